From an optimization exercise on the open Yosys and OpenROAD flow, aimed at small area; shortcuts taken in it are not production practice.
Only simulation tests tie the RTL to the original design; equivalence was not proved.
The runs stand in the order in which they began. Some may have run side by side, so a run need not build on the results above it, and the first need not be the original design.
Not every run is shown, and edits may drop behaviour that the tests do not exercise.
Power figures rest on the tool's default switching activity, not on a simulated workload.

===== config.mk =====
export PLATFORM = sky130hd
export DESIGN_NAME = twobit_26x18_mesh
export DESIGN_NICKNAME = twobit_26x18_mesh
export VERILOG_FILES = /design/flow/design.v
export SDC_FILE = /design/flow/constraint.sdc
export NUM_CORES = 4
export LEC_CHECK = 0
export CAP_MARGIN = 20
export CORE_AREA = 5 5 395 395
export DIE_AREA = 0 0 400 400
export SLEW_MARGIN = 20

===== constraint.sdc =====
create_clock -name core_clock -period 4.0 [get_ports {clk}]
set_input_delay 0.8000 -clock core_clock [delete_from_list [all_inputs] [get_ports {clk}]]
set_output_delay 0.8000 -clock core_clock [all_outputs]
set_load 0.01 [all_outputs]

===== design.v =====
package mesh_pkg;
  localparam int ROWS   = 26;
  localparam int COLS   = 18;
  localparam int THRESH = 5;
  localparam int CELLS  = ROWS * COLS;
  function automatic int cell_index(input int r, input int c, input int cols);
    cell_index = r * cols + c;
  endfunction
  function automatic int west_of(input int k, input int cols);
    int r;
    int c;
    r = k / cols;
    c = k % cols;
    west_of = r * cols + ((c + cols - 1) % cols);
  endfunction
  function automatic int north_of(input int k, input int rows, input int cols);
    int r;
    int c;
    r = k / cols;
    c = k % cols;
    north_of = ((r + rows - 1) % rows) * cols + c;
  endfunction
endpackage
module mesh_cell #(
  parameter int THRESH = mesh_pkg::THRESH
) (
  input  logic       clk,
  input  logic       rst,
  input  logic [1:0] i_own,
  input  logic [1:0] i_west,
  input  logic [1:0] i_north,
  output logic       o_flag
);
  logic [3:0] w_sum;
  logic       r_flag;
  assign w_sum = 4'(i_own) + 4'(i_west) + 4'(i_north);
  always_ff @(posedge clk) begin
    if (rst) begin
      r_flag <= 1'b0;
    end else begin
      r_flag <= (w_sum >= 4'(THRESH));
    end
  end
  assign o_flag = r_flag;
endmodule
module twobit_26x18_mesh #(
  parameter int ROWS   = mesh_pkg::ROWS,
  parameter int COLS   = mesh_pkg::COLS,
  parameter int THRESH = mesh_pkg::THRESH
) (
  input  logic                       clk,
  input  logic                       rst,
  input  logic [2*ROWS*COLS-1:0]     inp,
  output logic [ROWS*COLS-1:0]       out
);
  localparam int NCELLS = ROWS * COLS;
  logic [NCELLS-1:0][1:0] r_in_q;
  logic [NCELLS-1:0]      w_flags;
  always_ff @(posedge clk) begin
    if (rst) begin
      r_in_q <= '0;
    end else begin
      r_in_q <= inp;
    end
  end
  genvar gi, gj;
  generate
    for (gi = 0; gi < ROWS; gi++) begin : g_row
      for (gj = 0; gj < COLS; gj++) begin : g_col
        localparam int K  = mesh_pkg::cell_index(gi, gj, COLS);
        localparam int KW = mesh_pkg::west_of(K, COLS);
        localparam int KN = mesh_pkg::north_of(K, ROWS, COLS);
        mesh_cell #(
          .THRESH (THRESH)
        ) u_cell (
          .clk     (clk),
          .rst     (rst),
          .i_own   (r_in_q[K]),
          .i_west  (r_in_q[KW]),
          .i_north (r_in_q[KN]),
          .o_flag  (w_flags[K])
        );
      end
    end
  endgenerate
  assign out = w_flags;
endmodule

===== run.sh =====
#!/bin/bash
# synth_recipe.tcl (not shown) runs the flow's synth.tcl, then flattens the netlist and writes it again
# the make line also repeats each setting of config.mk as NAME=value (left out here)
make -C /OpenROAD-flow-scripts/flow DESIGN_CONFIG=/design/flow/config.mk WORK_HOME=/design/flow/orfs CLKGATE_MAP_FILE= SYNTH_SCRIPT=/design/flow/synth_recipe.tcl finish

==> impl_metrics.csv, run 1 <==
group,metric,value,unit
worst_setup_path,critPathMaxStageDelay,650,ps
power,p_leak,50.29,nW
route,post_drt_wl_per_cell,25.38,um
power,p_seq_share,39.1,%
worst_setup_path,worstPathArrival,2050,ps
route,wl,311.5,mm
power,ir_worst_vdd,0.4184,mV
power,p_int,28.69,mW
clock_tree,cts_resized,0,
logic_synthesis,synth_top_cell_by_area,"dfxtp_1",
logic_synthesis,yosys-top-cells-area,"dfxtp_1 30%, fa_1 20%, ha_1 19%",
global_routing,grt_start_max_net_pins,137,
route,vias_per_cell,5.408,
worst_setup_path,rr_worst_depth,6,
worst_setup_path,path_class,"register to output port",
clock_tree,cts.sinks,1404,
clock_tree,path_clk_slew,60,ps
logic_synthesis,synth_top_area_share,29.93,%
clock_tree,cts_setup_buffers,0,
clock_tree,clk_latency,780,ps
route,drt_iter0_markers,3849,
global_routing,track_usage,38.50,%
logic_synthesis,synth.yosys.seq_area_share,29.93,%
timing,fin_crit,2851,ps
status,status,"complete, no violations",
logic_synthesis,synth.distinct_cells,20,
timing,maxSlewViolCount,0,
clock_tree,cts_max_level,4,
timing,setup-tns-final,0,ps
logic_synthesis,synthCells,9038,
power,switchingPower,11.91,mW
worst_hold_path,worstHoldPathCells,2,
route,ant_nets,0,
worst_setup_path,crit_slowest_cell,"clkdlybuf4s50_1",
timing,grt_setup_unrepaired,"false",
logic_synthesis,syn_area,93920,um2
worst_setup_path,path_cells,"clkdlybuf4s50_1",
placed_design,place_congestion,0.9971,
route,drt_pass1_iterations,6,
placed_design,port-buffer-count,1405,
timing,worst_pin_slew,871.9,ps
power,p_comb_share,23.0,%
logic_synthesis,synth-seq-cells,1404,
timing,finalSetupViolCount,0,
logic_synthesis,avgSynthCellArea,10.39,um2
die,initial_core_util,61.97,%
die,std_cell_rows,143,
placed_design,hpwl,265.7,mm
clock_tree,cts.path.max_buffers,3,
cells_and_area,layout-drive-gt1-share,2.814,%
cells_and_area,nNetsFinal,13290,
global_routing,antenna_found_initial,168,
worst_setup_path,required,3200,ps
die,die_area,160000,um2
clock_tree,cts_buffers,159,
worst_setup_path,crit_fanout,1,
timing,maxSlewHeadroom,41.88,%
timing,fmax,350.8,MHz
global_routing,grt_pass1_wl,447.6,mm
clock_tree,ctsHoldBuffers,0,
die,die_h,400,um
logic_synthesis,syn_nets,12320,
clock_tree,tritoncts,"done",
timing,period_share,71.27,%
die,fp.dieW,400,um
global_routing,grt_pass1_vias,70220,
worst_hold_path,hp-class,"input port to register",
worst_setup_path,end_kind,"output port",
cells_and_area,post-route-util,74.10,%
power,swShare,29.33,%
power,clkPwrFrac,37.9,%
worst_setup_path,cp.buffers_inverters,1,
global_routing,grt_overflow,0,
logic_synthesis,yosys_warnings,2,
die,ios,1406,
worst_setup_path,cp_top_family,"buffers and inverters",
worst_setup_path,cp.depth,1,
cells_and_area,syn_to_final_growth,19.58,%
route,route.detailed.drc,0,
job,cap_violations,0,
worst_setup_path,startpoint_type,"register",
power,power_density,361.5,nW/um2
timing,finClkSkew,22.04,ps
clock_tree,cts-root-buf,"clkbuf_16",
route,num_vias,66370,
timing,hold_viol,0,
die,core_area,151500,um2
==> power groups by stage <==
stage                     Sequential, mW  Combinational, mW  Clock [mW]
after global placement              16.2               8.63           0
after CTS                           15.9               9.31        15.5
final                               15.9               9.32        15.4
after detailed placement            16.2               9.16           0
after floorplan                     15.6               6.09           0
after global routing                15.9               10.5        16.2
==> layout make-up <==
type,count,area [um2]
multi-input combinational,5606,56220
inverter,1404,5270
sequential,1404,28110
tap,2030,2540
antenna,115,287.8
clock buffer,235,4843
timing repair buffer,1437,14420
clock inverter,41,609.3
fill,10860,39240
==> cells by family (layout without fill, tap and decap cells) <==
family          Yosys count  after routing  synth area share (%)
buf+inv                2028           3117                 10.21
fa+ha+maj              2340           2340                 38.66
flops                  1404           1404                 29.93
xor+xnor                454            454                 4.234
compound gates          968            968                 7.112
other cells               0            115                     0
simple gates           1844           1844                 9.864
==> per-stage QoR <==
step / power [mW] / hold WS [ps] / std cells / instance area, um2 / worst slack, ps
after CTS: 40.70 / 512.6 / 12160 / 112000 / 1094
after detailed placement: 25.31 / 806.0 / 11880 / 106600 / 1442
final: 40.60 / 506.1 / 12270 / 112300 / 1149
after floorplan: 21.74 / 696.0 / 9038 / 93920 / 2032
after global placement: 24.79 / 790.3 / 11880 / 106600 / 1474
after global routing: 42.59 / 511.1 / 12240 / 112200 / 1075
==> per-layer routing <==
metal / part of all wire (%) / GRT usage (%) / up-vias
met5: 0.052 / 0 / -
met4: 9.1 / 29.53 / 24
met3: 8.8 / 10.17 / 818
met2: 46 / 60.98 / 2537
met1: 36 / 44.69 / 32660
li1: - / - / 30330
==> flip-flops by register name, summed over array words and instances, names as in the netlist <==
register	cells
g_row.g_col.u_cell.r_flag	468
r_in_q	936
==> path summary, 6_finish.rpt <==
path	from	to	slack (ps)
setup reg to reg	r_in_q[209]	g_row[5].g_col[15].u_cell.r_flag	1550
setup / recovery	g_row[23].g_col[16].u_cell.r_flag	out[430]	1150
hold reg to reg	r_in_q[165]	g_row[5].g_col[10].u_cell.r_flag	810
hold / removal	rst	r_in_q[769]	510
==> synth_stat cells <==
cell type,instances
o211ai_1,4
nor2_1,908
xor2_1,454
dfxtp_1,1404
a221oi_2,2
nor2b_1,936
buf_2,122
a21o_1,4
o21ai_0,10
a21oi_1,462
fa_1,936
a211oi_1,10
inv_1,1404
buf_6,7
o22a_1,454
buf_4,471
o21bai_1,14
a221oi_1,8
ha_1,1404
clkbuf_1,24
==> cell usage in the layout, fill, tap and decap left out, types with 2 or more instances in the layout <==
cell	count
o21ai_0	10
o211ai_1	4
nor2b_1	936
diode_2	115
nor2_1	908
o22a_1	454
clkbuf_16	166
clkdlybuf4s50_1	1404
xor2_1	454
clkbuf_8	43
inv_6	4
clkinv_2	20
buf_4	23
a221oi_1	8
buf_12	9
dfxtp_1	1404
a211oi_1	10
o21bai_1	14
clkbuf_1	26
a221oi_2	2
fa_1	936
ha_1	1404
inv_1	1404
a21o_1	4
a21oi_1	462
bufinv_16	15
==> run 2: changes to the inputs <==
==> design.v (replaced) <==
package mesh_pkg;
  localparam int ROWS   = 26;
  localparam int COLS   = 18;
  localparam int THRESH = 5;
  localparam int CELLS  = ROWS * COLS;
  function automatic int cell_index(input int r, input int c, input int cols);
    cell_index = r * cols + c;
  endfunction
  function automatic int west_of(input int k, input int cols);
    int r;
    int c;
    r = k / cols;
    c = k % cols;
    west_of = r * cols + ((c + cols - 1) % cols);
  endfunction
  function automatic int north_of(input int k, input int rows, input int cols);
    int r;
    int c;
    r = k / cols;
    c = k % cols;
    north_of = ((r + rows - 1) % rows) * cols + c;
  endfunction
endpackage
module mesh_cell (
  input  logic [1:0] i_own,
  input  logic [1:0] i_west,
  input  logic [1:0] i_north,
  output logic       o_flag_n
);
  logic w_p_n;
  logic w_q_n;
  mesh_ao32_n u_p (
    .i_a0 (i_own[0]), .i_a1 (i_west[0]), .i_a2 (i_north[0]),
    .i_b0 (i_west[1]), .i_b1 (i_north[1]),
    .o_y_n (w_p_n)
  );
  mesh_oa32_n u_q (
    .i_a0 (i_own[0]), .i_a1 (i_west[0]), .i_a2 (i_north[0]),
    .i_b0 (i_west[1]), .i_b1 (i_north[1]),
    .o_y_n (w_q_n)
  );
  mesh_maj_n u_maj (
    .i_p_n (w_p_n),
    .i_q_n (w_q_n),
    .i_c   (i_own[1]),
    .o_y_n (o_flag_n)
  );
endmodule
module mesh_ao32_n (
  input  logic i_a0, i_a1, i_a2, i_b0, i_b1,
  output logic o_y_n
);
  assign o_y_n = ~((i_a0 & i_a1 & i_a2) | (i_b0 & i_b1));
endmodule
module mesh_oa32_n (
  input  logic i_a0, i_a1, i_a2, i_b0, i_b1,
  output logic o_y_n
);
  assign o_y_n = ~((i_a0 | i_a1 | i_a2) & (i_b0 | i_b1));
endmodule
module mesh_maj_n (
  input  logic i_p_n, i_q_n, i_c,
  output logic o_y_n
);
  assign o_y_n = ~((~i_p_n & ~i_q_n) | (i_c & ~(i_p_n & i_q_n)));
endmodule
module mesh_or2 (
  input  logic i_a, i_b,
  output logic o_y
);
  assign o_y = i_a | i_b;
endmodule
module twobit_26x18_mesh #(
  parameter int ROWS   = mesh_pkg::ROWS,
  parameter int COLS   = mesh_pkg::COLS,
  parameter int THRESH = mesh_pkg::THRESH
) (
  input  logic                       clk,
  input  logic                       rst,
  input  logic [2*ROWS*COLS-1:0]     inp,
  output logic [ROWS*COLS-1:0]       out
);
  localparam int NCELLS = ROWS * COLS;
  logic [NCELLS-1:0][1:0] w_in;
  logic [NCELLS-1:0]      w_flags_n;
  logic [NCELLS-1:0]      r_flag_n_q;   
  logic [NCELLS-1:0]      r_out_q;
  logic                   r_rst_q;
  logic                   w_clr;
  assign w_in = inp;
  genvar gi, gj;
  generate
    for (gi = 0; gi < ROWS; gi++) begin : g_row
      for (gj = 0; gj < COLS; gj++) begin : g_col
        localparam int K  = mesh_pkg::cell_index(gi, gj, COLS);
        localparam int KW = mesh_pkg::west_of(K, COLS);
        localparam int KN = mesh_pkg::north_of(K, ROWS, COLS);
        mesh_cell u_cell (
          .i_own    (w_in[K]),
          .i_west   (w_in[KW]),
          .i_north  (w_in[KN]),
          .o_flag_n (w_flags_n[K])
        );
      end
    end
  endgenerate
  mesh_or2 u_clr (
    .i_a (rst),
    .i_b (r_rst_q),
    .o_y (w_clr)
  );
  always_ff @(posedge clk) begin
    r_rst_q    <= rst;
    r_flag_n_q <= w_flags_n;
    r_out_q    <= ~(r_flag_n_q | {NCELLS{w_clr}});
  end
  assign out = r_out_q;
endmodule
==> flow/run.sh (new file) <==
#!/bin/bash
# Own layout flow: the standard ORFS flow, with two changes.
#  1. Synthesis is synth_recipe.tcl unchanged except that ABC maps each module
#     for area with a plain "map -a" (flow/abc_map.script), so the small gate
#     modules of the RTL each become the one cell they describe.
#  2. The port buffers that ORFS inserts are the smallest buffer, buf_1.
# Each tool's full output goes to a log file of its own in this folder.
set -euo pipefail
W=$(pwd)
RES=$W/orfs/results/$FLOW_PLATFORM/twobit_26x18_mesh/base

cat > $W/own_synth.tcl <<EOT
proc abc {args} {
  set i [lsearch -exact \$args -script]
  if {\$i >= 0} { set args [lreplace \$args \$i [expr {\$i + 1}]] }
  set i [lsearch -exact \$args -D]
  if {\$i >= 0} { set args [lreplace \$args \$i [expr {\$i + 1}]] }
  yosys abc -script $W/flow/abc_map.script {*}\$args
}
source $W/synth_recipe.tcl
EOT

MK=(make -C "$FLOW_HOME" DESIGN_CONFIG="$W/config.mk" WORK_HOME="$W/orfs" CLKGATE_MAP_FILE=
    SYNTH_SCRIPT="$W/own_synth.tcl"
    "BUFFER_PORTS_ARGS=-buffer_cell sky130_fd_sc_hd__buf_1")

"${MK[@]}" synth > "$W/synth.log" 2>&1
"${MK[@]}" finish > "$W/layout.log" 2>&1

: # left out here: write the final layout as DEF
==> flow/abc_map.script (new file) <==
strash
map -a
topo
stime -c
==> standard.sh (new file) <==
#!/bin/bash
# synth_recipe.tcl (not shown) runs the flow's synth.tcl, then flattens the netlist and writes it again
# the make line also repeats each setting of config.mk as NAME=value (left out here)
make -C /OpenROAD-flow-scripts/flow DESIGN_CONFIG=/design/flow/config.mk WORK_HOME=/design/flow/orfs CLKGATE_MAP_FILE= SYNTH_SCRIPT=/design/flow/synth_recipe.tcl "${@:-finish}"
--- a/config.mk
+++ b/config.mk
@@ -6,6 +6,7 @@
 export NUM_CORES = 4
 export LEC_CHECK = 0
 export CAP_MARGIN = 20
-export CORE_AREA = 5 5 395 395
-export DIE_AREA = 0 0 400 400
+export CORE_AREA = 5 5 295 295
+export DIE_AREA = 0 0 300 300
 export SLEW_MARGIN = 20
+export SYNTH_HIERARCHICAL = 1
removed: run.sh
==> run 2 against run 1 <==
The flow now stops in I/O pin placement (3_2_place_iop). Synthesized area fell by 63%. Synthesized cell count fell by 59%.
==> impl_metrics.csv, run 2 <==
group,metric,value,unit
die,die_h,300,um
status,lastStage,"I/O pin placement (3_2_place_iop)",
logic_synthesis,avgSynthCellArea,9.230,um2
logic_synthesis,synthArstFlopShare,0,%
logic_synthesis,synth_top_cell_by_area,"dfxtp_1",
logic_synthesis,synth-seq-cells,937,
logic_synthesis,syn_area,34570,um2
status,status,"stopped before the end",
logic_synthesis,synth.distinct_cells,7,
logic_synthesis,yosys-top-cells-area,"dfxtp_1 54%, a32oi_1 12%, o32ai_1 12%",
logic_synthesis,ys.flop_type,"dfxtp_1",
logic_synthesis,synthCells,3746,
logic_synthesis,synth.yosys.seq_area_share,54.25,%
logic_synthesis,synth_top_area_share,54.25,%
logic_synthesis,synth-edff-count,0,
die,fp.dieW,300,um
logic_synthesis,yosys_warnings,7,
status,error_line,"[ERROR PPL-0024] Number of IO pins (1406) exceeds maximum number of available positions (1082). Increase the die perimeter from 1200.00um to 1912.16um.",
logic_synthesis,syn_nets,4684,
logic_synthesis,yosys-top-cells-count,"937 x dfxtp_1, 936 x nor2_1",
die,initial_core_util,41.38,%
logic_synthesis,yosysMostFrequentCell,"dfxtp_1",
die,std_cell_rows,106,
## run 2: Yosys stat by module (local to each module, per instance), a selection
module	area [um2]	flops+latches	copies in the design	cells inside
mesh_ao32_n	8.758	0	468	1
mesh_maj_n	12.51	0	468	3
mesh_oa32_n	8.758	0	468	1
mesh_or2	6.256	0	1	1
twobit_26x18_mesh	20510	937	1	1405
## run 2: cell families after synthesis
kind of cell,share of synthesized area [%]
simple gates,15.26
compound gates,30.49
flops,54.25
==> run 3: changes to the inputs <==
--- a/config.mk
+++ b/config.mk
@@ -6,7 +6,7 @@
 export NUM_CORES = 4
 export LEC_CHECK = 0
 export CAP_MARGIN = 20
-export CORE_AREA = 5 5 295 295
-export DIE_AREA = 0 0 300 300
+export CORE_AREA = 5 5 395 395
+export DIE_AREA = 0 0 400 400
 export SLEW_MARGIN = 20
 export SYNTH_HIERARCHICAL = 1
==> run 3 against run 2 <==
The run now finishes clean. Synthesized area unchanged. Synthesized cell count unchanged.
==> impl_metrics.csv, run 3 <==
group,metric,value,unit
power,power_density,535.7,nW/um2
logic_synthesis,syn_area,34570,um2
route,wl,230.1,mm
worst_setup_path,r2r_slack,2160,ps
global_routing,grt_start_max_net_pins,149,
route,vias_per_cell,5.495,
worst_setup_path,end_kind,"output port",
timing,maxSlewHeadroom,40.00,%
worst_setup_path,worstPathArrival,1680,ps
placed_design,port-buffer-count,1405,
logic_synthesis,yosysMostFrequentCell,"dfxtp_1",
global_routing,antenna_found_initial,39,
logic_synthesis,synthXorXnorAreaFrac,0,%
worst_setup_path,required,3200,ps
status,status,"complete, no violations",
clock_tree,clk_latency,720,ps
clock_tree,cts.sinks,937,
worst_setup_path,path_cells,"buf_1",
timing,period_share,62.05,%
global_routing,grt_pass1_wl,295.6,mm
power,p_total,24.95,mW
route,num_vias,40810,
die,ios,1406,
logic_synthesis,yosys.area_share.simple,15.26,%
die,die_area,160000,um2
clock_tree,cts_max_level,3,
worst_setup_path,reg2reg_from,"r_rst_q",
worst_setup_path,cp.buffers_inverters,1,
logic_synthesis,synth-seq-cells,937,
worst_setup_path,cp_top_family,"buffers and inverters",
worst_hold_path,worstHoldPathCells,1,
clock_tree,ctsHoldBuffers,0,
route,post_drt_wl_per_cell,30.98,um
worst_setup_path,r2r-end,"r_out_q[438]",
timing,grt_setup_unrepaired,"false",
logic_synthesis,muxShareOfSynthArea,0,%
clock_tree,path_clk_slew,60,ps
clock_tree,tritoncts,"done",
logic_synthesis,yosys_warnings,7,
cells_and_area,final_common_cell,"buf_1",
route,drt_pass1_iterations,6,
die,die_h,400,um
cells_and_area,n_fill_cell,16370,
timing,setup-tns-final,0,ps
global_routing,grt_pass1_vias,35440,
timing,fmax,402.9,MHz
global_routing,grt_overflow,0,
timing,hold_viol,0,
die,core_area,151500,um2
logic_synthesis,synth-compound-area-share,30.49,%
logic_synthesis,synthCells,3746,
route,route.detailed.drc,0,
worst_hold_path,hp-class,"input port to register",
placed_design,place_congestion,1.004,
timing,fin_crit,2482,ps
job,cap_violations,0,
clock_tree,cts_setup_buffers,0,
logic_synthesis,avgSynthCellArea,9.230,um2
clock_tree,cts_buffers,105,
logic_synthesis,synth-edff-count,0,
logic_synthesis,synthAdderAreaFrac,0,%
logic_synthesis,syn_nets,4684,
die,fp.dieW,400,um
logic_synthesis,synth_comb_area_leader,"compound AO/OA/AOI/OAI gates",
worst_setup_path,critPathMaxStageDelay,670,ps
logic_synthesis,synth.yosys.seq_area_share,54.25,%
global_routing,track_usage,26.68,%
worst_hold_path,min-delay-start,"rst",
logic_synthesis,yosys-top-cells-count,"937 x dfxtp_1, 936 x nor2_1",
worst_setup_path,startpoint_type,"register",
clock_tree,cts.path.max_buffers,3,
power,p_leak,16.11,nW
route,drt_iter0_markers,4820,
cells_and_area,layout-drive-gt1-share,3.802,%
worst_setup_path,rr_worst_depth,3,
cells_and_area,regArea,18760,um2
cells_and_area,mostFrequentLayoutCells,"1405 x buf_1, 937 x dfxtp_1, 936 x nor2_1",
placed_design,placedCellCount,7197,
timing,maxSlewViolCount,0,
cells_and_area,fin_area,46580,um2
logic_synthesis,ys.flop_type,"dfxtp_1",
cells_and_area,reg_top3,"r_flag_n_q: 468 flops, r_out_q: 468 flops, r_rst_q: 1 flops",
worst_hold_path,holdPathEnd,"r_rst_q",
cells_and_area,multi_input_area,15820,um2
cells_and_area,fin_cells,7427,
worst_setup_path,crit_fanout,1,
placed_design,postPlaceCellArea,42560,um2
timing,finClkSkew,47.85,ps
power,ir_worst_vdd,0.3999,mV
logic_synthesis,synth_top_area_share,54.25,%
clock_tree,cts-root-buf,"clkbuf_16",
clock_tree,cts_resized,0,
timing,worst_pin_slew,903.6,ps
worst_setup_path,crit_slowest_cell,"buf_1",
die,initial_core_util,22.81,%
route,ant_nets,0,
logic_synthesis,synth_top_cell_by_area,"dfxtp_1",
logic_synthesis,synthArstFlopShare,0,%
logic_synthesis,synth.distinct_cells,7,
logic_synthesis,yosys-top-cells-area,"dfxtp_1 54%, a32oi_1 12%, o32ai_1 12%",
cells_and_area,nNetsFinal,6212,
placed_design,hpwl,193.7,mm
die,std_cell_rows,143,
timing,finalSetupViolCount,0,
cells_and_area,syn_to_final_growth,34.73,%
worst_setup_path,path_class,"register to output port",
==> run 3: cell counts after synthesis <==
Identical to the previous run, type by type.
==> run 3: modules after synthesis (local to each module, per instance), excerpt <==
module,copies in the design,cells inside
mesh_ao32_n,468,1
mesh_or2,1,1
mesh_maj_n,468,3
twobit_26x18_mesh,1,1405
mesh_oa32_n,468,1
==> run 3: per-stage QoR <==
step           utilization, %  hold slack [ps]  setup WS [ps]
6_report                30.74            214.6           1518
5_1_grt                 30.73            174.1           1407
4_1_cts                 30.69            138.3           1452
3_5_place_dp            28.08            365.3           1625
3_3_place_gp            28.08            363.5           1649
2_1_floorplan               -            362.7          452.9
==> run 3: worst max-delay path by stage <==
stage               cells past startpoint         start            to
detailed placement                      4           rst   r_out_q[55]
global route                            1   r_out_q[14]       out[14]
floorplan                               2           rst    r_out_q[0]
global placement                        4           rst  r_out_q[441]
CTS                                     1  r_out_q[229]      out[229]
finish                                  1  r_out_q[211]      out[211]
==> run 3: final cells by class <==
type / count / area share, %
flip-flops and latches: 937 / 40.27
multi-input cells: 2809 / 33.96
repair buffers: 1421 / 11.69
clock buffers: 136 / 6.369
well taps: 2030 / 5.453
clock inverters: 62 / 2.092
diodes: 32 / 0.1719
==> run 3: kinds of logic (layout without fill, tap and decap cells) <==
| group | count (synthesis) | count (layout) |
|---|---|---|
| compound gates | 1404 | 1404 |
| buf+inv | 0 | 1619 |
| flops | 937 | 937 |
| other cells | 0 | 32 |
| simple gates | 1405 | 1405 |
==> run 3: report_power, final <==
| group | switching (mW) | internal [mW] | leakage, nW |
|---|---|---|---|
| combinational | 2.51 | 0.976 | 6.39 |
| clock | 4.37 | 6.59 | 1.92 |
| sequential | 0.395 | 10.1 | 7.80 |
| total | 7.27 | 17.7 | 16.1 |
==> run 3: layer usage <==
| metal | vias up | global-route usage [%] | part of all wire [%] |
|---|---|---|---|
| met3 | 426 | 8.024 | 11 |
| met5 | - | 0 | 0.012 |
| met1 | 20060 | 33.85 | 40 |
| li1 | 17790 | - | - |
| met2 | 2535 | 40.71 | 44 |
| met4 | 4 | 14.25 | 5.7 |
==> run 4: changes to the inputs <==
--- a/flow/run.sh
+++ b/flow/run.sh
@@ -4,6 +4,7 @@
 #     for area with a plain "map -a" (flow/abc_map.script), so the small gate
 #     modules of the RTL each become the one cell they describe.
 #  2. The port buffers that ORFS inserts are the smallest buffer, buf_1.
+#  3. The clock tree uses small clock buffers and no dummy loads.
 # Each tool's full output goes to a log file of its own in this folder.
 set -euo pipefail
 W=$(pwd)
@@ -22,7 +23,8 @@
 
 MK=(make -C "$FLOW_HOME" DESIGN_CONFIG="$W/config.mk" WORK_HOME="$W/orfs" CLKGATE_MAP_FILE=
     SYNTH_SCRIPT="$W/own_synth.tcl"
-    "BUFFER_PORTS_ARGS=-buffer_cell sky130_fd_sc_hd__buf_1")
+    "BUFFER_PORTS_ARGS=-buffer_cell sky130_fd_sc_hd__buf_1"
+    "CTS_ARGS=-sink_clustering_enable -repair_clock_nets -dont_use_dummy_load -buf_list {sky130_fd_sc_hd__clkbuf_8} -sink_clustering_size 12 -sink_clustering_max_diameter 40")
 
 "${MK[@]}" synth > "$W/synth.log" 2>&1
 "${MK[@]}" finish > "$W/layout.log" 2>&1
==> run 4 against run 3 <==
Still clean. Via count is 0.10% lower. Clock skew is 81 ps higher. Worst hold slack improved by 48 ps. Die area unchanged. Fmax is 3.1% lower. Register-to-register slack got worse by 40 ps. Core utilization decreased by 1.1 points. Synthesized cell count did not move. Sequential share of layout area up 1.5 points. Total power fell by 15%. Critical path type unchanged. Largest power group is now registers.
==> impl_metrics.csv, run 4 <==
group,metric,value,unit
route,ant_nets,0,
timing,worst_pin_slew,891.3,ps
worst_hold_path,hp-class,"input port to register",
cells_and_area,final_common_cell,"buf_1",
worst_setup_path,worstPathArrival,1760,ps
cells_and_area,regArea,18760,um2
clock_tree,cts-root-buf,"clkbuf_8",
power,p_leak,15.37,nW
global_routing,grt_pass1_vias,35710,
timing,maxSlewHeadroom,40.58,%
die,initial_core_util,22.81,%
route,post_drt_wl_per_cell,31.05,um
route,drt_iter0_markers,4630,
timing,maxSlewViolCount,0,
logic_synthesis,yosys-top-cells-count,"937 x dfxtp_1, 936 x nor2_1",
worst_setup_path,end_kind,"output port",
placed_design,port-buffer-count,1405,
worst_setup_path,critPathMaxStageDelay,560,ps
timing,period_share,64.07,%
logic_synthesis,synth-seq-cells,937,
logic_synthesis,synth_comb_area_leader,"compound AO/OA/AOI/OAI gates",
placed_design,hpwl,193.7,mm
cells_and_area,fin_cells,7397,
route,route.detailed.drc,0,
logic_synthesis,synth-compound-area-share,30.49,%
logic_synthesis,avgSynthCellArea,9.230,um2
worst_setup_path,cp_top_family,"buffers and inverters",
logic_synthesis,yosys-top-cells-area,"dfxtp_1 54%, a32oi_1 12%, o32ai_1 12%",
logic_synthesis,synth-edff-count,0,
die,core_area,151500,um2
timing,hold_viol,0,
global_routing,track_usage,26.68,%
logic_synthesis,yosys_warnings,7,
clock_tree,cts_setup_buffers,0,
placed_design,place_congestion,1.004,
clock_tree,path_clk_slew,70,ps
cells_and_area,syn_to_final_growth,29.88,%
global_routing,grt_start_max_net_pins,149,
worst_setup_path,path_class,"register to output port",
cells_and_area,mostFrequentLayoutCells,"1405 x buf_1, 937 x dfxtp_1, 936 x nor2_1",
die,die_area,160000,um2
clock_tree,clk_latency,880,ps
logic_synthesis,synthXorXnorAreaFrac,0,%
timing,fmax,390.2,MHz
die,die_h,400,um
logic_synthesis,synthArstFlopShare,0,%
timing,fin_crit,2563,ps
die,std_cell_rows,143,
worst_setup_path,cp.buffers_inverters,1,
clock_tree,tritoncts,"done",
worst_setup_path,crit_slowest_cell,"buf_1",
logic_synthesis,synthAdderAreaFrac,0,%
route,vias_per_cell,5.512,
cells_and_area,n_fill_cell,16540,
route,wl,229.6,mm
route,drt_pass1_iterations,8,
timing,finClkSkew,128.6,ps
logic_synthesis,yosys.area_share.simple,15.26,%
power,power_density,471.2,nW/um2
logic_synthesis,synth_top_area_share,54.25,%
clock_tree,cts_buffers,163,
logic_synthesis,ys.flop_type,"dfxtp_1",
timing,grt_setup_unrepaired,"false",
logic_synthesis,syn_nets,4684,
logic_synthesis,synth_top_cell_by_area,"dfxtp_1",
clock_tree,cts_max_level,4,
worst_setup_path,startpoint_type,"register",
placed_design,placedCellCount,7197,
timing,finalSetupViolCount,0,
global_routing,grt_pass1_wl,295.1,mm
status,status,"complete, no violations",
global_routing,antenna_found_initial,42,
logic_synthesis,syn_area,34570,um2
die,fp.dieW,400,um
clock_tree,cts.sinks,937,
logic_synthesis,synth.distinct_cells,7,
logic_synthesis,muxShareOfSynthArea,0,%
timing,setup-tns-final,0,ps
clock_tree,cts.path.max_buffers,3,
cells_and_area,reg_top3,"r_flag_n_q: 468 flops, r_out_q: 468 flops, r_rst_q: 1 flops",
worst_setup_path,path_cells,"buf_1",
logic_synthesis,yosysMostFrequentCell,"dfxtp_1",
job,cap_violations,0,
logic_synthesis,synth.yosys.seq_area_share,54.25,%
worst_setup_path,required,3200,ps
cells_and_area,nNetsFinal,6271,
global_routing,grt_overflow,0,
route,num_vias,40770,
die,ios,1406,
cells_and_area,multi_input_area,15820,um2
worst_setup_path,crit_fanout,1,
logic_synthesis,synthCells,3746,
power,ir_worst_vdd,0.2887,mV
cells_and_area,layout-drive-gt1-share,3.376,%
[run 4: changes by cell type in the layout (fill, tap and decap cells not counted), sizes merged]
cell         before  now
clkinvlp          8    0
clkbuf          136  163
clkinv           24    0
bufinv           20    0
diode            32   36
inv              10    0
dlygate4sd3       0    1
[run 4: report_power, final]
part	leakage (nW)	internal (mW)	switching [mW]
Combinational	6.39	0.977	2.51
Clock	1.17	3.55	3.60
Sequential	7.80	10.1	0.393
[run 4: timing repair]
| action | CTS | global route |
|---|---|---|
| hold buffers | 1 | 0 |
| gates resized for setup | 0 | 0 |
| endpoints found under the hold margin | 1 | 0 |
[run 4: final cells by class]
type                            count  share of cell area [%]
Timing Repair Buffer             1422                   12.15
Antenna cell                       36                  0.2006
Tap cell                         2030                   5.656
Clock buffer                      163                   4.996
Multi-Input combinational cell   2809                   35.23
Sequential cell                   937                   41.77
[run 4: cell families (layout without fill, tap and decap cells)]
group	Yosys count	in the layout
AOI/OAI and AO/OA	1404	1404
DFF	937	937
other	0	36
and+or+nand+nor	1405	1405
buffers and inverters	0	1585
[run 4: modules after synthesis, one instance, submodules excluded, excerpt]
module / cells inside / times used
mesh_ao32_n: 1 / 468
mesh_maj_n: 3 / 468
mesh_oa32_n: 1 / 468
mesh_or2: 1 / 1
twobit_26x18_mesh: 1405 / 1
[run 4: final timing paths]
kind,startpoint,end,slack [ps],cells after the start
worst max-delay path,r_out_q[211],out[211],1440,1
worst min-delay path,inp[117],r_flag_n_q[58],260,2
worst max register to register,r_rst_q,r_out_q[14],2120,3
worst min register to register,r_flag_n_q[99],r_out_q[99],290,1
[run 4: layer usage]
layer | vias up | track usage [%] | share of wire (%)
li1 | 17800 | - | -
met1 | 19880 | 33.44 | 39
met2 | 2613 | 40.80 | 44
met3 | 468 | 8.808 | 11
met4 | 10 | 13.80 | 5.7
met5 | - | 0 | 0.028
[run 4: metrics by stage]
step	area (um2)	util [%]	total power, mW	worst slack, ps	hold slack (ps)
after floorplan	34580	-	11.86	452.9	362.7
after detailed placement	42560	28.08	14.08	1625	365.3
final	44900	29.63	21.16	1437	262.3
after global routing	44880	29.62	21.99	1263	204.3
after CTS	44810	29.57	21.25	1233	164.6
after global placement	42560	28.08	14.05	1649	363.5
==> run 5: changes to the inputs <==
--- a/flow/run.sh
+++ b/flow/run.sh
@@ -24,7 +24,7 @@
 MK=(make -C "$FLOW_HOME" DESIGN_CONFIG="$W/config.mk" WORK_HOME="$W/orfs" CLKGATE_MAP_FILE=
     SYNTH_SCRIPT="$W/own_synth.tcl"
     "BUFFER_PORTS_ARGS=-buffer_cell sky130_fd_sc_hd__buf_1"
-    "CTS_ARGS=-sink_clustering_enable -repair_clock_nets -dont_use_dummy_load -buf_list {sky130_fd_sc_hd__clkbuf_8} -sink_clustering_size 12 -sink_clustering_max_diameter 40")
+    "CTS_ARGS=-sink_clustering_enable -repair_clock_nets -dont_use_dummy_load -buf_list {sky130_fd_sc_hd__clkbuf_8} -sink_clustering_size 16 -sink_clustering_max_diameter 50")
 
 "${MK[@]}" synth > "$W/synth.log" 2>&1
 "${MK[@]}" finish > "$W/layout.log" 2>&1
==> run 5 against run 4 <==
Synthesized cell count unchanged. Total power decreased by 6.6%. Flip-flop and latch count stayed put. Core utilization shrank 0.47 points. Critical path type unchanged. Critical endpoint unchanged. Largest power group unchanged.
==> impl_metrics.csv, run 5 <==
group,metric,value,unit
status,status,"complete, no violations",
placed_design,port-buffer-count,1405,
worst_setup_path,rr_worst_depth,3,
logic_synthesis,synth-seq-cells,937,
route,wl,228.8,mm
power,switchingPower,6.267,mW
global_routing,grt_overflow,0,
die,core_area,151500,um2
worst_setup_path,end_kind,"output port",
power,power_density,447.3,nW/um2
timing,worst_pin_slew,917.8,ps
worst_hold_path,hp-class,"register to register",
die,std_cell_rows,143,
worst_setup_path,required,3200,ps
worst_setup_path,crit_slowest_cell,"buf_1",
cells_and_area,mostFrequentLayoutCells,"1405 x buf_1, 937 x dfxtp_1, 936 x nor2_1",
die,ios,1406,
route,drt_pass1_iterations,9,
global_routing,grt_pass1_vias,35220,
logic_synthesis,synth_top_area_share,54.25,%
logic_synthesis,synth-edff-count,0,
cells_and_area,regArea,18760,um2
cells_and_area,final_common_cell,"buf_1",
worst_setup_path,cp_top_family,"buffers and inverters",
clock_tree,clk_latency,840,ps
worst_setup_path,startpoint_type,"register",
die,die_h,400,um
clock_tree,cts-root-buf,"clkbuf_8",
route,num_vias,40440,
route,route.detailed.drc,0,
clock_tree,cts.sinks,937,
clock_tree,cts_max_level,3,
timing,period_share,64.56,%
worst_setup_path,worstPathArrival,1780,ps
route,ant_nets,0,
timing,fin_crit,2582,ps
worst_hold_path,worstHoldPathCells,1,
logic_synthesis,synth.distinct_cells,7,
logic_synthesis,yosysMostFrequentCell,"dfxtp_1",
power,clkPwrFrac,29.2,%
route,dr.max_layer_used,"met5",
logic_synthesis,yosys_warnings,7,
worst_setup_path,path_class,"register to output port",
clock_tree,path_clk_slew,100,ps
timing,hold_ws,247.4,ps
logic_synthesis,ys.flop_type,"dfxtp_1",
cells_and_area,post-route-util,29.16,%
route,wl_met2,100.1,mm
timing,grt_setup_unrepaired,"false",
clock_tree,cts_resized,0,
clock_tree,cts_buffers,110,
cells_and_area,reg_top3,"r_flag_n_q: 468 flops, r_out_q: 468 flops, r_rst_q: 1 flops",
logic_synthesis,syn_area,34570,um2
clock_tree,cts.path.max_buffers,3,
worst_setup_path,crit_fanout,1,
logic_synthesis,yosys-top-cells-area,"dfxtp_1 54%, a32oi_1 12%, o32ai_1 12%",
power,p_comb_share,17.6,%
worst_setup_path,cp.depth,1,
clock_tree,tritoncts,"done",
die,initial_core_util,22.81,%
power,p_seq_share,53.1,%
logic_synthesis,avgSynthCellArea,9.230,um2
die,die_area,160000,um2
placed_design,hpwl,193.7,mm
power,swShare,31.71,%
worst_setup_path,cp.buffers_inverters,1,
route,wl_met3,24.33,mm
placed_design,placedCellCount,7197,
global_routing,track_usage,26.57,%
logic_synthesis,synth_top_cell_by_area,"dfxtp_1",
cells_and_area,n_fill_cell,16570,
placed_design,place_congestion,1.004,
cells_and_area,nNetsFinal,6218,
power,ir_worst_vdd,0.2710,mV
global_routing,grt_start_max_net_pins,149,
logic_synthesis,syn_nets,4684,
job,cap_violations,0,
logic_synthesis,yosys-top-cells-count,"937 x dfxtp_1, 936 x nor2_1",
timing,hold_viol,0,
power,p_leak,14.99,nW
power,p_total,19.76,mW
die,fp.dieW,400,um
cells_and_area,syn_to_final_growth,27.80,%
worst_setup_path,path_cells,"buf_1",
global_routing,antenna_found_initial,41,
timing,maxSlewViolCount,0,
route,met1Wirelength,91.26,mm
route,drt_iter0_markers,4764,
cells_and_area,fin_cells,7348,
logic_synthesis,synthArstFlopShare,0,%
cells_and_area,layout-drive-gt1-share,2.406,%
global_routing,grt_pass1_wl,294.3,mm
power,p_int,13.50,mW
cells_and_area,multi_input_area,15820,um2
route,vias_per_cell,5.503,
timing,finalSetupViolCount,0,
timing,finClkSkew,138.5,ps
route,post_drt_wl_per_cell,31.14,um
timing,fmax,387.2,MHz
timing,setup-tns-final,0,ps
timing,maxSlewHeadroom,39.06,%
logic_synthesis,synth.yosys.seq_area_share,54.25,%
logic_synthesis,synthCells,3746,
worst_setup_path,critPathMaxStageDelay,680,ps
## run 5: cell counts after synthesis
Identical to the previous run, type by type.
## run 5: cell families (layout without fill, tap and decap cells)
kind of cell / count (synthesis) / count (layout) / synth area share, %
other: 0 / 40 / 0
DFF: 937 / 937 / 54.25
AOI/OAI and AO/OA: 1404 / 1404 / 30.49
and+or+nand+nor: 1405 / 1405 / 15.26
buffers and inverters: 0 / 1532 / 0
## run 5: final timing paths
| check | startpoint | to | slack, ps |
|---|---|---|---|
| min | r_flag_n_q[267] | r_out_q[267] | 250 |
| max reg2reg | r_rst_q | r_out_q[433] | 2080 |
| min reg2reg | r_flag_n_q[267] | r_out_q[267] | 250 |
| max | r_out_q[211] | out[211] | 1420 |
## run 5: metal layers
metal | GRT usage, % | vias to the layer above
li1 | - | 17690
met1 | 33.94 | 19810
met2 | 40.68 | 2491
met3 | 7.610 | 441
met4 | 13.93 | 6
met5 | 0 | -
## run 5: timing repair
action	CTS	global route
hold buffers	1	0
setup buffers	0	0
hold endpoints to repair	1	0
## run 5: final cells by class
| cell class | instances | area share, % |
|---|---|---|
| Sequential cell | 937 | 42.45 |
| Multi-Input combinational cell | 2809 | 35.80 |
| Timing Repair Buffer | 1422 | 12.34 |
| Tap cell | 2030 | 5.748 |
| Clock buffer | 110 | 3.426 |
| Antenna cell | 40 | 0.2265 |
## run 5: through the flow
stage          worst slack, ps  area (um2)
4_1_cts                   1319       44080
5_1_grt                   1295       44150
3_5_place_dp              1625       42560
2_1_floorplan            452.9       34580
6_report                  1418       44180
3_3_place_gp              1649       42560
## run 5: power by group through the flow
stage,combinational [mW],clock [mW],sequential [mW]
after floorplan,1.25,0,10.6
after global placement,3.34,0,10.7
after detailed placement,3.40,0,10.7
after CTS,3.41,5.95,10.5
after global routing,3.73,6.26,10.5
final,3.48,5.78,10.5
## run 5: Yosys stat by module, one instance, submodules excluded, a selection
| module | cells | times used | area (um2) | flip-flops and latches |
|---|---|---|---|---|
| mesh_oa32_n | 1 | 468 | 8.758 | 0 |
| twobit_26x18_mesh | 1405 | 1 | 20510 | 937 |
| mesh_or2 | 1 | 1 | 6.256 | 0 |
| mesh_ao32_n | 1 | 468 | 8.758 | 0 |
| mesh_maj_n | 3 | 468 | 12.51 | 0 |
==> run 6: changes to the inputs <==
--- a/flow/run.sh
+++ b/flow/run.sh
@@ -24,6 +24,7 @@
 MK=(make -C "$FLOW_HOME" DESIGN_CONFIG="$W/config.mk" WORK_HOME="$W/orfs" CLKGATE_MAP_FILE=
     SYNTH_SCRIPT="$W/own_synth.tcl"
     "BUFFER_PORTS_ARGS=-buffer_cell sky130_fd_sc_hd__buf_1"
+    "PLACE_PINS_ARGS=-min_distance 1 -min_distance_in_tracks"
     "CTS_ARGS=-sink_clustering_enable -repair_clock_nets -dont_use_dummy_load -buf_list {sky130_fd_sc_hd__clkbuf_8} -sink_clustering_size 16 -sink_clustering_max_diameter 50")
 
 "${MK[@]}" synth > "$W/synth.log" 2>&1
--- a/config.mk
+++ b/config.mk
@@ -6,7 +6,7 @@
 export NUM_CORES = 4
 export LEC_CHECK = 0
 export CAP_MARGIN = 20
-export CORE_AREA = 5 5 395 395
-export DIE_AREA = 0 0 400 400
+export CORE_AREA = 5 5 275 275
+export DIE_AREA = 0 0 280 280
 export SLEW_MARGIN = 20
 export SYNTH_HIERARCHICAL = 1
==> run 6 against run 5 <==
Sequential power barely moved. Critical path type unchanged. Synthesized cell count did not move. Clock-buffer cell count fell by 16. Total power fell by 5.8%. Flip-flop and latch count did not move. Via count fell by 2.7%. Critical endpoint is now out[217]. Largest cell class unchanged. Non-clock buffer count fell by 8. Design area fell by 3.2%. Synthesized area did not move.
==> impl_metrics.csv, run 6 <==
group,metric,value,unit
clock_tree,cts.path.max_buffers,3,
worst_setup_path,critPathMaxStageDelay,540,ps
worst_hold_path,worstHoldPathCells,1,
cells_and_area,nNetsFinal,6194,
die,die_area,78400,um2
cells_and_area,n_fill_cell,6982,
logic_synthesis,synth.yosys.seq_area_share,54.25,%
timing,maxSlewViolCount,0,
timing,worst_pin_slew,712.3,ps
worst_setup_path,crit_fanout,1,
global_routing,antenna_found_initial,144,
clock_tree,cts_max_level,3,
logic_synthesis,avgSynthCellArea,9.230,um2
logic_synthesis,synth_top_area_share,54.25,%
route,num_vias,39330,
worst_setup_path,startpoint_type,"register",
die,core_area,72590,um2
logic_synthesis,synthCells,3746,
power,ir_worst_vdd,0.3348,mV
placed_design,place_congestion,1.039,
logic_synthesis,synth.distinct_cells,7,
route,drt_pass1_iterations,8,
die,initial_core_util,47.63,%
die,std_cell_rows,99,
placed_design,hpwl,135.2,mm
cells_and_area,multi_input_area,15820,um2
logic_synthesis,synth-edff-count,0,
route,drt_iter0_markers,3671,
timing,fin_crit,2349,ps
cells_and_area,final_common_cell,"buf_1",
die,fp.dieW,280,um
cells_and_area,syn_to_final_growth,23.73,%
clock_tree,cts.sinks,937,
logic_synthesis,syn_area,34570,um2
cells_and_area,post-route-util,58.94,%
global_routing,grt_overflow,0,
timing,period_share,58.72,%
worst_setup_path,end_kind,"output port",
worst_setup_path,cp.buffers_inverters,1,
timing,hold_viol,0,
logic_synthesis,yosys_warnings,7,
route,vias_per_cell,6.209,
clock_tree,cts_resized,0,
global_routing,grt_pass1_vias,34290,
logic_synthesis,syn_nets,4684,
logic_synthesis,yosysMostFrequentCell,"dfxtp_1",
timing,hold_ws,216.8,ps
route,post_drt_wl_per_cell,26.85,um
worst_setup_path,cp.depth,1,
die,ios,1406,
logic_synthesis,ys.flop_type,"dfxtp_1",
clock_tree,path_clk_slew,90,ps
status,status,"complete, no violations",
route,wl,170.1,mm
clock_tree,tritoncts,"done",
worst_setup_path,crit_slowest_cell,"buf_1",
timing,fmax,425.7,MHz
cells_and_area,reg_top3,"r_flag_n_q: 468 flops, r_out_q: 468 flops, r_rst_q: 1 flops",
timing,setup_slack,1651,ps
route,route.detailed.drc,0,
logic_synthesis,yosys-top-cells-area,"dfxtp_1 54%, a32oi_1 12%, o32ai_1 12%",
power,power_density,435.2,nW/um2
worst_setup_path,path_class,"register to output port",
timing,grt_setup_unrepaired,"false",
logic_synthesis,synthArstFlopShare,0,%
placed_design,port-buffer-count,1405,
global_routing,grt_start_max_net_pins,109,
cells_and_area,mostFrequentLayoutCells,"1405 x buf_1, 937 x dfxtp_1, 936 x nor2_1",
clock_tree,ctsHoldBuffers,0,
worst_setup_path,path_cells,"buf_1",
clock_tree,cts_buffers,94,
global_routing,grt_pass1_wl,233.5,mm
timing,setup-tns-final,0,ps
worst_setup_path,worstPathArrival,1550,ps
worst_setup_path,rr_worst_depth,3,
timing,maxSlewHeadroom,52.70,%
logic_synthesis,yosys-top-cells-count,"937 x dfxtp_1, 936 x nor2_1",
clock_tree,cts_setup_buffers,0,
cells_and_area,regArea,18760,um2
job,cap_violations,0,
worst_hold_path,hp-class,"input port to register",
logic_synthesis,synth_top_cell_by_area,"dfxtp_1",
power,p_leak,14.85,nW
placed_design,pre_cts_ws,1892,ps
worst_setup_path,required,3200,ps
global_routing,track_usage,40.29,%
timing,finClkSkew,42.02,ps
clock_tree,clk_latency,710,ps
clock_tree,cts-root-buf,"clkbuf_8",
worst_setup_path,cp_top_family,"buffers and inverters",
cells_and_area,layout-drive-gt1-share,1.979,%
power,p_total,18.62,mW
die,die_h,280,um
route,ant_nets,0,
logic_synthesis,synth-seq-cells,937,
timing,finalSetupViolCount,0,
run 6: final timing paths:
kind	from	end	slack [ps]
worst max-delay path	r_out_q[217]	out[217]	1650
worst min-delay path	rst	r_rst_q	220
worst min register to register	r_flag_n_q[213]	r_out_q[213]	330
worst max register to register	r_rst_q	r_out_q[75]	2460
run 6: worst register-to-register path, cell delays in order, from the launching register on:
cell     delay (ps)
dfxtp_1         320
or2_4           350
buf_4           560
nor2_1          180
run 6: cell families after synthesis:
family	synth area share, %
AND/OR/NAND/NOR	15.26
AO/OA/AOI/OAI	30.49
flip-flops	54.25
run 6: routing by layer:
metal | global-route usage, % | up-vias | wire, um
li1 | - | 17770 | -
met1 | 46.48 | 18440 | 61220
met2 | 56.51 | 2472 | 69890
met3 | 21.66 | 588 | 24530
met4 | 29.17 | 66 | 14060
met5 | 0.6105 | - | 412
run 6: report_power, final:
group | internal (mW) | leakage (nW) | switching, mW | total, mW
logic | 0.975 | 6.36 | 2.11 | 3.09
clock network | 2.09 | 0.677 | 3.12 | 5.21
registers | 10.1 | 7.80 | 0.223 | 10.3
total | 13.2 | 14.8 | 5.46 | 18.6
run 6: Yosys stat by module (local to each module, per instance), excerpt:
module | flip-flops and latches | cells
mesh_ao32_n | 0 | 1
mesh_or2 | 0 | 1
twobit_26x18_mesh | 937 | 1405
mesh_oa32_n | 0 | 1
mesh_maj_n | 0 | 3
run 6: area by class of cell:
cell class / instances / area share (%)
clock buffers: 94 / 3.024
multi-input cells: 2809 / 36.98
well taps: 959 / 2.805
diodes: 122 / 0.7136
repair buffers: 1414 / 12.63
flip-flops and latches: 937 / 43.85
run 6: through the flow:
stage | instance area, um2 | cells
6_report | 42780 | 6335
5_1_grt | 42690 | 6301
4_1_cts | 42470 | 6213
3_5_place_dp | 41180 | 6119
3_3_place_gp | 41180 | 6119
2_1_floorplan | 34580 | 3746
==> run 7: changes to the inputs <==
--- a/flow/run.sh
+++ b/flow/run.sh
@@ -1,10 +1,11 @@
 #!/bin/bash
-# Own layout flow: the standard ORFS flow, with two changes.
+# Own layout flow: the standard ORFS flow, with these changes.
 #  1. Synthesis is synth_recipe.tcl unchanged except that ABC maps each module
 #     for area with a plain "map -a" (flow/abc_map.script), so the small gate
 #     modules of the RTL each become the one cell they describe.
 #  2. The port buffers that ORFS inserts are the smallest buffer, buf_1.
 #  3. The clock tree uses small clock buffers and no dummy loads.
+#  4. IO pins may sit one routing track apart, so the die can be smaller.
 # Each tool's full output goes to a log file of its own in this folder.
 set -euo pipefail
 W=$(pwd)
@@ -25,7 +26,7 @@
     SYNTH_SCRIPT="$W/own_synth.tcl"
     "BUFFER_PORTS_ARGS=-buffer_cell sky130_fd_sc_hd__buf_1"
     "PLACE_PINS_ARGS=-min_distance 1 -min_distance_in_tracks"
-    "CTS_ARGS=-sink_clustering_enable -repair_clock_nets -dont_use_dummy_load -buf_list {sky130_fd_sc_hd__clkbuf_8} -sink_clustering_size 16 -sink_clustering_max_diameter 50")
+    "CTS_ARGS=-sink_clustering_enable -repair_clock_nets -dont_use_dummy_load -buf_list {sky130_fd_sc_hd__clkbuf_4} -sink_clustering_size 10 -sink_clustering_max_diameter 30")
 
 "${MK[@]}" synth > "$W/synth.log" 2>&1
 "${MK[@]}" finish > "$W/layout.log" 2>&1
==> run 7 against run 6 <==
Sequential share of layout area is 0.78 points lower. Fmax is 12% lower. Non-clock buffer count is 71 higher. Combinational power is 2% higher. Flip-flop and latch count stayed put. Wire length is 0.61% higher. Total power is 0.39% higher. Worst setup slack worse by 310 ps. Register-to-register slack worse by 70 ps. Worst hold slack worse by 170 ps. Synthesized area stayed put. Core utilization is 1.1 points higher. Largest cell class unchanged.
==> impl_metrics.csv, run 7 <==
group,metric,value,unit
route,num_vias,40150,
logic_synthesis,synthXorXnorAreaFrac,0,%
logic_synthesis,yosys-top-cells-count,"937 x dfxtp_1, 936 x nor2_1",
global_routing,antenna_found_initial,167,
clock_tree,cts-root-buf,"clkbuf_4",
logic_synthesis,avgSynthCellArea,9.230,um2
route,post_drt_wl_per_cell,26.32,um
worst_setup_path,cp.buffers_inverters,1,
timing,setup_slack,1339,ps
worst_setup_path,end_kind,"output port",
timing,maxSlewViolCount,0,
global_routing,grt_util_met3,23.89,%
power,swShare,29.86,%
route,ant_nets,0,
logic_synthesis,yosysMostFrequentCell,"dfxtp_1",
logic_synthesis,synthArstFlopShare,0,%
power,clkPwrFrac,27.9,%
logic_synthesis,ys.flop_type,"dfxtp_1",
worst_setup_path,path_class,"register to output port",
logic_synthesis,synth_top_area_share,54.25,%
die,std_cell_rows,99,
logic_synthesis,yosys_warnings,7,
global_routing,grt_start_max_net_pins,109,
cells_and_area,syn_to_final_growth,25.96,%
worst_setup_path,worstPathArrival,1860,ps
logic_synthesis,synth.distinct_cells,7,
global_routing,use_met1,45.63,%
die,die_h,280,um
power,power_density,429.2,nW/um2
cells_and_area,layout-drive-gt1-share,3.422,%
clock_tree,cts_max_level,4,
power,p_total,18.69,mW
timing,finClkSkew,125.8,ps
logic_synthesis,synth-seq-cells,937,
route,drt_pass1_iterations,8,
placed_design,postPlaceCellArea,41180,um2
die,fp.dieW,280,um
cells_and_area,n_fill_cell,6972,
power,switchingPower,5.581,mW
worst_setup_path,critical_path.startpoint,"r_out_q[252]",
timing,maxSlewHeadroom,54.57,%
placed_design,pre_cts_ws,1892,ps
logic_synthesis,synth_top_cell_by_area,"dfxtp_1",
cells_and_area,post-route-util,60.00,%
worst_setup_path,crit_fanout,1,
cells_and_area,fin_area,43550,um2
logic_synthesis,yosys-top-cells-area,"dfxtp_1 54%, a32oi_1 12%, o32ai_1 12%",
clock_tree,cts.path.max_buffers,3,
worst_setup_path,crit_slowest_cell,"buf_1",
route,vias_per_cell,6.174,
clock_tree,cts_setup_buffers,0,
worst_setup_path,path_cells,"buf_1",
route,wl,171.1,mm
clock_tree,cts_resized,0,
worst_setup_path,required,3200,ps
timing,finalSetupViolCount,0,
placed_design,port-buffer-count,1405,
worst_setup_path,startpoint_type,"register",
timing,fmax,375.8,MHz
logic_synthesis,synth-edff-count,0,
global_routing,grt_pass1_wl,235.7,mm
global_routing,grt_pass1_vias,35440,
cells_and_area,nNetsFinal,6346,
job,cap_violations,0,
worst_setup_path,reg2reg_from,"r_rst_q",
status,status,"complete, no violations",
logic_synthesis,synth_comb_area_leader,"compound AO/OA/AOI/OAI gates",
global_routing,grtUsageMet2,56.97,%
global_routing,track_usage,40.80,%
clock_tree,clk_latency,1120,ps
clock_tree,ctsHoldBuffers,71,
placed_design,place_congestion,1.039,
die,ios,1406,
timing,grt_setup_unrepaired,"false",
clock_tree,path_clk_slew,80,ps
cells_and_area,reg_top3,"r_flag_n_q: 468 flops, r_out_q: 468 flops, r_rst_q: 1 flops",
logic_synthesis,synthAdderAreaFrac,0,%
timing,worst_pin_slew,681.5,ps
global_routing,grt_overflow,0,
die,die_area,78400,um2
logic_synthesis,synth-compound-area-share,30.49,%
power,ir_worst_vdd,0.3096,mV
global_routing,grt_busiest_layer,"met2",
power,p_comb_share,16.8,%
worst_hold_path,hp-class,"input port to register",
clock_tree,cts_buffers,175,
die,initial_core_util,47.63,%
worst_setup_path,critPathMaxStageDelay,510,ps
route,route.detailed.drc,0,
placed_design,hpwl,135.2,mm
cells_and_area,mostFrequentLayoutCells,"1405 x buf_1, 937 x dfxtp_1, 936 x nor2_1",
timing,setup-tns-final,0,ps
clock_tree,cts.sinks,937,
logic_synthesis,synth.yosys.seq_area_share,54.25,%
logic_synthesis,syn_nets,4684,
worst_hold_path,min-delay-start,"inp[501]",
die,core_area,72590,um2
worst_setup_path,cp_top_family,"buffers and inverters",
power,p_seq_share,55.2,%
timing,fin_crit,2661,ps
cells_and_area,final_common_cell,"buf_1",
timing,hold_viol,0,
timing,period_share,66.52,%
logic_synthesis,synthCells,3746,
power,p_leak,15.27,nW
logic_synthesis,muxShareOfSynthArea,0,%
logic_synthesis,syn_area,34570,um2
clock_tree,tritoncts,"done",
power,p_int,13.11,mW
route,drt_iter0_markers,3533,
logic_synthesis,yosys.area_share.simple,15.26,%
run 7: layout make-up:
type | count | area, um2 | share of cell area (%)
Multi-Input combinational cell | 2809 | 15820 | 36.32
Clock buffer | 175 | 1314 | 3.017
Sequential cell | 937 | 18760 | 43.07
Timing Repair Buffer | 1485 | 6115 | 14.04
Antenna cell | 138 | 345.3 | 0.7929
Tap cell | 959 | 1200 | 2.755
run 7: power groups by stage:
stage,sequential [mW],clock (mW),combinational (mW)
after global routing,10.4,5.70,3.41
after detailed placement,10.5,0,2.98
after CTS,10.3,5.29,3.05
final,10.3,5.22,3.15
after floorplan,10.6,0,1.25
after global placement,10.5,0,2.90
run 7: cell families (layout without fill, tap and decap cells):
logic type,Yosys count,after routing
other cells,0,138
compound gates,1404,1404
flops,937,937
buf+inv,0,1660
simple gates,1405,1405
run 7: per-layer routing:
metal  part of all wire, %  vias up
met5                  0.34        -
met4                   8.1       86
met3                    15      655
met2                    41     2656
met1                    35    18590
li1                      -    18170
run 7: Yosys stat by module, one instance, submodules excluded, a selection:
| module | cells | area, um2 |
|---|---|---|
| twobit_26x18_mesh | 1405 | 20510 |
| mesh_or2 | 1 | 6.256 |
| mesh_maj_n | 3 | 12.51 |
| mesh_ao32_n | 1 | 8.758 |
| mesh_oa32_n | 1 | 8.758 |
run 7: path summary, 6_finish.rpt:
check	to	slack (ps)	depth (start not counted)
min reg2reg	r_out_q[39]	290	1
min	r_flag_n_q[250]	50	2
max reg2reg	r_out_q[75]	2390	3
max	out[252]	1340	1
run 7: per-stage QoR:
step	hold WS, ps	instances
floorplan	362.7	3746
global placement	362.8	6119
detailed placement	365.3	6119
CTS	0.1018	6365
global route	23.28	6467
finish	49.54	6503
==> run 8: changes to the inputs <==
--- a/flow/run.sh
+++ b/flow/run.sh
@@ -26,7 +26,7 @@
     SYNTH_SCRIPT="$W/own_synth.tcl"
     "BUFFER_PORTS_ARGS=-buffer_cell sky130_fd_sc_hd__buf_1"
     "PLACE_PINS_ARGS=-min_distance 1 -min_distance_in_tracks"
-    "CTS_ARGS=-sink_clustering_enable -repair_clock_nets -dont_use_dummy_load -buf_list {sky130_fd_sc_hd__clkbuf_4} -sink_clustering_size 10 -sink_clustering_max_diameter 30")
+    "CTS_ARGS=-sink_clustering_enable -repair_clock_nets -dont_use_dummy_load -buf_list {sky130_fd_sc_hd__clkbuf_8} -sink_clustering_size 24 -sink_clustering_max_diameter 40")
 
 "${MK[@]}" synth > "$W/synth.log" 2>&1
 "${MK[@]}" finish > "$W/layout.log" 2>&1
==> run 8 against run 7 <==
Cell count fell by 2.1%. Wire length about the same. Sequential share of layout area rose by 0.22 points. Non-clock buffer count decreased by 71. Via count is 1.4% lower. Synthesized area is the same. Clock-buffer cell count down 39. Core utilization shrank 0.31 points. Critical endpoint is now out[218]. Largest cell class unchanged. Highest routed layer unchanged.
==> impl_metrics.csv, run 8 <==
group,metric,value,unit
logic_synthesis,yosysMostFrequentCell,"dfxtp_1",
status,status,"complete, no violations",
die,die_area,78400,um2
global_routing,track_usage,40.62,%
power,power_density,455.8,nW/um2
logic_synthesis,syn_area,34570,um2
logic_synthesis,yosys_warnings,7,
placed_design,pre_cts_ws,1892,ps
timing,maxSlewHeadroom,51.39,%
die,die_h,280,um
timing,grt_setup_unrepaired,"false",
power,switchingPower,5.664,mW
worst_setup_path,end_kind,"output port",
cells_and_area,mostFrequentLayoutCells,"1405 x buf_1, 937 x dfxtp_1, 936 x nor2_1",
clock_tree,tritoncts,"done",
worst_setup_path,r2r_slack,2440,ps
route,route.detailed.drc,0,
cells_and_area,layout-drive-gt1-share,2.757,%
cells_and_area,nNetsFinal,6236,
timing,setup-tns-final,0,ps
logic_synthesis,synth_top_cell_by_area,"dfxtp_1",
logic_synthesis,yosys-top-cells-area,"dfxtp_1 54%, a32oi_1 12%, o32ai_1 12%",
timing,worst_pin_slew,732.2,ps
power,p_comb_share,15.6,%
logic_synthesis,yosys-top-cells-count,"937 x dfxtp_1, 936 x nor2_1",
route,num_vias,39610,
logic_synthesis,synth.yosys.seq_area_share,54.25,%
die,fp.dieW,280,um
clock_tree,cts_resized,0,
clock_tree,cts_buffers,136,
global_routing,grt_start_max_net_pins,109,
cells_and_area,n_fill_cell,6939,
clock_tree,cts_max_level,4,
timing,setup_slack,1553,ps
timing,maxSlewViolCount,0,
logic_synthesis,synth-edff-count,0,
power,ir_worst_vdd,0.3532,mV
route,drt_pass1_iterations,8,
timing,fin_crit,2447,ps
placed_design,place_congestion,1.039,
timing,period_share,61.17,%
die,core_area,72590,um2
clock_tree,path_clk_slew,80,ps
die,std_cell_rows,99,
cells_and_area,fin_cells,6365,
route,wl,171.0,mm
clock_tree,clk_latency,790,ps
timing,hold_viol,0,
cells_and_area,post-route-util,59.69,%
timing,finalSetupViolCount,0,
placed_design,port-buffer-count,1405,
power,swShare,28.68,%
cells_and_area,syn_to_final_growth,25.32,%
worst_setup_path,cp.buffers_inverters,1,
worst_hold_path,hp-class,"input port to register",
route,drt_iter0_markers,3835,
clock_tree,cts_setup_buffers,0,
logic_synthesis,synth.distinct_cells,7,
job,cap_violations,0,
worst_setup_path,worstPathArrival,1650,ps
power,p_seq_share,52.3,%
cells_and_area,final_common_cell,"buf_1",
worst_setup_path,cp_top_family,"buffers and inverters",
worst_setup_path,critPathMaxStageDelay,560,ps
logic_synthesis,syn_nets,4684,
clock_tree,cts.path.max_buffers,3,
worst_hold_path,worstHoldPathCells,1,
route,post_drt_wl_per_cell,26.87,um
power,clkPwrFrac,32.0,%
power,p_total,19.75,mW
power,p_int,14.08,mW
placed_design,placedCellCount,6119,
worst_setup_path,path_class,"register to output port",
logic_synthesis,synthArstFlopShare,0,%
clock_tree,cts.sinks,937,
worst_setup_path,required,3200,ps
global_routing,grt_overflow,0,
placed_design,hpwl,135.2,mm
logic_synthesis,synth-seq-cells,937,
worst_setup_path,cp.depth,1,
route,vias_per_cell,6.223,
logic_synthesis,ys.flop_type,"dfxtp_1",
clock_tree,ctsHoldBuffers,0,
worst_setup_path,crit_fanout,1,
placed_design,postPlaceCellArea,41180,um2
worst_setup_path,rr_worst_depth,3,
worst_setup_path,startpoint_type,"register",
route,ant_nets,0,
logic_synthesis,avgSynthCellArea,9.230,um2
cells_and_area,reg_top3,"r_flag_n_q: 468 flops, r_out_q: 468 flops, r_rst_q: 1 flops",
logic_synthesis,synthCells,3746,
worst_setup_path,path_cells,"buf_1",
cells_and_area,fin_area,43330,um2
worst_setup_path,crit_slowest_cell,"buf_1",
timing,finClkSkew,71.73,ps
timing,fmax,408.7,MHz
global_routing,grt_pass1_wl,234.8,mm
logic_synthesis,synth_top_area_share,54.25,%
global_routing,antenna_found_initial,143,
power,p_leak,15.15,nW
timing,hold_ws,124.0,ps
die,ios,1406,
global_routing,grt_pass1_vias,34680,
die,initial_core_util,47.63,%
clock_tree,cts-root-buf,"clkbuf_8",
run 8: changes by cell type in the layout (fill, tap and decap cells not counted), sizes merged:
cell	delta
diode	-28
dlygate4sd3	-71
clkbuf	-39
run 8: routing by layer:
metal  global-route usage [%]  part of all wire (%)  vias up
li1                         -                     -    17850
met1                    46.55                    36    18530
met2                    57.29                    42     2533
met3                    22.83                    15      616
met4                    28.01                   7.6       74
met5                   0.5495                  0.27        -
run 8: path summary, 6_finish.rpt:
| path | start | to |
|---|---|---|
| setup reg to reg | r_rst_q | r_out_q[75] |
| hold reg to reg | r_flag_n_q[466] | r_out_q[466] |
| hold / removal | rst | r_rst_q |
| setup / recovery | r_out_q[218] | out[218] |
run 8: cell families after synthesis:
kind of cell	Yosys count	share of synthesized area, %
flops	937	54.25
compound gates	1404	30.49
simple gates	1405	15.26
run 8: layout make-up:
class	count	area, um2	share of cell area [%]
diodes	110	275.3	0.6353
repair buffers	1414	5404	12.47
well taps	959	1200	2.769
clock buffers	136	1872	4.320
flip-flops and latches	937	18760	43.29
multi-input cells	2809	15820	36.51
run 8: power by group through the flow:
stage	Sequential [mW]	Clock, mW	Combinational [mW]
3_3_place_gp	10.5	0	2.90
5_1_grt	10.4	6.78	3.35
4_1_cts	10.3	6.40	2.99
6_report	10.3	6.32	3.09
3_5_place_dp	10.5	0	2.98
2_1_floorplan	10.6	0	1.25
run 8: per-module statistics from Yosys, one instance, submodules excluded, excerpt:
module | cell area, um2 | flip-flops and latches
mesh_or2 | 6.256 | 0
mesh_maj_n | 12.51 | 0
mesh_ao32_n | 8.758 | 0
mesh_oa32_n | 8.758 | 0
twobit_26x18_mesh | 20510 | 937
==> run 9: changes to the inputs <==
--- a/flow/run.sh
+++ b/flow/run.sh
@@ -26,7 +26,7 @@
     SYNTH_SCRIPT="$W/own_synth.tcl"
     "BUFFER_PORTS_ARGS=-buffer_cell sky130_fd_sc_hd__buf_1"
     "PLACE_PINS_ARGS=-min_distance 1 -min_distance_in_tracks"
-    "CTS_ARGS=-sink_clustering_enable -repair_clock_nets -dont_use_dummy_load -buf_list {sky130_fd_sc_hd__clkbuf_8} -sink_clustering_size 24 -sink_clustering_max_diameter 40")
+    "CTS_ARGS=-sink_clustering_enable -repair_clock_nets -dont_use_dummy_load -buf_list {sky130_fd_sc_hd__clkbuf_8} -sink_clustering_size 16 -sink_clustering_max_diameter 50")
 
 "${MK[@]}" synth > "$W/synth.log" 2>&1
 "${MK[@]}" finish > "$W/layout.log" 2>&1
==> run 9 against run 8 <==
Flip-flop and latch count unchanged. Sequential power hardly changed. Cell count down 0.47%. Clock-buffer cell count is 42 lower. Global-route usage is 0.33 points lower. Fmax increased by 4.2%. Design area decreased by 1.3%. Synthesized area is the same. Die area unchanged.
==> impl_metrics.csv, run 9 <==
group,metric,value,unit
clock_tree,cts-root-buf,"clkbuf_8",
timing,fmax,425.7,MHz
clock_tree,clk_latency,710,ps
cells_and_area,layout-drive-gt1-share,1.979,%
cells_and_area,nNetsFinal,6194,
logic_synthesis,avgSynthCellArea,9.230,um2
route,num_vias,39330,
worst_setup_path,worstPathArrival,1550,ps
route,post_drt_wl_per_cell,26.85,um
cells_and_area,reg_top3,"r_flag_n_q: 468 flops, r_out_q: 468 flops, r_rst_q: 1 flops",
logic_synthesis,ys.flop_type,"dfxtp_1",
route,route.detailed.drc,0,
timing,maxSlewViolCount,0,
worst_setup_path,cp.buffers_inverters,1,
timing,maxSlewHeadroom,52.70,%
die,ios,1406,
logic_synthesis,synth_top_cell_by_area,"dfxtp_1",
clock_tree,cts.path.max_buffers,3,
power,power_density,435.2,nW/um2
global_routing,grt_pass1_wl,233.5,mm
placed_design,port-buffer-count,1405,
worst_setup_path,cp_top_family,"buffers and inverters",
global_routing,grt_pass1_vias,34290,
logic_synthesis,syn_nets,4684,
clock_tree,cts_resized,0,
worst_setup_path,path_class,"register to output port",
worst_setup_path,crit_fanout,1,
clock_tree,cts_max_level,3,
job,cap_violations,0,
global_routing,track_usage,40.29,%
logic_synthesis,yosysMostFrequentCell,"dfxtp_1",
worst_setup_path,startpoint_type,"register",
route,drt_pass1_iterations,8,
power,p_leak,14.85,nW
global_routing,grt_overflow,0,
logic_synthesis,syn_area,34570,um2
timing,finClkSkew,42.02,ps
logic_synthesis,synth_top_area_share,54.25,%
placed_design,postPlaceCellArea,41180,um2
die,fp.dieW,280,um
die,die_h,280,um
die,initial_core_util,47.63,%
logic_synthesis,yosys_warnings,7,
timing,period_share,58.72,%
logic_synthesis,yosys-top-cells-area,"dfxtp_1 54%, a32oi_1 12%, o32ai_1 12%",
clock_tree,cts_buffers,94,
timing,worst_pin_slew,712.3,ps
die,die_area,78400,um2
logic_synthesis,synth-seq-cells,937,
timing,setup-tns-final,0,ps
die,std_cell_rows,99,
route,vias_per_cell,6.209,
cells_and_area,syn_to_final_growth,23.73,%
logic_synthesis,synth-edff-count,0,
cells_and_area,final_common_cell,"buf_1",
clock_tree,ctsHoldBuffers,0,
placed_design,pre_cts_ws,1892,ps
worst_setup_path,end_kind,"output port",
global_routing,grt_start_max_net_pins,109,
worst_setup_path,required,3200,ps
placed_design,place_congestion,1.039,
logic_synthesis,synth.yosys.seq_area_share,54.25,%
power,ir_worst_vdd,0.3348,mV
timing,grt_setup_unrepaired,"false",
clock_tree,path_clk_slew,90,ps
clock_tree,cts.sinks,937,
route,drt_iter0_markers,3671,
worst_setup_path,critPathMaxStageDelay,540,ps
cells_and_area,fin_area,42780,um2
route,ant_nets,0,
clock_tree,cts_setup_buffers,0,
placed_design,hpwl,135.2,mm
logic_synthesis,synth.distinct_cells,7,
worst_setup_path,path_cells,"buf_1",
timing,hold_viol,0,
cells_and_area,mostFrequentLayoutCells,"1405 x buf_1, 937 x dfxtp_1, 936 x nor2_1",
timing,finalSetupViolCount,0,
worst_hold_path,hp-class,"input port to register",
status,status,"complete, no violations",
clock_tree,tritoncts,"done",
route,wl,170.1,mm
logic_synthesis,synthArstFlopShare,0,%
worst_setup_path,crit_slowest_cell,"buf_1",
global_routing,antenna_found_initial,144,
die,core_area,72590,um2
logic_synthesis,yosys-top-cells-count,"937 x dfxtp_1, 936 x nor2_1",
timing,fin_crit,2349,ps
logic_synthesis,synthCells,3746,
timing,setup_slack,1651,ps
run 9: stage by stage:
stage	hold WS [ps]	cells	total power [mW]	utilization, %
final	216.8	6335	18.62	58.94
after global routing	209.3	6301	19.35	58.82
after CTS	170.5	6213	18.56	58.52
after detailed placement	365.3	6119	13.50	56.73
after global placement	362.8	6119	13.42	56.73
after floorplan	362.7	3746	11.86	-
run 9: report_power, final:
group          total (mW)  leakage (nW)  switching, mW  internal [mW]
clock                5.21         0.677           3.12           2.09
sequential           10.3          7.80          0.223           10.1
combinational        3.09          6.36           2.11          0.975
run 9: per-module statistics from Yosys (local to each module, per instance), excerpt:
module	flops+latches	copies in the design
mesh_or2	0	1
mesh_maj_n	0	468
twobit_26x18_mesh	937	1
mesh_oa32_n	0	468
mesh_ao32_n	0	468
run 9: final timing paths:
kind	startpoint	endpoint	slack, ps	depth (start not counted)
min	rst	r_rst_q	220	1
max	r_out_q[217]	out[217]	1650	1
min reg2reg	r_flag_n_q[213]	r_out_q[213]	330	1
max reg2reg	r_rst_q	r_out_q[75]	2460	3
run 9: kinds of logic (layout without fill, tap and decap cells):
| logic type | Yosys count | in the layout | synth area share [%] |
|---|---|---|---|
| AO/OA/AOI/OAI | 1404 | 1404 | 30.49 |
| flip-flops | 937 | 937 | 54.25 |
| AND/OR/NAND/NOR | 1405 | 1405 | 15.26 |
| buffers and inverters | 0 | 1508 | 0 |
| other | 0 | 122 | 0 |
run 9: metal layers:
metal | share of wire (%) | GRT usage, %
met2 | 41 | 56.51
met5 | 0.24 | 0.6105
met1 | 36 | 46.48
met4 | 8.3 | 29.17
met3 | 14 | 21.66
run 9: cell type report:
type	instances	area (um2)
Antenna cell	122	305.3
Clock buffer	94	1294
Fill cell	6982	29810
Multi-Input combinational cell	2809	15820
Sequential cell	937	18760
Tap cell	959	1200
Timing Repair Buffer	1414	5404
==> run 10: changes to the inputs <==
--- a/flow/run.sh
+++ b/flow/run.sh
@@ -26,7 +26,7 @@
     SYNTH_SCRIPT="$W/own_synth.tcl"
     "BUFFER_PORTS_ARGS=-buffer_cell sky130_fd_sc_hd__buf_1"
     "PLACE_PINS_ARGS=-min_distance 1 -min_distance_in_tracks"
-    "CTS_ARGS=-sink_clustering_enable -repair_clock_nets -dont_use_dummy_load -buf_list {sky130_fd_sc_hd__clkbuf_8} -sink_clustering_size 16 -sink_clustering_max_diameter 50")
+    "CTS_ARGS=-sink_clustering_enable -repair_clock_nets -dont_use_dummy_load -buf_list {sky130_fd_sc_hd__clkbuf_16} -sink_clustering_size 36 -sink_clustering_max_diameter 60")
 
 "${MK[@]}" synth > "$W/synth.log" 2>&1
 "${MK[@]}" finish > "$W/layout.log" 2>&1
==> run 10 against run 9 <==
Still clean. Cell count down 0.47%. Synthesized area unchanged. Synthesized cell count unchanged. Critical path depth unchanged. Core utilization up 0.49 points. Flip-flop and latch count unchanged. Worst setup slack better by 140 ps. Die area unchanged. Design area up 0.82%. Sequential share of layout area down 0.36 points. Register-to-register slack better by 40 ps. Global-route usage up 0.057 points.
==> impl_metrics.csv, run 10 <==
group,metric,value,unit
die,std_cell_rows,99,
timing,finClkSkew,53.84,ps
die,die_area,78400,um2
clock_tree,clk_latency,630,ps
cells_and_area,mostFrequentLayoutCells,"1405 x buf_1, 937 x dfxtp_1, 936 x nor2_1",
worst_setup_path,cp_top_family,"buffers and inverters",
logic_synthesis,synth.yosys.seq_area_share,54.25,%
timing,fin_crit,2208,ps
placed_design,hpwl,135.2,mm
worst_setup_path,crit_fanout,1,
route,route.detailed.drc,0,
power,p_int,14.00,mW
die,ios,1406,
logic_synthesis,synth-edff-count,0,
clock_tree,cts.path.max_buffers,3,
logic_synthesis,synth-seq-cells,937,
status,status,"complete, no violations",
die,core_area,72590,um2
worst_setup_path,worstPathArrival,1410,ps
route,drt_iter0_markers,3758,
cells_and_area,post-route-util,59.42,%
power,ir_worst_vdd,0.4025,mV
clock_tree,ctsHoldBuffers,0,
logic_synthesis,yosysMostFrequentCell,"dfxtp_1",
logic_synthesis,yosys_warnings,7,
route,drt_pass1_iterations,8,
timing,maxSlewViolCount,0,
timing,period_share,55.19,%
power,p_leak,14.98,nW
logic_synthesis,synth_top_area_share,54.25,%
worst_setup_path,startpoint_type,"register",
timing,grt_setup_unrepaired,"false",
power,p_comb_share,15.8,%
timing,hold_viol,0,
logic_synthesis,synthCells,3746,
clock_tree,cts.sinks,937,
clock_tree,path_clk_slew,90,ps
logic_synthesis,syn_area,34570,um2
logic_synthesis,synthArstFlopShare,0,%
power,swShare,28.15,%
logic_synthesis,synth.distinct_cells,7,
cells_and_area,nNetsFinal,6166,
logic_synthesis,yosys-top-cells-count,"937 x dfxtp_1, 936 x nor2_1",
route,ant_nets,0,
logic_synthesis,synth_top_cell_by_area,"dfxtp_1",
cells_and_area,n_fill_cell,6942,
global_routing,grt_overflow,0,
placed_design,place_congestion,1.039,
global_routing,grt_start_max_net_pins,109,
worst_setup_path,required,3200,ps
timing,finalSetupViolCount,0,
route,vias_per_cell,6.235,
power,switchingPower,5.487,mW
cells_and_area,regArea,18760,um2
cells_and_area,syn_to_final_growth,24.75,%
timing,worst_pin_slew,717.4,ps
worst_setup_path,crit_slowest_cell,"buf_1",
placed_design,port-buffer-count,1405,
logic_synthesis,syn_nets,4684,
route,post_drt_wl_per_cell,26.91,um
logic_synthesis,avgSynthCellArea,9.230,um2
cells_and_area,layout-drive-gt1-share,1.454,%
power,power_density,451.9,nW/um2
power,p_total,19.49,mW
worst_setup_path,end_kind,"output port",
cells_and_area,multi_input_area,15820,um2
power,p_seq_share,53.0,%
route,wl,169.6,mm
clock_tree,cts-root-buf,"clkbuf_16",
clock_tree,cts_max_level,3,
logic_synthesis,yosys-top-cells-area,"dfxtp_1 54%, a32oi_1 12%, o32ai_1 12%",
cells_and_area,final_common_cell,"buf_1",
cells_and_area,reg_top3,"r_flag_n_q: 468 flops, r_out_q: 468 flops, r_rst_q: 1 flops",
logic_synthesis,ys.flop_type,"dfxtp_1",
global_routing,grt_pass1_vias,34270,
die,initial_core_util,47.63,%
timing,setup-tns-final,0,ps
power,clkPwrFrac,31.2,%
die,fp.dieW,280,um
worst_setup_path,cp.buffers_inverters,1,
job,cap_violations,0,
worst_setup_path,path_cells,"buf_1",
worst_setup_path,critPathMaxStageDelay,470,ps
clock_tree,cts_resized,0,
clock_tree,cts_buffers,66,
global_routing,track_usage,40.35,%
global_routing,antenna_found_initial,151,
worst_setup_path,path_class,"register to output port",
route,num_vias,39310,
clock_tree,cts_setup_buffers,0,
clock_tree,tritoncts,"done",
worst_hold_path,hp-class,"register to register",
global_routing,grt_pass1_wl,233.7,mm
die,die_h,280,um
timing,fmax,452.9,MHz
timing,maxSlewHeadroom,52.17,%
[run 10: stage by stage]
| step | worst slack, ps | hold WS [ps] | cells | cell area, um2 |
|---|---|---|---|---|
| final | 1792 | 327.2 | 6305 | 43130 |
| after global routing | 1762 | 342.7 | 6276 | 43060 |
| after CTS | 1817 | 316.3 | 6185 | 42830 |
| after detailed placement | 1892 | 365.3 | 6119 | 41180 |
| after global placement | 1921 | 362.8 | 6119 | 41180 |
| after floorplan | 452.9 | 362.7 | 3746 | 34580 |
[run 10: area by class of cell]
cell class	count	share of cell area (%)
Sequential cell	937	43.49
Multi-Input combinational cell	2809	36.68
Timing Repair Buffer	1414	12.53
Clock buffer	66	3.829
Tap cell	959	2.782
Antenna cell	120	0.6962
[run 10: power by group through the flow]
stage | combinational (mW) | clock, mW | sequential (mW)
2_1_floorplan | 1.25 | 0 | 10.6
3_3_place_gp | 2.90 | 0 | 10.5
3_5_place_dp | 2.98 | 0 | 10.5
6_report | 3.09 | 6.08 | 10.3
4_1_cts | 2.99 | 6.15 | 10.3
5_1_grt | 3.35 | 6.49 | 10.4
[run 10: kinds of logic after synthesis]
group           count (synthesis)  synth area share (%)
simple gates                 1405                 15.26
compound gates               1404                 30.49
flops                         937                 54.25
[run 10: path summary, 6_finish.rpt]
check | depth (start not counted) | endpoint | startpoint | slack, ps
min reg2reg | 1 | r_out_q[214] | r_flag_n_q[214] | 330
min | 1 | r_out_q[214] | r_flag_n_q[214] | 330
max reg2reg | 3 | r_out_q[75] | r_rst_q | 2500
max | 1 | out[252] | r_out_q[252] | 1790
[run 10: per-layer routing]
| layer | share of wire (%) | global-route usage (%) | wire length [um] | vias to the layer above |
|---|---|---|---|---|
| li1 | - | - | - | 17740 |
| met1 | 36 | 46.32 | 60410 | 18460 |
| met2 | 42 | 56.73 | 70420 | 2438 |
| met3 | 15 | 21.96 | 24760 | 611 |
| met4 | 8.1 | 29.06 | 13660 | 62 |
| met5 | 0.23 | 0.7326 | 383 | - |
[run 10: per-module statistics from Yosys, one instance, submodules excluded, excerpt]
| module | cell area, um2 | cells | times used | flops+latches |
|---|---|---|---|---|
| mesh_maj_n | 12.51 | 3 | 468 | 0 |
| mesh_or2 | 6.256 | 1 | 1 | 0 |
| twobit_26x18_mesh | 20510 | 1405 | 1 | 937 |
| mesh_ao32_n | 8.758 | 1 | 468 | 0 |
| mesh_oa32_n | 8.758 | 1 | 468 | 0 |
==> run 11: changes to the inputs <==
--- a/flow/run.sh
+++ b/flow/run.sh
@@ -26,7 +26,7 @@
     SYNTH_SCRIPT="$W/own_synth.tcl"
     "BUFFER_PORTS_ARGS=-buffer_cell sky130_fd_sc_hd__buf_1"
     "PLACE_PINS_ARGS=-min_distance 1 -min_distance_in_tracks"
-    "CTS_ARGS=-sink_clustering_enable -repair_clock_nets -dont_use_dummy_load -buf_list {sky130_fd_sc_hd__clkbuf_16} -sink_clustering_size 36 -sink_clustering_max_diameter 60")
+    "CTS_ARGS=-sink_clustering_enable -repair_clock_nets -dont_use_dummy_load -buf_list {sky130_fd_sc_hd__clkbuf_8} -sink_clustering_size 20 -sink_clustering_max_diameter 50")
 
 "${MK[@]}" synth > "$W/synth.log" 2>&1
 "${MK[@]}" finish > "$W/layout.log" 2>&1
==> run 11 against run 10 <==
Core utilization is 0.52 points lower. Sequential power hardly changed. Worst hold slack worse by 120 ps. First-iteration DRC count is 1.4% higher. Synthesized cell count stayed put. Clock skew is 5.0 ps higher. Still clean. Via count is 0.10% lower. Clock-buffer cell count is 26 higher.
==> impl_metrics.csv, run 11 <==
group,metric,value,unit
worst_setup_path,r2r_slack,2440,ps
die,core_area,72590,um2
clock_tree,cts.sinks,937,
cells_and_area,n_fill_cell,6994,
global_routing,grt_overflow,0,
route,ant_nets,0,
route,wl,169.8,mm
worst_setup_path,required,3200,ps
cells_and_area,final_common_cell,"buf_1",
die,fp.dieW,280,um
route,post_drt_wl_per_cell,26.82,um
clock_tree,ctsHoldBuffers,0,
route,num_vias,39270,
logic_synthesis,synthCells,3746,
worst_setup_path,cp.buffers_inverters,1,
status,status,"complete, no violations",
timing,period_share,57.71,%
clock_tree,cts_max_level,3,
worst_setup_path,cp_top_family,"buffers and inverters",
worst_setup_path,path_class,"register to output port",
logic_synthesis,yosys_warnings,7,
logic_synthesis,yosysMostFrequentCell,"dfxtp_1",
logic_synthesis,synth_top_cell_by_area,"dfxtp_1",
logic_synthesis,syn_area,34570,um2
power,power_density,433.9,nW/um2
die,std_cell_rows,99,
route,drt_iter0_markers,3810,
timing,grt_setup_unrepaired,"false",
global_routing,grt_pass1_wl,233.2,mm
timing,worst_pin_slew,694.2,ps
worst_setup_path,critPathMaxStageDelay,460,ps
worst_hold_path,hp-class,"input port to register",
worst_setup_path,worstPathArrival,1510,ps
logic_synthesis,synthXorXnorAreaFrac,0,%
clock_tree,cts_buffers,92,
clock_tree,tritoncts,"done",
clock_tree,path_clk_slew,110,ps
cells_and_area,post-route-util,58.90,%
logic_synthesis,synth_comb_area_leader,"compound AO/OA/AOI/OAI gates",
cells_and_area,fin_cells,6334,
logic_synthesis,avgSynthCellArea,9.230,um2
cells_and_area,nNetsFinal,6192,
clock_tree,cts.path.max_buffers,3,
global_routing,track_usage,40.23,%
logic_synthesis,syn_nets,4684,
worst_setup_path,end_kind,"output port",
logic_synthesis,synthArstFlopShare,0,%
cells_and_area,reg_top3,"r_flag_n_q: 468 flops, r_out_q: 468 flops, r_rst_q: 1 flops",
placed_design,placedCellCount,6119,
logic_synthesis,synth.distinct_cells,7,
die,ios,1406,
route,vias_per_cell,6.200,
logic_synthesis,ys.flop_type,"dfxtp_1",
clock_tree,cts-root-buf,"clkbuf_8",
worst_setup_path,crit_fanout,1,
worst_setup_path,startpoint_type,"register",
worst_setup_path,crit_slowest_cell,"buf_1",
placed_design,port-buffer-count,1405,
cells_and_area,mostFrequentLayoutCells,"1405 x buf_1, 937 x dfxtp_1, 936 x nor2_1",
clock_tree,cts_setup_buffers,0,
cells_and_area,layout-drive-gt1-share,1.942,%
placed_design,place_congestion,1.039,
timing,fin_crit,2309,ps
timing,setup-tns-final,0,ps
timing,hold_viol,0,
cells_and_area,syn_to_final_growth,23.66,%
timing,maxSlewViolCount,0,
logic_synthesis,synth-compound-area-share,30.49,%
timing,maxSlewHeadroom,53.72,%
timing,finClkSkew,58.81,ps
timing,fmax,433.2,MHz
global_routing,antenna_found_initial,146,
global_routing,grt_start_max_net_pins,109,
logic_synthesis,muxShareOfSynthArea,0,%
die,die_h,280,um
clock_tree,clk_latency,720,ps
logic_synthesis,yosys-top-cells-area,"dfxtp_1 54%, a32oi_1 12%, o32ai_1 12%",
logic_synthesis,synth-edff-count,0,
logic_synthesis,synth_top_area_share,54.25,%
timing,finalSetupViolCount,0,
global_routing,grt_pass1_vias,34210,
power,p_leak,14.83,nW
placed_design,pre_cts_ws,1892,ps
die,initial_core_util,47.63,%
job,cap_violations,0,
power,ir_worst_vdd,0.3373,mV
placed_design,hpwl,135.2,mm
route,route.detailed.drc,0,
logic_synthesis,yosys.area_share.simple,15.26,%
clock_tree,cts_resized,0,
logic_synthesis,synth.yosys.seq_area_share,54.25,%
die,die_area,78400,um2
route,drt_pass1_iterations,8,
logic_synthesis,synth-seq-cells,937,
logic_synthesis,synthAdderAreaFrac,0,%
worst_setup_path,path_cells,"buf_1",
logic_synthesis,yosys-top-cells-count,"937 x dfxtp_1, 936 x nor2_1",
timing,setup_slack,1691,ps
## run 11: cell counts after synthesis
Identical to the previous run, type by type.
## run 11: layout make-up
class	count	area, um2	share of cell area (%)
clock buffers	92	1266	2.962
repair buffers	1414	5404	12.64
diodes	123	307.8	0.7199
flip-flops and latches	937	18760	43.87
multi-input cells	2809	15820	37.00
well taps	959	1200	2.806
## run 11: kinds of logic (layout without fill, tap and decap cells)
logic type	after synthesis	after routing
other	0	123
DFF	937	937
AOI/OAI and AO/OA	1404	1404
buffers and inverters	0	1506
and+or+nand+nor	1405	1405
## run 11: final timing paths
kind,from,end,cells after the start
worst max-delay path,r_out_q[321],out[321],1
worst min-delay path,rst,r_rst_q,1
worst max register to register,r_rst_q,r_out_q[75],3
worst min register to register,r_flag_n_q[440],r_out_q[440],1
## run 11: where the power goes
part	internal, mW	switching [mW]	total [mW]
Combinational	0.975	2.11	3.09
Clock	2.04	3.10	5.14
Sequential	10.1	0.224	10.3
## run 11: per-module statistics from Yosys, one instance, submodules excluded, excerpt
module             flops+latches  cells inside  times used  area, um2
mesh_oa32_n                    0             1         468      8.758
mesh_ao32_n                    0             1         468      8.758
mesh_or2                       0             1           1      6.256
twobit_26x18_mesh            937          1405           1      20510
mesh_maj_n                     0             3         468      12.51
## run 11: through the flow
step                cell area [um2]  power (mW)  hold WS [ps]
finish                        42750       18.55         210.7
global route                  42660       19.29         197.1
CTS                           42450       18.50         169.9
detailed placement            41180       13.50         365.3
global placement              41180       13.42         362.8
floorplan                     34580       11.86         362.7
## run 11: per-layer routing
metal,routed length (um),GRT usage [%]
met5,398,0.4884
met2,69860,56.67
met3,24190,21.39
met4,13890,28.58
met1,61510,46.61
==> run 12: changes to the inputs <==
--- a/flow/run.sh
+++ b/flow/run.sh
@@ -26,7 +26,7 @@
     SYNTH_SCRIPT="$W/own_synth.tcl"
     "BUFFER_PORTS_ARGS=-buffer_cell sky130_fd_sc_hd__buf_1"
     "PLACE_PINS_ARGS=-min_distance 1 -min_distance_in_tracks"
-    "CTS_ARGS=-sink_clustering_enable -repair_clock_nets -dont_use_dummy_load -buf_list {sky130_fd_sc_hd__clkbuf_8} -sink_clustering_size 20 -sink_clustering_max_diameter 50")
+    "CTS_ARGS=-sink_clustering_enable -repair_clock_nets -dont_use_dummy_load -buf_list {sky130_fd_sc_hd__clkbuf_8} -sink_clustering_size 16 -sink_clustering_max_diameter 50")
 
 "${MK[@]}" synth > "$W/synth.log" 2>&1
 "${MK[@]}" finish > "$W/layout.log" 2>&1
--- a/config.mk
+++ b/config.mk
@@ -6,7 +6,7 @@
 export NUM_CORES = 4
 export LEC_CHECK = 0
 export CAP_MARGIN = 20
-export CORE_AREA = 5 5 275 275
-export DIE_AREA = 0 0 280 280
+export CORE_AREA = 5 5 245 245
+export DIE_AREA = 0 0 250 250
 export SLEW_MARGIN = 20
 export SYNTH_HIERARCHICAL = 1
==> run 12 against run 11 <==
Still clean on timing, DRC and antenna. First-iteration DRC count grew 47%. Worst setup slack lost 80 ps. Design area shrank 1.2%. Via count grew 6.2%. Total power shrank 1.6%. Fmax shrank 3.4%. Largest power group unchanged.
==> impl_metrics.csv, run 12 <==
group,metric,value,unit
status,status,"complete, no violations",
placed_design,postPlaceCellArea,40950,um2
clock_tree,cts.path.max_buffers,3,
route,wl,169.3,mm
logic_synthesis,synth_top_cell_by_area,"dfxtp_1",
worst_setup_path,crit_fanout,1,
cells_and_area,fin_area,42260,um2
die,std_cell_rows,88,
timing,period_share,59.71,%
route,drt_pass1_iterations,10,
route,drt_iter0_markers,5598,
worst_hold_path,hp-class,"input port to register",
cells_and_area,final_common_cell,"buf_1",
route,ant_nets,0,
worst_setup_path,end_kind,"output port",
worst_setup_path,cp_top_family,"buffers and inverters",
power,p_leak,14.74,nW
timing,fmax,418.7,MHz
logic_synthesis,yosysMostFrequentCell,"dfxtp_1",
timing,hold_viol,0,
logic_synthesis,synth-seq-cells,937,
clock_tree,ctsHoldBuffers,0,
cells_and_area,syn_to_final_growth,22.22,%
timing,fin_crit,2389,ps
clock_tree,cts_resized,0,
die,fp.dieW,250,um
global_routing,grt_pass1_wl,236.4,mm
job,cap_violations,0,
cells_and_area,reg_top3,"r_flag_n_q: 468 flops, r_out_q: 468 flops, r_rst_q: 1 flops",
worst_hold_path,min-delay-start,"rst",
clock_tree,clk_latency,710,ps
logic_synthesis,synth_top_area_share,54.25,%
route,post_drt_wl_per_cell,27.77,um
logic_synthesis,synthArstFlopShare,0,%
timing,hold_ws,256.5,ps
clock_tree,path_clk_slew,90,ps
logic_synthesis,yosys-top-cells-count,"937 x dfxtp_1, 936 x nor2_1",
power,ir_worst_vdd,0.2841,mV
die,ios,1406,
placed_design,place_congestion,1.052,
placed_design,hpwl,129.8,mm
die,initial_core_util,60.27,%
timing,maxSlewViolCount,0,
die,core_area,57370,um2
timing,setup-tns-final,0,ps
route,num_vias,41700,
global_routing,grt_pass1_vias,36430,
worst_setup_path,worstPathArrival,1590,ps
logic_synthesis,synthCells,3746,
logic_synthesis,syn_area,34570,um2
worst_setup_path,required,3200,ps
logic_synthesis,syn_nets,4684,
logic_synthesis,ys.flop_type,"dfxtp_1",
global_routing,grt_overflow,0,
logic_synthesis,synth.distinct_cells,7,
worst_setup_path,path_cells,"buf_1",
worst_setup_path,crit_slowest_cell,"buf_1",
clock_tree,cts.sinks,937,
logic_synthesis,yosys-top-cells-area,"dfxtp_1 54%, a32oi_1 12%, o32ai_1 12%",
timing,worst_pin_slew,879.2,ps
clock_tree,cts_buffers,78,
cells_and_area,nNetsFinal,6180,
placed_design,port-buffer-count,1405,
timing,maxSlewHeadroom,41.38,%
clock_tree,cts-root-buf,"clkbuf_8",
global_routing,track_usage,50.58,%
logic_synthesis,yosys_warnings,7,
logic_synthesis,avgSynthCellArea,9.230,um2
route,route.detailed.drc,0,
logic_synthesis,synth-edff-count,0,
logic_synthesis,synth.yosys.seq_area_share,54.25,%
timing,finalSetupViolCount,0,
worst_setup_path,critical_path.startpoint,"r_out_q[122]",
timing,finClkSkew,52.44,ps
worst_setup_path,path_class,"register to output port",
clock_tree,cts_setup_buffers,0,
power,power_density,432.1,nW/um2
global_routing,grt_start_max_net_pins,88,
route,vias_per_cell,6.840,
timing,grt_setup_unrepaired,"false",
worst_setup_path,startpoint_type,"register",
worst_setup_path,cp.buffers_inverters,1,
global_routing,antenna_found_initial,128,
worst_setup_path,reg2reg_from,"r_rst_q",
die,die_h,250,um
clock_tree,cts_max_level,3,
die,die_area,62500,um2
cells_and_area,layout-drive-gt1-share,1.718,%
worst_setup_path,critPathMaxStageDelay,580,ps
clock_tree,tritoncts,"done",
cells_and_area,mostFrequentLayoutCells,"1405 x buf_1, 937 x dfxtp_1, 936 x nor2_1",
[run 12: cell counts after synthesis]
No cell type changed its count.
[run 12: where the power goes]
part / switching (mW) / total [mW] / internal [mW]
combinational: 2.17 / 3.15 / 0.976
sequential: 0.253 / 10.4 / 10.1
clock: 3.01 / 4.76 / 1.75
[run 12: kinds of logic after synthesis]
kind of cell	synth area share (%)
flip-flops	54.25
AND/OR/NAND/NOR	15.26
AO/OA/AOI/OAI	30.49
[run 12: layout make-up]
cell class                 instances  area (um2)
sequential                       937       18760
timing repair buffer            1416        5419
clock buffer                      78        1074
multi-input combinational       2809       15820
antenna                           92       230.2
fill                            4581       15110
tap                              765       957.2
[run 12: worst paths after layout]
path | cells after the start | slack [ps] | endpoint
min | 1 | 260 | r_rst_q
max reg2reg | 3 | 2180 | r_out_q[186]
max | 1 | 1610 | out[122]
min reg2reg | 1 | 320 | r_out_q[3]
[run 12: metrics by stage]
step           utilization [%]  std cells  total power, mW  setup WS [ps]
2_1_floorplan                -       3746            11.86          452.9
3_3_place_gp             71.39       5927            13.39           1717
3_5_place_dp             71.39       5927            13.52           1655
4_1_cts                  73.26       6005            18.06           1803
5_1_grt                  73.54       6069            18.88           1570
6_report                 73.66       6097            18.26           1611
[run 12: Yosys stat by module (local to each module, per instance), a selection]
| module | times used | area, um2 | cells |
|---|---|---|---|
| mesh_ao32_n | 468 | 8.758 | 1 |
| mesh_maj_n | 468 | 12.51 | 3 |
| mesh_oa32_n | 468 | 8.758 | 1 |
| mesh_or2 | 1 | 6.256 | 1 |
| twobit_26x18_mesh | 1 | 20510 | 1405 |
[run 12: per-layer routing]
layer / vias to the layer above / GRT usage (%) / part of all wire [%] / wire length, um
met1: 19230 / 53.86 / 31 / 52230
met5: - / 4.633 / 0.42 / 712
met4: 92 / 45.02 / 12 / 19920
met2: 3611 / 69.72 / 40 / 67300
li1: 17700 / - / - / -
met3: 1076 / 29.79 / 17 / 29170
==> run 13: changes to the inputs <==
--- a/config.mk
+++ b/config.mk
@@ -6,7 +6,7 @@
 export NUM_CORES = 4
 export LEC_CHECK = 0
 export CAP_MARGIN = 20
-export CORE_AREA = 5 5 245 245
-export DIE_AREA = 0 0 250 250
+export CORE_AREA = 5 5 230 230
+export DIE_AREA = 0 0 235 235
 export SLEW_MARGIN = 20
 export SYNTH_HIERARCHICAL = 1
==> run 13 against run 12 <==
Still clean on timing, DRC and antenna. Design area decreased by 0.57%. Fmax increased by 2.7%. Non-clock buffer count decreased by 6. Synthesized cell count unchanged. Critical path depth unchanged. Wire length increased by 1.3%. Sequential power about the same.
==> impl_metrics.csv, run 13 <==
group,metric,value,unit
worst_setup_path,reg2reg_from,"r_rst_q",
die,initial_core_util,68.91,%
worst_hold_path,hp-class,"input port to register",
clock_tree,cts_max_level,3,
logic_synthesis,syn_area,34570,um2
logic_synthesis,synth-seq-cells,937,
logic_synthesis,synth.yosys.seq_area_share,54.25,%
global_routing,grt_start_max_net_pins,137,
clock_tree,clk_latency,680,ps
worst_hold_path,worstHoldPathCells,1,
die,fp.dieW,235,um
logic_synthesis,synth-edff-count,0,
status,status,"complete, no violations",
cells_and_area,layout-drive-gt1-share,1.473,%
route,vias_per_cell,7.186,
global_routing,grt_pass1_wl,245.8,mm
worst_setup_path,crit_fanout,1,
logic_synthesis,yosys_warnings,7,
power,power_density,430.5,nW/um2
worst_setup_path,path_class,"register to output port",
timing,hold_viol,0,
worst_setup_path,worstPathArrival,1530,ps
route,drt_iter0_markers,8072,
timing,fin_crit,2325,ps
route,num_vias,43140,
die,core_area,50170,um2
cells_and_area,fin_cells,6003,
power,switchingPower,5.416,mW
logic_synthesis,synthCells,3746,
logic_synthesis,yosysMostFrequentCell,"dfxtp_1",
logic_synthesis,syn_nets,4684,
timing,period_share,58.14,%
logic_synthesis,synth.distinct_cells,7,
timing,grt_setup_unrepaired,"false",
timing,hold_ws,257.0,ps
global_routing,grt_overflow,0,
timing,finClkSkew,27.16,ps
route,drt_pass1_iterations,30,
logic_synthesis,synthArstFlopShare,0,%
clock_tree,cts_resized,0,
logic_synthesis,ys.flop_type,"dfxtp_1",
logic_synthesis,yosys-top-cells-area,"dfxtp_1 54%, a32oi_1 12%, o32ai_1 12%",
timing,maxSlewHeadroom,46.49,%
clock_tree,path_clk_slew,100,ps
die,std_cell_rows,82,
clock_tree,ctsHoldBuffers,0,
job,cap_violations,0,
worst_setup_path,required,3200,ps
worst_setup_path,crit_slowest_cell,"buf_1",
route,ant_nets,0,
clock_tree,cts-root-buf,"clkbuf_8",
placed_design,port-buffer-count,1405,
die,die_area,55230,um2
worst_setup_path,end_kind,"output port",
clock_tree,tritoncts,"done",
cells_and_area,syn_to_final_growth,21.52,%
logic_synthesis,yosys-top-cells-count,"937 x dfxtp_1, 936 x nor2_1",
cells_and_area,nNetsFinal,6167,
cells_and_area,mostFrequentLayoutCells,"1405 x buf_1, 937 x dfxtp_1, 936 x nor2_1",
placed_design,place_congestion,1.225,
timing,worst_pin_slew,802.6,ps
power,swShare,29.95,%
cells_and_area,n_fill_cell,3296,
timing,fmax,430.0,MHz
worst_setup_path,critPathMaxStageDelay,550,ps
cells_and_area,post-route-util,83.75,%
global_routing,track_usage,58.56,%
cells_and_area,reg_top3,"r_flag_n_q: 468 flops, r_out_q: 468 flops, r_rst_q: 1 flops",
timing,maxSlewViolCount,0,
power,ir_worst_vdd,0.3264,mV
cells_and_area,regArea,18760,um2
die,ios,1406,
route,wl,171.5,mm
worst_hold_path,holdPathEnd,"r_rst_q",
clock_tree,cts_buffers,71,
die,die_h,235,um
worst_setup_path,rr_worst_depth,3,
worst_setup_path,path_cells,"buf_1",
timing,finalSetupViolCount,0,
clock_tree,cts.sinks,937,
worst_setup_path,cp.buffers_inverters,1,
power,p_seq_share,57.3,%
worst_setup_path,r2r-end,"r_out_q[277]",
logic_synthesis,synth_top_cell_by_area,"dfxtp_1",
logic_synthesis,synth_top_area_share,54.25,%
power,p_int,12.67,mW
worst_setup_path,r2r_slack,2370,ps
power,p_comb_share,17.7,%
clock_tree,cts.path.max_buffers,3,
cells_and_area,multi_input_area,15820,um2
worst_setup_path,cp_top_family,"buffers and inverters",
placed_design,hpwl,128.4,mm
global_routing,antenna_found_initial,108,
timing,setup-tns-final,0,ps
cells_and_area,final_common_cell,"buf_1",
route,post_drt_wl_per_cell,28.56,um
power,clkPwrFrac,25.0,%
clock_tree,cts_setup_buffers,0,
route,route.detailed.drc,0,
logic_synthesis,avgSynthCellArea,9.230,um2
global_routing,grt_pass1_vias,38210,
placed_design,placedCellCount,5828,
worst_setup_path,startpoint_type,"register",
power,p_leak,14.66,nW
worst_hold_path,min-delay-start,"rst",
[run 13: how the worst max path moves through the flow]
stage | startpoint | slack [ps] | end | cells after the start
2_1_floorplan | rst | 450 | r_out_q[0] | 2
3_3_place_gp | rst | 1950 | r_out_q[262] | 4
3_5_place_dp | rst | 1890 | r_out_q[315] | 4
4_1_cts | r_out_q[201] | 1750 | out[201] | 1
5_1_grt | r_out_q[270] | 1650 | out[270] | 1
6_report | r_out_q[235] | 1670 | out[235] | 1
[run 13: kinds of logic after synthesis]
family / after synthesis / synth area share, %
and+or+nand+nor: 1405 / 15.26
AOI/OAI and AO/OA: 1404 / 30.49
DFF: 937 / 54.25
[run 13: metrics by stage]
stage | setup WS, ps | total power, mW | instance area (um2)
floorplan | 452.9 | 11.86 | 34580
global placement | 1950 | 13.36 | 40780
detailed placement | 1887 | 13.51 | 40780
CTS | 1751 | 17.74 | 41760
global route | 1652 | 18.62 | 41940
finish | 1675 | 18.09 | 42020
[run 13: layer usage]
metal / wire, um / global-route usage (%)
met4: 21290 / 52.47
met3: 33100 / 39.31
met2: 66620 / 77.52
met1: 49960 / 61.78
met5: 478 / 6.840
[run 13: per-module statistics from Yosys, one instance, submodules excluded, excerpt]
module / flops+latches / cell area [um2]
twobit_26x18_mesh: 937 / 20510
mesh_maj_n: 0 / 12.51
mesh_ao32_n: 0 / 8.758
mesh_oa32_n: 0 / 8.758
mesh_or2: 0 / 6.256
[run 13: cell type report]
cell class / instances / area share, %
antenna: 104 / 0.6194
tap: 672 / 2.001
clock buffer: 71 / 2.326
multi-input combinational: 2809 / 37.65
sequential: 937 / 44.64
timing repair buffer: 1410 / 12.76
[run 13: power by group through the flow]
stage               clock network [mW]  logic [mW]  registers (mW)
floorplan                            0        1.25            10.6
global placement                     0        2.83            10.5
detailed placement                   0        2.96            10.5
CTS                               4.42        2.99            10.3
global route                      4.82        3.39            10.4
finish                            4.52        3.20            10.4

[static timing again, ports no longer ideal]
The flow's constraints put no driver on any port. The routed layouts listed below were extracted and timed again, unchanged, in two steps. Step 1 sets driving cells, clkbuf_16 on the clock port and buf_2 on the other inputs (assumed; they add their load-dependent delay and slew). Step 2 adds t to the input delays and takes it off the output delays; t is the mean of the earliest and latest rising clock arrival at the registers after step 1. Input paths then give back, and output paths get back, about the clock's delay inside the block. Three values: ideal ports, drivers, drivers and shift; two values: the first two.
| run | t, ns | setup slack, ns | worst slew at a driven data input, ns |
|---|---|---|---|
| run 1 | 0.864 | 1.149 / 1.055 / 1.400 | 0.35 |
| run 3 | 0.791 | 1.518 / 1.428 / 1.545 | 0.21 |
| run 4 | 0.892 | 1.437 / 1.362 / 1.013 | 0.21 |
| run 5 | 0.866 | 1.418 / 1.342 / 0.965 | 0.21 |
| run 6 | 0.761 | 1.651 / 1.585 / 1.865 | 0.23 |
| run 7 | 1.109 | 1.339 / 1.273 / 1.283 | 0.22 |
| run 8 | 0.827 | 1.553 / 1.485 / 1.870 | 0.24 |
| run 9 | 0.761 | 1.651 / 1.585 / 1.865 | 0.23 |
| run 10 | 0.673 | 1.792 / 1.721 / 1.867 | 0.23 |
| run 11 | 0.757 | 1.691 / 1.625 / 1.866 | 0.25 |
| run 12 | 0.736 | 1.611 / 1.551 / 1.559 | 0.29 |
| run 13 | 0.727 | 1.675 / 1.613 / 1.774 | 0.34 |
After both steps setup and hold are still met in every run listed. The setup slack of run 5, which loses most, moves by -0.076 ns with the drivers and by -0.453 ns with both steps.
